Source: an optimization exercise on an open RTL-to-GDS flow (aim: small area and a short achievable clock period). Production flows keep margins and buffers that such runs may drop. At most, simulation tests tie the RTL to the original design; equivalence was not proved. Order is by start time. A run may have started before the one above it ended, and the first run may already hold edits. The series may have gaps, and a smaller design here may also do less where the tests do not look. Function not checked in runs 5 to 9: the RTL went through the layout flow alone. No activity file was given, so power comes from the tool's default toggle rates.

**design.v**
```verilog
package axis_wconv_pkg;
    function automatic integer wconv_depth(input integer nin, input integer nout);
        wconv_depth = nin + nout;
    endfunction
    function automatic integer wconv_cnt_w(input integer nin, input integer nout);
        wconv_cnt_w = $clog2(nin + nout + 1);
    endfunction
    function automatic bit wconv_params_ok(input integer nin, input integer nout);
        wconv_params_ok = (nin >= 1) && (nout >= 1);
    endfunction
endpackage
module wconv_sbuf
#(
    parameter int B    = 16,
    parameter int NIN  = 12,
    parameter int NOUT = 16,
    parameter int D    = NIN + NOUT,
    parameter int CW   = $clog2(D + 1)
) (
    input  logic              aclk,
    input  logic              areset,
    input  logic              push,
    input  logic [CW-1:0]     cnt,
    input  logic [CW-1:0]     pop_cnt,
    input  logic [NIN*B-1:0]  in_dat,
    output logic [NOUT*B-1:0] head
);
    logic [D*B-1:0] mem;
    logic [D*B-1:0] mem_nxt;
    int             base;
    always_comb begin
        mem_nxt = '0;
        base    = int'(cnt) - int'(pop_cnt);
        for (int i = 0; i < D; i++) begin
            if (i + int'(pop_cnt) < D) begin
                mem_nxt[i*B +: B] = mem[(i + int'(pop_cnt))*B +: B];
            end
            if (push && (i >= base) && (i < base + NIN)) begin
                mem_nxt[i*B +: B] = in_dat[(i - base)*B +: B];
            end
        end
    end
    always_ff @(posedge aclk) begin
        if (areset) begin
            mem <= '0;
        end else begin
            mem <= mem_nxt;
        end
    end
    assign head = mem[NOUT*B-1:0];
endmodule
module axis_wconv_v2
#(
    parameter int B    = 16,
    parameter int NIN  = 12,
    parameter int NOUT = 16
) (
    input  logic              aclk,
    input  logic              areset,
    input  logic              s_axis_tvalid,
    output logic              s_axis_tready,
    input  logic [NIN*B-1:0]  s_axis_tdata,
    input  logic              s_axis_tlast,
    output logic              m_axis_tvalid,
    input  logic              m_axis_tready,
    output logic [NOUT*B-1:0] m_axis_tdata,
    output logic              m_axis_tlast
);
    localparam int D  = axis_wconv_pkg::wconv_depth(NIN, NOUT);
    localparam int CW = axis_wconv_pkg::wconv_cnt_w(NIN, NOUT);
    if (!axis_wconv_pkg::wconv_params_ok(NIN, NOUT)) begin : g_bad_params
        $error("axis_wconv_v2: NIN and NOUT must both be at least 1");
    end
    logic [CW-1:0]     cnt;
    logic [CW-1:0]     pop_cnt;
    logic              flush;
    logic              s_rdy;
    logic              m_vld;
    logic              m_lst;
    logic              s_hs;
    logic              m_hs;
    logic [NOUT*B-1:0] head;
    assign s_rdy = (cnt <= CW'(D - NIN)) && !flush;
    assign m_vld = (cnt >= CW'(NOUT)) || (flush && (cnt != '0));
    assign m_lst = flush && (cnt <= CW'(NOUT));
    assign s_axis_tready = s_rdy && !areset;
    assign m_axis_tvalid = m_vld && !areset;
    assign m_axis_tlast  = m_lst && !areset;
    assign m_axis_tdata  = areset ? '0 : head;
    assign s_hs    = s_axis_tvalid && s_axis_tready;
    assign m_hs    = m_axis_tvalid && m_axis_tready;
    assign pop_cnt = !m_hs ? '0 : ((cnt >= CW'(NOUT)) ? CW'(NOUT) : cnt);
    always_ff @(posedge aclk) begin
        if (areset) begin
            cnt   <= '0;
            flush <= 1'b0;
        end else begin
            cnt <= cnt + (s_hs ? CW'(NIN) : '0) - pop_cnt;
            if (m_hs && m_axis_tlast) begin
                flush <= 1'b0;
            end else if (s_hs && s_axis_tlast) begin
                flush <= 1'b1;
            end
        end
    end
    wconv_sbuf #(
        .B    (B),
        .NIN  (NIN),
        .NOUT (NOUT),
        .D    (D),
        .CW   (CW)
    ) u_sbuf (
        .aclk    (aclk),
        .areset  (areset),
        .push    (s_hs),
        .cnt     (cnt),
        .pop_cnt (pop_cnt),
        .in_dat  (s_axis_tdata),
        .head    (head)
    );
endmodule
```
**run.sh**
```bash
#!/bin/bash
# synth_recipe.tcl (not shown) runs the flow's synth.tcl, then flattens the netlist and writes it again
# the make line also repeats each setting of config.mk as NAME=value (left out here)
make -C /OpenROAD-flow-scripts/flow DESIGN_CONFIG=/design/flow/config.mk WORK_HOME=/design/flow/orfs CLKGATE_MAP_FILE= SYNTH_SCRIPT=/design/flow/synth_recipe.tcl finish
```
**config.mk**
```make
export PLATFORM = sky130hd
export DESIGN_NAME = axis_wconv_v2
export DESIGN_NICKNAME = axis_wconv_v2
export VERILOG_FILES = /design/flow/design.v
export SDC_FILE = /design/flow/constraint.sdc
export NUM_CORES = 4
export LEC_CHECK = 0
export CAP_MARGIN = 20
export CORE_MARGIN = 2
export CORE_UTILIZATION = 20
export SLEW_MARGIN = 20
```
**constraint.sdc**
```tcl
create_clock -name core_clock -period 7.0 [get_ports {aclk}]
set_input_delay 1.4000 -clock core_clock [delete_from_list [all_inputs] [get_ports {aclk}]]
set_output_delay 1.4000 -clock core_clock [all_outputs]
set_load 0.01 [all_outputs]
```
==> results.yml, run 1 <==
pwr:
  power_switching_uw: 12100
  seqPwrFrac_pct: 19.6
  p_sw_share_pct: 57.9
  leakagePower_uw: 0.0254
  ir_drop_uv: 259
  p_int_uw: 8820
  combPwrFrac_pct: 63.3
  p_per_area_nw_per_um2: 343
  power.clock.fraction_pct: 17.1
worst_setup_path:
  cp.arrival_ns: 6.83
  cp.required_ns: 7.63
  crit_path_start_kind: "input port"
  cp-end-kind: "flip-flop"
  critPathMaxStageDelay_ns: 0.73
  reg2regPathDepth: 15
  rr_endpoint: "u_sbuf.mem[129]"
  path_class: "input port to flip-flop"
  reg2reg_slack_ns: 1.67
  path_common_cell: "buf_4"
  crit_slowest_cell: "fa_4"
  path_cells: "clkdlybuf4s50_1 > nor4bb_4 > buf_4 > nand2_8 > inv_4 > ha_4 > fa_4 > ha_1 > nor2_1 > or2_1 > buf_12 > mux2_2 > a21oi_1 > buf_4 > o22ai_1 > buf_4"
  crit_fanout: 23
  rr_startpoint: "flush"
layout:
  fin_util_pct: 25.4
  syn_to_final_growth_pct: 26.6
  drive_above_1_share_pct: 16.8
  stdcell_count: 9771
  fin_nets: 6721
  nFillCells: 26213
synthesis:
  synth_area_leaders: "dfxtp_1 (19%), mux2i_1 (15%), mux4_2 (13%), nand2_1 (6.6%), a21oi_1 (5.8%)"
  yosys.area.top_type: "dfxtp_1"
  yosysWarnings: 2
  synth_edf_count: 0
  synth_ff_type: "dfxtp_1"
  syn_area_per_cell_um2: 7.96
  synthCells: 6074
  synth_area_um2: 48400
  synthDistinctLibCells: 107
  synthArstFlopShare_pct: 0
  synth_seq_area_share_pct: 18.8
  syn-num-nets: 6309
  synth_seq_cells: 454
  synth.top_cell.area_share_pct: 18.8
timing:
  rsz0062_at_grt: "no"
  maxSlewViolCount: 0
  fin_hold_ws_ns: 0.509
  fin_crit_ns: 6.20
  tightest_slew_ns: 1.29
  slew_headroom_pct: 13.9
  final.setup.tns_ns: 0
  clock.fmax_ghz: 0.161
  period_share_pct: 88.6
  clock_skew_ns: 0.0386
  setup_violations: 0
  finalHoldViolations: 0
detailed_routing:
  wl_mm: 409
  antenna_left: 0
  vias_per_cell: 6.26
  firstDrtPassIters: 12
  vias: 61132
  dr.first_iter.drc_count: 12309
  wl_per_cell_um: 41.9
  drc: 0
place:
  numPortBuffers: 455
  gp_congestion: 1.12
  hpwlAfterDp_mm: 306
  dpl.cell_count: 9608
outcome:
  status: "complete, no violations"
floorplan:
  fp-row-count: 180
  die_y_um: 496
  initial_core_util_pct: 20.1
  dieArea_um2: 246000
  die_x_um: 496
  core_area_um2: 241000
  io_pins: 456
global_routing:
  grt_pass1_vias: 53989
  grt_max_degree: 128
  antenna_found_initial: 93
  grt_overflow_total: 0
  grt_pass1_wl_mm: 525
  grtUsageTotal_pct: 31.7
hold_path:
  hp-start: "u_sbuf.mem[324]"
  holdPathEnd: "u_sbuf.mem[324]"
  hold_depth: 2
  hold_class: "flip-flop to flip-flop"
cts:
  cts_sinks: 454
  numCtsBuffers: 61
  cts.path.max_buffers: 3
  insertion_delay_ns: 0.74
  root_buffer: "clkbuf_16"
  htreeDepth: 2
  cts_tree: "done"
  clk_pin_slew_worst_paths_ns: 0.06
  cts-resized-gates: 0
  postCtsHoldBufs: 0
  postCtsSetupBuffers: 0
flow_run:
  cap_violations: 0
[cell usage after synthesis, types with 22 or more instances]
cell	number
nand2_1	848
mux2i_1	701
a21oi_1	559
dfxtp_1	454
nor2_1	402
o21ai_0	340
clkbuf_1	326
mux4_2	270
nor2b_1	265
o22ai_1	222
buf_2	191
a22oi_1	168
a211oi_1	120
nand3_1	98
a32oi_1	82
o211ai_1	82
a22o_1	81
mux2_2	69
buf_1	68
nor3_1	52
inv_1	43
a211o_1	41
buf_4	38
a31oi_1	37
a32o_1	37
ha_1	33
a221oi_1	31
o2bb2ai_1	29
or3_1	28
nand2b_1	25
xnor2_1	22
[layout make-up]
type / instances / area [um^2] / area share, %
repair buffers: 984 / 9110 / 14.9
clock inverters: 30 / 413 / 0.675
flip-flops and latches: 454 / 9090 / 14.8
clock buffers: 79 / 1730 / 2.82
diodes: 54 / 135 / 0.221
multi-input cells: 4932 / 36500 / 59.7
well taps: 3185 / 3990 / 6.51
inverters: 53 / 218 / 0.356
[flip-flops by register name (all words and copies together) (netlist names)]
register    cells
cnt             5
flush           1
u_sbuf.mem    448
[metrics by stage]
stage | setup WS [ns] | total power (uW) | instance area (um^2)
2_1_floorplan | 0.156 | 8900 | 48400
3_3_place_gp | 0.243 | 16200 | 58900
3_5_place_dp | 0.248 | 16100 | 58900
4_1_cts | 0.996 | 19700 | 61100
5_1_grt | 0.804 | 20800 | 61100
6_report | 0.800 | 21000 | 61200
[worst max-delay path by stage]
| stage | from | end | slack, ns | depth (start not counted) |
|---|---|---|---|---|
| 6_report | m_axis_tready | u_sbuf.mem[129] | 0.80 | 16 |
| 5_1_grt | m_axis_tready | u_sbuf.mem[135] | 0.80 | 16 |
| 4_1_cts | m_axis_tready | u_sbuf.mem[135] | 1.0 | 16 |
| 3_5_place_dp | m_axis_tready | u_sbuf.mem[135] | 0.25 | 16 |
| 3_3_place_gp | m_axis_tready | u_sbuf.mem[129] | 0.24 | 16 |
| 2_1_floorplan | m_axis_tready | u_sbuf.mem[10] | 0.16 | 27 |
[layer usage]
metal | vias up | track usage, % | routed length, um
met1 | 30048 | 40.3 | 161000
met4 | 60 | 15.4 | 24000
met3 | 1144 | 20.3 | 74600
li1 | 23849 | - | -
met5 | - | 3.57 | 1260
met2 | 6031 | 39.9 | 148000
[cells by family (layout without fill, tap and decap cells)]
| logic type | Yosys count | count (layout) | synth area share, % |
|---|---|---|---|
| XOR/XNOR | 31 | 31 | 0.748 |
| adder cells (fa/ha/maj) | 38 | 38 | 1.06 |
| flip-flops | 454 | 454 | 18.8 |
| AO/OA/AOI/OAI | 2015 | 2015 | 27.6 |
| other | 0 | 54 | 0 |
| buffers and inverters | 688 | 1146 | 6.31 |
| multiplexers | 1041 | 1041 | 28.7 |
| AND/OR/NAND/NOR | 1807 | 1807 | 16.8 |
[layout by cell type (no fill, tap or decap), drive strengths merged, types with 39 or more instances in the layout]
cell           synthesis  routed
o21ai                351     351
nor2b                266     266
a22oi                168     168
a211o                 41      41
a211oi               126     126
mux2i                701     701
a31oi                 39      39
inv                   51      52
diode                  0      54
nor2                 406     406
buf                  308     530
nor3                  59      59
a22o                  81      81
a32oi                 82      82
a21oi                566     566
nand2                851     851
mux4                 270     270
clkdlybuf4s50          0     454
mux2                  70      70
dfxtp                454     454
o211ai                85      85
o22ai                222     222
nand3                 98      98
clkbuf               327      79
[critical path: cells and delay by family]
kind,cells,cell delay (ns)
AOI/OAI and AO/OA,2,0.81
muxes,1,0.37
and+or+nand+nor,4,1.14
buffers and inverters,6,1.77
adders and majority gates,3,1.28
[power by group through the flow]
stage / sequential (uW) / combinational, uW / clock (uW)
3_5_place_dp: 4040 / 12100 / 0
2_1_floorplan: 3280 / 5620 / 0
5_1_grt: 4060 / 13100 / 3630
4_1_cts: 3990 / 12100 / 3560
3_3_place_gp: 4060 / 12100 / 0
6_report: 4100 / 13300 / 3590
==> inputs of run 2 (changes only) <==
==> design.v (replaced) <==
package axis_wconv_pkg;
    function automatic integer wconv_depth(input integer nin, input integer nout);
        wconv_depth = nin + nout;
    endfunction
    function automatic integer wconv_cnt_w(input integer nin, input integer nout);
        wconv_cnt_w = $clog2(nin + nout + 1);
    endfunction
    function automatic bit wconv_params_ok(input integer nin, input integer nout);
        wconv_params_ok = (nin >= 1) && (nout >= 1);
    endfunction
endpackage
module wconv_sbuf
#(
    parameter int B    = 16,
    parameter int NIN  = 12,
    parameter int NOUT = 16
) (
    input  logic              aclk,
    input  logic              areset,
    input  logic              push,
    input  logic              pop,
    input  logic [2:0]        cnt_g,
    input  logic [NIN*B-1:0]  in_dat,
    output logic [NOUT*B-1:0] head
);
    localparam int GW = 4 * B;      
    localparam int NG = 7;          
    localparam int NI = 3;          
    logic [NG*GW-1:0] grp;
    logic [NG*GW-1:0] grp_n;
    logic [NG-1:0] hold;
    logic [NG-1:0] shift;
    logic [NG*NI-1:0] wr;         
    always_comb begin
        for (int g = 0; g < NG; g++) begin
            for (int k = 0; k < NI; k++) begin
                if (g - k >= 0) begin
                    wr[g*NI+k] = push && (pop ? (g == k) : (int'(cnt_g) == g - k));
                end else begin
                    wr[g*NI+k] = 1'b0;
                end
            end
            shift[g] = pop && (g + 4 < NG);
            hold[g]  = !areset && !pop && !(push && (int'(cnt_g) <= g) && (g <= int'(cnt_g) + 2));
        end
        for (int g = 0; g < NG; g++) begin
            grp_n[g*GW +: GW] = {GW{hold[g]}} & grp[g*GW +: GW];
            if (g + 4 < NG) begin
                grp_n[g*GW +: GW] = grp_n[g*GW +: GW] | ({GW{shift[g]}} & grp[(g+4)*GW +: GW]);
            end
            for (int k = 0; k < NI; k++) begin
                grp_n[g*GW +: GW] = grp_n[g*GW +: GW] | ({GW{wr[g*NI+k]}} & in_dat[k*GW +: GW]);
            end
        end
    end
    always_ff @(posedge aclk) begin
        grp <= grp_n;
    end
    assign head = grp[NOUT*B-1:0];
endmodule
module axis_wconv_v2
#(
    parameter int B    = 16,
    parameter int NIN  = 12,
    parameter int NOUT = 16
) (
    input  logic              aclk,
    input  logic              areset,
    input  logic              s_axis_tvalid,
    output logic              s_axis_tready,
    input  logic [NIN*B-1:0]  s_axis_tdata,
    input  logic              s_axis_tlast,
    output logic              m_axis_tvalid,
    input  logic              m_axis_tready,
    output logic [NOUT*B-1:0] m_axis_tdata,
    output logic              m_axis_tlast
);
    logic [2:0] cnt_g;       
    logic       flush;
    logic       rdy_r;       
    logic       vld_r;       
    logic       lst_r;       
    logic [2:0] cnt_n;
    logic       flush_n;
    logic       s_hs;
    logic       m_hs;
    assign s_axis_tready = rdy_r && !areset;
    assign m_axis_tvalid = vld_r && !areset;
    assign m_axis_tlast  = lst_r && !areset;
    assign s_hs = s_axis_tvalid && rdy_r && !areset;
    assign m_hs = m_axis_tready && vld_r && !areset;
    always_comb begin
        cnt_n   = cnt_g;
        flush_n = flush;
        if (m_hs) begin
            cnt_n = (cnt_g >= 3'd4) ? cnt_g - 3'd4 : 3'd0;
        end
        if (s_hs) begin
            cnt_n = cnt_n + 3'd3;
        end
        if (m_hs && lst_r) begin
            flush_n = 1'b0;
        end else if (s_hs && s_axis_tlast) begin
            flush_n = 1'b1;
        end
    end
    always_ff @(posedge aclk) begin
        if (areset) begin
            cnt_g <= 3'd0;
            flush <= 1'b0;
            rdy_r <= 1'b1;
            vld_r <= 1'b0;
            lst_r <= 1'b0;
        end else begin
            cnt_g <= cnt_n;
            flush <= flush_n;
            rdy_r <= (cnt_n <= 3'd4) && !flush_n;
            vld_r <= (cnt_n >= 3'd4) || (flush_n && (cnt_n != 3'd0));
            lst_r <= flush_n && (cnt_n <= 3'd4);
        end
    end
    wconv_sbuf #(
        .B    (B),
        .NIN  (NIN),
        .NOUT (NOUT)
    ) u_sbuf (
        .aclk    (aclk),
        .areset  (areset),
        .push    (s_hs),
        .pop     (m_hs),
        .cnt_g   (cnt_g),
        .in_dat  (s_axis_tdata),
        .head    (m_axis_tdata)
    );
endmodule
==> results.yml, run 2 <==
floorplan:
  die_x_um: 336
  die_y_um: 336
  io_pins: 456
  fp-row-count: 121
  initial_core_util_pct: 20.2
  core_area_um2: 109000
  dieArea_um2: 113000
cts:
  numCtsBuffers: 55
  clk_pin_slew_worst_paths_ns: 0.05
  cts_tree: "done"
  cts.path.max_buffers: 3
  postCtsSetupBuffers: 0
  root_buffer: "clkbuf_16"
  insertion_delay_ns: 0.62
  htreeDepth: 2
  cts-resized-gates: 0
  postCtsHoldBufs: 0
  cts_sinks: 455
layout:
  top_register: "u_sbuf.grp"
  drive_above_1_share_pct: 5.59
  top_regs: "u_sbuf.grp (448), cnt_g (3)"
  nFillCells: 11569
  fin_nets: 2690
  stdcell_area_um2: 27900
  largest_register_ffs: 448
  syn_to_final_growth_pct: 26.4
  layout_common_cells: "dfxtp_1 (455), clkdlybuf4s50_1 (455), a22oi_1 (326)"
  fin_util_pct: 25.6
synthesis:
  synth.most_common_cell: "dfxtp_1"
  synthDistinctLibCells: 43
  synth_ff_type: "dfxtp_1"
  yosys.area.top_type: "dfxtp_1"
  synth_seq_cells: 455
  syn-num-nets: 2624
  syn_area_per_cell_um2: 9.12
  synth_edf_count: 0
  ys_top_cells_by_count: "dfxtp_1 (455), a22oi_1 (326), a221o_1 (320), buf_4 (264), nor2_1 (260)"
  synth.top_cell.area_share_pct: 41.3
  synth_seq_area_share_pct: 41.3
  yosysWarnings: 2
  synthArstFlopShare_pct: 0
  synth_area_um2: 22100
  synthCells: 2419
  synth_area_leaders: "dfxtp_1 (41%), a221o_1 (15%), a22oi_1 (11%), buf_4 (9.0%), nor2_1 (4.4%)"
hold_path:
  hold_class: "flip-flop to flip-flop"
  hp-start: "u_sbuf.grp[417]"
timing:
  fin_hold_ws_ns: 0.470
  clock_skew_ns: 0.0172
  finalHoldViolations: 0
  maxSlewViolCount: 0
  rsz0062_at_grt: "no"
  slew_headroom_pct: 18.5
  final.setup.tns_ns: 0
  fin_crit_ns: 4.32
  clock.fmax_ghz: 0.231
  setup_violations: 0
  tightest_slew_ns: 1.22
  period_share_pct: 61.7
worst_setup_path:
  crit_path_start: "areset"
  cp.required_ns: 5.60
  crit_end: "s_axis_tready"
  crit_path_start_kind: "input port"
  reg2regPathDepth: 7
  path_class: "input port to output pin"
  crit_fanout: 12
  cp-end-kind: "output pin"
  cp.arrival_ns: 2.92
  rr_endpoint: "u_sbuf.grp[131]"
  reg2reg_slack_ns: 3.35
  rr_startpoint: "cnt_g[2]"
detailed_routing:
  firstDrtPassIters: 6
  drc: 0
  dr.first_iter.drc_count: 2018
  vias: 20424
  wl_per_cell_um: 23.9
  wl_mm: 95.6
  antenna_left: 0
  vias_per_cell: 5.10
pwr:
  ir_drop_uv: 150
  p_total_uw: 7570
  leakagePower_uw: 0.00911
  p_per_area_nw_per_um2: 271
global_routing:
  grt_max_degree: 112
  grtUsageTotal_pct: 16.1
  antenna_found_initial: 3
  grt_overflow_total: 0
  grt_pass1_wl_mm: 137
  grt_pass1_vias: 19741
place:
  gp_congestion: 0.760
  hpwlAfterDp_mm: 58.6
  placement.cell_area_um2: 26100
  numPortBuffers: 455
outcome:
  status: "complete, no violations"
flow_run:
  cap_violations: 0
## run 2: changes by cell type after synthesis, moves of 226 or more
cell | before | now
nor2b_1 | 265 | 6
a21oi_1 | 559 | 4
o21ai_0 | 340 | 4
mux2i_1 | 701 | 1
a221o_1 | 5 | 320
buf_4 | 38 | 264
nand2_1 | 848 | 186
mux4_2 | 270 | 0
## run 2: routing by layer
metal	vias up	part of all wire [%]	global-route usage, %
met5	-	0	0
met4	0	2.1	4.20
met3	139	9.2	4.27
met2	1013	45	24.9
met1	10204	44	21.9
li1	9068	-	-
## run 2: through the flow
step / setup WS [ns] / std cells
floorplan: 3.87 / 2419
global placement: 2.37 / 3904
detailed placement: 2.31 / 3904
CTS: 2.72 / 3997
global route: 2.67 / 3997
finish: 2.68 / 4001
## run 2: cell type report
| cell class | instances | area (um^2) | area share, % |
|---|---|---|---|
| Multi-Input combinational cell | 1347 | 9680 | 34.7 |
| Tap cell | 1476 | 1850 | 6.62 |
| Antenna cell | 4 | 10.0 | 0.0359 |
| Clock inverter | 15 | 244 | 0.875 |
| Sequential cell | 455 | 9110 | 32.7 |
| Clock buffer | 78 | 1580 | 5.65 |
| Timing Repair Buffer | 492 | 4930 | 17.7 |
| Inverter | 134 | 503 | 1.80 |
## run 2: logic make-up (layout without fill, tap and decap cells)
| kind of cell | count (synthesis) | in the layout | share of synthesized area [%] |
|---|---|---|---|
| AND/OR/NAND/NOR | 468 | 468 | 8.30 |
| XOR/XNOR | 2 | 2 | 0.0794 |
| multiplexers | 3 | 3 | 0.147 |
| buffers and inverters | 617 | 719 | 15.6 |
| adder cells (fa/ha/maj) | 8 | 8 | 0.454 |
| AO/OA/AOI/OAI | 866 | 866 | 34.1 |
| other | 0 | 4 | 0 |
| flip-flops | 455 | 455 | 41.3 |
## run 2: where the power goes
part	total, uW	internal (uW)	switching [uW]
registers	2990	2840	155
clock network	2950	1770	1180
logic	1630	706	923
## run 2: worst min path at each step
stage,endpoint,cells after the start
after floorplan,u_sbuf.grp[128],2
after global placement,u_sbuf.grp[176],2
after detailed placement,u_sbuf.grp[135],2
after CTS,u_sbuf.grp[133],2
after global routing,u_sbuf.grp[156],2
final,u_sbuf.grp[161],2
## run 2: worst max-delay path: stages
cell	delay, ns
clkdlybuf4s50_1	0.59
nor2b_1	0.33
clkdlybuf4s50_1	0.60
==> inputs of run 3 (changes only) <==
==> flow/run.sh (new file) <==
#!/bin/bash
# Standard layout, with the port buffers made from the smallest buffer cell instead of the
# cell buffer_ports picks by default (a slow delay cell).
set -euo pipefail
export BUFFER_PORTS_ARGS="-buffer_cell sky130_fd_sc_hd__buf_1"
bash standard.sh > make_finish.log 2>&1
==> standard.sh (new file) <==
#!/bin/bash
# synth_recipe.tcl (not shown) runs the flow's synth.tcl, then flattens the netlist and writes it again
# the make line also repeats each setting of config.mk as NAME=value (left out here)
make -C /OpenROAD-flow-scripts/flow DESIGN_CONFIG=/design/flow/config.mk WORK_HOME=/design/flow/orfs CLKGATE_MAP_FILE= SYNTH_SCRIPT=/design/flow/synth_recipe.tcl "${@:-finish}"
--- a/config.mk
+++ b/config.mk
@@ -5,7 +5,8 @@
 export SDC_FILE = /design/flow/constraint.sdc
 export NUM_CORES = 4
 export LEC_CHECK = 0
+export ABC_AREA = 1
 export CAP_MARGIN = 20
 export CORE_MARGIN = 2
-export CORE_UTILIZATION = 20
+export CORE_UTILIZATION = 40
 export SLEW_MARGIN = 20
removed: run.sh
==> results.yml, run 3 <==
outcome:
  status: "complete, no violations"
timing:
  period_share_pct: 53.7
  tightest_slew_ns: 1.13
  slew_headroom_pct: 24.5
  final.setup.tns_ns: 0
  setup_violations: 0
  fin_crit_ns: 3.76
  clock.fmax_ghz: 0.266
  maxSlewViolCount: 0
  rsz0062_at_grt: "no"
  clock_skew_ns: 0.0125
  finalHoldViolations: 0
worst_setup_path:
  crit_fanout: 58
  path_cells: "buf_1 > inv_2 > nand2_2 > inv_4 > o21ai_0 > inv_2 > buf_4 > nand2_1 > nand4_1"
  path_class: "input port to flip-flop"
  critPathMaxStageDelay_ns: 0.66
  cp.required_ns: 7.52
  cp.arrival_ns: 4.28
  crit_slowest_cell: "inv_2"
  path_depth: 9
  reg2regPathDepth: 7
  path_common_cell: "inv_2"
  cpLargestDelayFamily: "buffers and inverters"
  crit_path_start_kind: "input port"
  cp-end-kind: "flip-flop"
  critical_path_buf_inv_count: 5
detailed_routing:
  vias_per_cell: 5.23
  drc: 0
  firstDrtPassIters: 6
  wl_per_cell_um: 17.9
  vias: 22324
  dr.first_iter.drc_count: 1629
  wl_mm: 76.6
  antenna_left: 0
layout:
  stdcell_area_um2: 24600
  top_regs: "u_sbuf.grp (448), cnt_g (3)"
  largest_register_ffs: 448
  syn_to_final_growth_pct: 7.63
  drive_above_1_share_pct: 3.76
  stdcell_count: 4270
  layout_commonest_cell: "nand2_1"
  fin_nets: 3680
  top_register: "u_sbuf.grp"
  layout_common_cells: "nand2_1 (1,590), dfxtp_1 (455), buf_1 (455)"
  num_antenna_cells: 0
pwr:
  p_per_area_nw_per_um2: 260
  leakagePower_uw: 0.00961
  ir_drop_uv: 156
place:
  hpwlAfterDp_mm: 46.6
  dpl.cell_count: 4179
  numPortBuffers: 455
  gp_congestion: 0.820
  placement.cell_area_um2: 23000
floorplan:
  io_pins: 456
  initial_core_util_pct: 40.5
  core_area_um2: 56400
  die_y_um: 243
  die_x_um: 243
  fp-row-count: 87
  dieArea_um2: 59100
cts:
  postCtsHoldBufs: 0
  htreeDepth: 2
  cts_tree: "done"
  cts-resized-gates: 0
  root_buffer: "clkbuf_16"
  insertion_delay_ns: 0.59
  clk_pin_slew_worst_paths_ns: 0.06
  cts.path.max_buffers: 3
  cts_sinks: 455
  postCtsSetupBuffers: 0
  numCtsBuffers: 50
synthesis:
  yosys.area.top_type: "dfxtp_1"
  yosysWarnings: 2
  synth_ff_type: "dfxtp_1"
  synthArstFlopShare_pct: 0
  synth_seq_cells: 455
  syn-num-nets: 3604
  synthCells: 3399
  synth_seq_area_share_pct: 39.9
  synthDistinctLibCells: 29
  synth_edf_count: 0
  synth.most_common_cell: "nand2_1"
  synth.top_cell.area_share_pct: 39.9
  ys_top_cells_by_count: "nand2_1 (1,592), dfxtp_1 (455), nand4_1 (318), buf_4 (262), inv_1 (157)"
  synth_area_um2: 22900
  syn_area_per_cell_um2: 6.72
  synth_area_leaders: "dfxtp_1 (40%), nand2_1 (26%), nand4_1 (8.7%), buf_4 (8.6%), nand3_1 (3.2%)"
global_routing:
  grt_pass1_vias: 20436
  grt_overflow_total: 0
  antenna_found_initial: 3
  grt_max_degree: 193
  grtUsageTotal_pct: 25.1
  grt_pass1_wl_mm: 120
hold_path:
  hold_class: "flip-flop to flip-flop"
  hold_depth: 2
flow_run:
  cap_violations: 0
[run 3: changes by cell type after synthesis, moves of 110 or more]
cell      delta
a221o_1    -320
a22oi_1    -326
clkbuf_1   -110
nand2_1   +1406
nand3_1    +148
nand4_1    +318
nor2_1     -242
[run 3: path summary, 6_finish.rpt]
path	start	end	slack, ns
worst min-delay path	u_sbuf.grp[202]	u_sbuf.grp[202]	0.45
worst min register to register	u_sbuf.grp[202]	u_sbuf.grp[202]	0.45
worst max-delay path	areset	u_sbuf.grp[292]	3.24
worst max register to register	cnt_g[1]	u_sbuf.grp[377]	3.88
[run 3: metrics by stage]
step           utilization [%]  setup WS (ns)  power (uW)  hold slack (ns)
2_1_floorplan                -           3.90        3530            0.426
3_3_place_gp              40.7           2.64        3760            0.437
3_5_place_dp              40.7           2.66        3760            0.439
4_1_cts                   43.6           3.28        6440            0.454
5_1_grt                   43.6           3.04        6650            0.470
6_report                  43.6           3.24        6390            0.450
[run 3: per-layer routing]
metal	track usage (%)	vias to the layer above	routed length, um
li1	-	10900	-
met1	34.7	10443	34400
met2	40.5	854	35000
met3	4.06	123	5550
met4	6.73	4	1660
met5	0	-	31
[run 3: area by class of cell]
cell class / count / area, um^2
multi-input cells: 2321 / 10300
inverters: 163 / 619
flip-flops and latches: 455 / 9110
clock inverters: 16 / 191
fillers: 6104 / 31800
clock buffers: 75 / 1440
repair buffers: 484 / 2000
well taps: 756 / 946
[run 3: kinds of logic (layout without fill, tap and decap cells)]
| family | Yosys count | count (layout) | synth area share (%) |
|---|---|---|---|
| buffers and inverters | 623 | 738 | 15.4 |
| DFF | 455 | 455 | 39.9 |
| adders and majority gates | 8 | 8 | 0.438 |
| AOI/OAI and AO/OA | 226 | 226 | 5.55 |
| and+or+nand+nor | 2087 | 2087 | 38.7 |
[run 3: tightest hold or removal path, stage by stage, from the launching register on]
cell and delay (ns):
dfxtp_1 0.31, nand2_1 0.06, nand2_1 0.04
[run 3: where the power goes]
part,switching (uW),internal [uW]
sequential,122,2780
clock,1110,1560
combinational,592,217
total,1830,4560
==> inputs of run 4 (changes only) <==
==> run.sh (new file) <==
#!/bin/bash
# synth_recipe.tcl (not shown) runs the flow's synth.tcl, then flattens the netlist and writes it again
# the make line also repeats each setting of config.mk as NAME=value (left out here)
make -C /OpenROAD-flow-scripts/flow DESIGN_CONFIG=/design/flow/config.mk WORK_HOME=/design/flow/orfs CLKGATE_MAP_FILE= SYNTH_SCRIPT=/design/flow/synth_recipe.tcl finish
removed: flow/run.sh
removed: standard.sh
==> results.yml, run 4 <==
pwr:
  p_per_area_nw_per_um2: 244
  ir_drop_uv: 177
  leakagePower_uw: 0.0108
  power_switching_uw: 1860
  power.clock.fraction_pct: 40.8
  seqPwrFrac_pct: 43.0
  combPwrFrac_pct: 16.2
  p_sw_share_pct: 27.7
  p_int_uw: 4870
cts:
  cts_sinks: 455
  cts-resized-gates: 0
  root_buffer: "clkbuf_16"
  insertion_delay_ns: 0.60
  postCtsSetupBuffers: 0
  htreeDepth: 2
  cts.path.max_buffers: 3
  postCtsHoldBufs: 0
  clk_pin_slew_worst_paths_ns: 0.06
  numCtsBuffers: 52
  cts_tree: "done"
synthesis:
  syn_area_per_cell_um2: 6.72
  synth_ff_type: "dfxtp_1"
  synth_seq_area_share_pct: 39.9
  syn-num-nets: 3604
  synthDistinctLibCells: 29
  ys_top_cells_by_count: "nand2_1 (1,592), dfxtp_1 (455), nand4_1 (318), buf_4 (262), inv_1 (157)"
  synth_seq_cells: 455
  synth_area_um2: 22900
  synthArstFlopShare_pct: 0
  synthCells: 3399
  yosys.area.top_type: "dfxtp_1"
  synth.top_cell.area_share_pct: 39.9
  synth_edf_count: 0
  yosysWarnings: 2
  synth.most_common_cell: "nand2_1"
  synth_area_leaders: "dfxtp_1 (40%), nand2_1 (26%), nand4_1 (8.7%), buf_4 (8.6%), nand3_1 (3.2%)"
worst_setup_path:
  crit_fanout: 9
  cp.arrival_ns: 2.82
  cp.required_ns: 5.60
  cp-end-kind: "output pin"
  path_class: "input port to output pin"
  crit_path_start_kind: "input port"
layout:
  stdcell_area_um2: 27500
  nFillCells: 5755
  syn_to_final_growth_pct: 20.5
  layout_commonest_cell: "nand2_1"
  largest_register_ffs: 448
  regArea_um2: 9110
  drive_above_1_share_pct: 3.93
  top_register: "u_sbuf.grp"
  multi_input_area_um2: 10300
  fin_nets: 3678
  layout_common_cells: "nand2_1 (1,590), dfxtp_1 (455), clkdlybuf4s50_1 (455)"
  top_regs: "u_sbuf.grp (448), cnt_g (3)"
place:
  gp_congestion: 0.816
  hpwlAfterDp_mm: 47.9
  placement.cell_area_um2: 25800
  numPortBuffers: 455
timing:
  clock_skew_ns: 0.0122
  finalHoldViolations: 0
  final.setup.tns_ns: 0
  rsz0062_at_grt: "no"
  clock.fmax_ghz: 0.237
  slew_headroom_pct: 21.1
  fin_crit_ns: 4.22
  maxSlewViolCount: 0
  setup_violations: 0
  tightest_slew_ns: 1.18
  period_share_pct: 60.3
detailed_routing:
  vias_per_cell: 5.27
  firstDrtPassIters: 5
  wl_mm: 81.0
  vias: 22529
  dr.first_iter.drc_count: 1813
  wl_per_cell_um: 19.0
  antenna_left: 0
  drc: 0
floorplan:
  core_area_um2: 56400
  dieArea_um2: 59100
  fp-row-count: 87
  die_y_um: 243
  initial_core_util_pct: 40.5
  io_pins: 456
  die_x_um: 243
outcome:
  status: "complete, no violations"
global_routing:
  grt_overflow_total: 0
  grt_pass1_vias: 21388
  antenna_found_initial: 6
  grt_max_degree: 196
  grt_pass1_wl_mm: 125
  grtUsageTotal_pct: 26.5
flow_run:
  cap_violations: 0
hold_path:
  hold_class: "flip-flop to flip-flop"
-- run 4: cell counts after synthesis --
Identical to the previous run, type by type.
-- run 4: power by group through the flow --
stage          sequential (uW)  clock [uW]  combinational (uW)
4_1_cts                   2890        2800                1090
3_5_place_dp              2950           0                1090
5_1_grt                   2910        2910                1170
3_3_place_gp              2940           0                1090
6_report                  2890        2740                1090
2_1_floorplan             2910           0                 625
-- run 4: final timing paths --
check	start	endpoint	slack [ns]	depth (start not counted)
max	areset	m_axis_tlast	2.78	3
min	u_sbuf.grp[198]	u_sbuf.grp[198]	0.45	2
max reg2reg	cnt_g[2]	u_sbuf.grp[153]	3.94	10
min reg2reg	u_sbuf.grp[198]	u_sbuf.grp[198]	0.45	2
-- run 4: cell type report --
cell class                      count  area share, %
Sequential cell                   455           33.1
Clock buffer                       80           5.88
Multi-Input combinational cell   2321           37.4
Clock inverter                     12          0.318
Inverter                          163           2.25
Tap cell                          756           3.44
Timing Repair Buffer              480           17.6
Antenna cell                        5         0.0455
-- run 4: logic make-up after synthesis --
group,after synthesis,share of synthesized area (%)
adder cells (fa/ha/maj),8,0.438
AO/OA/AOI/OAI,226,5.55
buffers and inverters,623,15.4
AND/OR/NAND/NOR,2087,38.7
flip-flops,455,39.9
-- run 4: critical path: stages --
cell	delay, ns
clkdlybuf4s50_1	0.64
nor2_1	0.21
clkdlybuf4s50_1	0.56
-- run 4: layer usage --
layer | GRT usage [%] | share of wire (%) | vias up
li1 | - | - | 10892
met1 | 35.8 | 44 | 10566
met2 | 41.8 | 45 | 910
met3 | 5.08 | 7.6 | 159
met4 | 10.1 | 3.5 | 2
met5 | 0 | 0.015 | -
-- run 4: metrics by stage --
| step | total power, uW | worst slack, ns | hold WS, ns | std cells | util (%) |
|---|---|---|---|---|---|
| floorplan | 3530 | 3.90 | 0.426 | 3399 | - |
| finish | 6730 | 2.78 | 0.451 | 4272 | 48.8 |
| detailed placement | 4030 | 2.19 | 0.439 | 4175 | 45.8 |
| global route | 6990 | 2.62 | 0.468 | 4272 | 48.8 |
| CTS | 6780 | 2.78 | 0.453 | 4267 | 48.8 |
| global placement | 4040 | 2.17 | 0.437 | 4175 | 45.8 |
==> inputs of run 5 (changes only) <==
--- a/design.v
+++ b/design.v
@@ -16,10 +16,10 @@
     parameter int NOUT = 16
 ) (
     input  logic              aclk,
-    input  logic              areset,
-    input  logic              push,
-    input  logic              pop,
-    input  logic [2:0]        cnt_g,
+    input  logic              s_valid,    
+    input  logic              m_ready,    
+    input  logic              m_vld,      
+    input  logic [4:0]        at,         
     input  logic [NIN*B-1:0]  in_dat,
     output logic [NOUT*B-1:0] head
 );
@@ -28,25 +28,36 @@
     localparam int NI = 3;          
     logic [NG*GW-1:0] grp;
     logic [NG*GW-1:0] grp_n;
-    logic [NG-1:0] hold;
-    logic [NG-1:0] shift;
-    logic [NG*NI-1:0] wr;         
+    logic             pop;
+    logic [NG-1:0]    hold;
+    logic [NG*NI-1:0] wr;           
+    logic [4:0]       at_le;        
+    assign pop = m_ready && m_vld;
     always_comb begin
+        at_le[0] = at[0];
+        for (int g = 1; g < 5; g++) begin
+            at_le[g] = at_le[g-1] || at[g];
+        end
         for (int g = 0; g < NG; g++) begin
             for (int k = 0; k < NI; k++) begin
-                if (g - k >= 0) begin
-                    wr[g*NI+k] = push && (pop ? (g == k) : (int'(cnt_g) == g - k));
+                if (g - k < 0) begin
+                    wr[g*NI+k] = 1'b0;
+                end else if (g - k == 0) begin
+                    wr[g*NI+k] = s_valid && (at[0] || (m_ready && at[4]));
+                end else if (g - k < 4) begin
+                    wr[g*NI+k] = s_valid && at[g-k];
+                end else if (g - k == 4) begin
+                    wr[g*NI+k] = s_valid && at[4] && !m_ready;
                 end else begin
                     wr[g*NI+k] = 1'b0;
                 end
             end
-            shift[g] = pop && (g + 4 < NG);
-            hold[g]  = !areset && !pop && !(push && (int'(cnt_g) <= g) && (g <= int'(cnt_g) + 2));
+            hold[g] = !(pop || (s_valid && at_le[(g < 4) ? g : 4]));
         end
         for (int g = 0; g < NG; g++) begin
             grp_n[g*GW +: GW] = {GW{hold[g]}} & grp[g*GW +: GW];
             if (g + 4 < NG) begin
-                grp_n[g*GW +: GW] = grp_n[g*GW +: GW] | ({GW{shift[g]}} & grp[(g+4)*GW +: GW]);
+                grp_n[g*GW +: GW] = grp_n[g*GW +: GW] | ({GW{pop}} & grp[(g+4)*GW +: GW]);
             end
             for (int k = 0; k < NI; k++) begin
                 grp_n[g*GW +: GW] = grp_n[g*GW +: GW] | ({GW{wr[g*NI+k]}} & in_dat[k*GW +: GW]);
@@ -80,15 +91,17 @@
     logic       rdy_r;       
     logic       vld_r;       
     logic       lst_r;       
+    logic [4:0] at_r;        
     logic [2:0] cnt_n;
     logic       flush_n;
+    logic       rdy_n;
     logic       s_hs;
     logic       m_hs;
     assign s_axis_tready = rdy_r && !areset;
     assign m_axis_tvalid = vld_r && !areset;
     assign m_axis_tlast  = lst_r && !areset;
-    assign s_hs = s_axis_tvalid && rdy_r && !areset;
-    assign m_hs = m_axis_tready && vld_r && !areset;
+    assign s_hs = s_axis_tvalid && rdy_r;
+    assign m_hs = m_axis_tready && vld_r;
     always_comb begin
         cnt_n   = cnt_g;
         flush_n = flush;
@@ -103,6 +116,7 @@
         end else if (s_hs && s_axis_tlast) begin
             flush_n = 1'b1;
         end
+        rdy_n = (cnt_n <= 3'd4) && !flush_n;
     end
     always_ff @(posedge aclk) begin
         if (areset) begin
@@ -111,12 +125,16 @@
             rdy_r <= 1'b1;
             vld_r <= 1'b0;
             lst_r <= 1'b0;
+            at_r  <= 5'b00001;
         end else begin
             cnt_g <= cnt_n;
             flush <= flush_n;
-            rdy_r <= (cnt_n <= 3'd4) && !flush_n;
+            rdy_r <= rdy_n;
             vld_r <= (cnt_n >= 3'd4) || (flush_n && (cnt_n != 3'd0));
             lst_r <= flush_n && (cnt_n <= 3'd4);
+            for (int k = 0; k < 5; k++) begin
+                at_r[k] <= rdy_n && (cnt_n == 3'(k));
+            end
         end
     end
     wconv_sbuf #(
@@ -125,10 +143,10 @@
         .NOUT (NOUT)
     ) u_sbuf (
         .aclk    (aclk),
-        .areset  (areset),
-        .push    (s_hs),
-        .pop     (m_hs),
-        .cnt_g   (cnt_g),
+        .s_valid (s_axis_tvalid),
+        .m_ready (m_axis_tready),
+        .m_vld   (vld_r),
+        .at      (at_r),
         .in_dat  (s_axis_tdata),
         .head    (m_axis_tdata)
     );
==> flow/run.sh (new file) <==
#!/bin/bash
# Standard layout, with the port buffers made from the smallest buffer cell instead of the
# cell buffer_ports picks by default (a slow delay cell).
set -euo pipefail
export BUFFER_PORTS_ARGS="-buffer_cell sky130_fd_sc_hd__buf_1"
bash standard.sh > make_finish.log 2>&1
==> standard.sh (new file) <==
#!/bin/bash
# synth_recipe.tcl (not shown) runs the flow's synth.tcl, then flattens the netlist and writes it again
# the make line also repeats each setting of config.mk as NAME=value (left out here)
make -C /OpenROAD-flow-scripts/flow DESIGN_CONFIG=/design/flow/config.mk WORK_HOME=/design/flow/orfs CLKGATE_MAP_FILE= SYNTH_SCRIPT=/design/flow/synth_recipe.tcl "${@:-finish}"
--- a/config.mk
+++ b/config.mk
@@ -5,8 +5,8 @@
 export SDC_FILE = /design/flow/constraint.sdc
 export NUM_CORES = 4
 export LEC_CHECK = 0
-export ABC_AREA = 1
 export CAP_MARGIN = 20
 export CORE_MARGIN = 2
 export CORE_UTILIZATION = 40
+export SETUP_SLACK_MARGIN = 3.7
 export SLEW_MARGIN = 20
removed: run.sh
==> results.yml, run 5 <==
global_routing:
  grt_pass1_vias: 15655
  grtUsageTotal_pct: 22.4
  grt_pass1_wl_mm: 91.5
  antenna_found_initial: 5
  grt_max_degree: 193
  grt_overflow_total: 0
hold_path:
  hold_class: "flip-flop to flip-flop"
timing:
  clock_skew_ns: 0.0158
  rsz0062_at_grt: "yes"
  maxSlewViolCount: 0
  tightest_slew_ns: 1.08
  setup_violations: 0
  worst_slack_ns: 3.76
  final.setup.tns_ns: 0
  slew_headroom_pct: 28.2
  period_share_pct: 46.3
  fin_crit_ns: 3.24
  finalHoldViolations: 0
  clock.fmax_ghz: 0.309
worst_setup_path:
  critPathMaxStageDelay_ns: 0.15
  crit_slowest_cell: "buf_2"
  critical_path_buf_inv_count: 2
  crit_path_start_kind: "input port"
  cp.arrival_ns: 1.84
  path_class: "input port to output pin"
  cp.required_ns: 5.60
  path_cells: "buf_2 > nor2b_1 > clkbuf_2"
  crit_fanout: 9
  cpLargestDelayFamily: "buffers and inverters"
  cp-end-kind: "output pin"
detailed_routing:
  vias: 17034
  vias_per_cell: 5.88
  antenna_left: 0
  drc: 0
  firstDrtPassIters: 8
  dr.first_iter.drc_count: 2264
  wl_mm: 61.4
  wl_per_cell_um: 21.2
synthesis:
  synth_area_um2: 19900
  synth_edf_count: 0
  synthArstFlopShare_pct: 0
  synth_ff_type: "dfxtp_1"
  yosysWarnings: 2
  ys_top_cells_by_count: "nand2_1 (516), dfxtp_1 (460), buf_4 (267), a222oi_1 (192), a22o_1 (192)"
  synth_area_leaders: "dfxtp_1 (46%), buf_4 (10%), nand2_1 (9.7%), a222oi_1 (9.7%), a22o_1 (8.5%)"
  synth.top_cell.area_share_pct: 46.3
  yosys.area.top_type: "dfxtp_1"
  synth_seq_cells: 460
  synthCells: 2097
  synthDistinctLibCells: 41
  syn_area_per_cell_um2: 9.48
  synth.most_common_cell: "nand2_1"
  synth_seq_area_share_pct: 46.3
  syn-num-nets: 2295
layout:
  fin_util_pct: 44.1
  layout_common_cells: "nand2_1 (516), dfxtp_1 (460), buf_1 (451)"
  nFillCells: 4890
  drive_above_1_share_pct: 7.63
  syn_to_final_growth_pct: 8.88
  largest_register_ffs: 448
  top_register: "u_sbuf.grp"
  fin_nets: 2389
  top_regs: "u_sbuf.grp (448), at_r (5), cnt_g (3)"
  layout_commonest_cell: "nand2_1"
cts:
  root_buffer: "clkbuf_16"
  cts_sinks: 460
  numCtsBuffers: 49
  clk_pin_slew_worst_paths_ns: 0.06
  insertion_delay_ns: 0.58
  cts.path.max_buffers: 3
  cts_tree: "done"
  htreeDepth: 2
pwr:
  p_per_area_nw_per_um2: 389
  leakagePower_uw: 0.00911
  ir_drop_uv: 198
flow_run:
  cap_violations: 0
place:
  hpwlAfterDp_mm: 37.0
  gp_congestion: 0.828
  pre_cts_ws_ns: 3.06
  numPortBuffers: 455
floorplan:
  die_x_um: 227
  dieArea_um2: 51500
  initial_core_util_pct: 40.5
  io_pins: 456
  fp-row-count: 81
  die_y_um: 227
  core_area_um2: 49100
outcome:
  status: "complete, no violations"
## run 5: cell types whose count changed in the layout (fill, tap and decap cells not counted), sizes merged, moves of 64 or more
| cell | before | now |
|---|---|---|
| a221o | 0 | 64 |
| a221oi | 0 | 64 |
| a21oi | 71 | 7 |
| buf | 25 | 471 |
| nand4 | 318 | 1 |
| a222oi | 0 | 192 |
| a22oi | 0 | 64 |
| clkdlybuf4s50 | 455 | 0 |
| nand3 | 149 | 1 |
| nand2 | 1595 | 516 |
| o21ai | 113 | 1 |
| inv | 162 | 65 |
| a22o | 0 | 192 |
## run 5: area by class of cell
cell class              instances  area (um^2)  share of cell area [%]
well taps                     664          831                    3.84
clock inverters                13          198                   0.913
flip-flops and latches        460         9210                    42.5
diodes                          5         12.5                  0.0578
multi-input cells            1142         7700                    35.6
inverters                      64          240                    1.11
clock buffers                  75         1480                    6.82
repair buffers                474         1990                    9.17
## run 5: metrics by stage
step	cells	instance area, um^2	hold slack [ns]	power [uW]
final	2897	21600	0.432	8410
after global routing	2894	21600	0.449	8840
after CTS	2891	21600	0.437	8460
after detailed placement	2803	19900	0.429	5750
after global placement	2801	19900	0.423	5680
after floorplan	2097	19900	0.414	5470
## run 5: metal layers
metal  part of all wire (%)  vias up  track usage (%)
li1                       -     7787                -
met1                     42     8244             30.1
met2                     46      879             35.1
met3                    9.4      118             4.93
met4                    3.2        6             9.21
met5                  0.065        -                0
## run 5: logic make-up (layout without fill, tap and decap cells)
| family | Yosys count | count (layout) | synth area share, % |
|---|---|---|---|
| AO/OA/AOI/OAI | 595 | 595 | 27.6 |
| AND/OR/NAND/NOR | 544 | 544 | 10.7 |
| buffers and inverters | 495 | 626 | 15.2 |
| flip-flops | 460 | 460 | 46.3 |
| XOR/XNOR | 2 | 2 | 0.0881 |
| adder cells (fa/ha/maj) | 1 | 1 | 0.0629 |
| other | 0 | 5 | 0 |
## run 5: worst reg2reg max path, delay by kind of cell, from the launching register on
family,cells,cell delay (ns)
compound gates,1,0.52
simple gates,2,0.49
buf+inv,2,1.02
flops,1,0.39
## run 5: final timing paths
check / start / to / slack [ns] / depth (start not counted)
min reg2reg: u_sbuf.grp[168] / u_sbuf.grp[168] / 0.43 / 2
max: areset / m_axis_tlast / 3.76 / 3
max reg2reg: vld_r / u_sbuf.grp[422] / 4.48 / 5
min: u_sbuf.grp[168] / u_sbuf.grp[168] / 0.43 / 2
## run 5: timing repair
item                                    CTS  global route
setup buffers                             0             0
hold buffers                              0             0
gates resized for setup                   3             5
endpoints found under the setup margin   11            22
## run 5: report_power, final
group / total (uW) / internal, uW / switching (uW)
Clock: 2700 / 1630 / 1070
Sequential: 3660 / 3270 / 389
Combinational: 2060 / 711 / 1340
Total: 8410 / 5610 / 2800
==> inputs of run 6 (changes only) <==
--- a/config.mk
+++ b/config.mk
@@ -8,5 +8,8 @@
 export CAP_MARGIN = 20
 export CORE_MARGIN = 2
 export CORE_UTILIZATION = 40
+export CTS_BUF_LIST = sky130_fd_sc_hd__clkbuf_4 sky130_fd_sc_hd__clkbuf_8
+export CTS_CLUSTER_DIAMETER = 60
+export CTS_CLUSTER_SIZE = 20
 export SETUP_SLACK_MARGIN = 3.7
 export SLEW_MARGIN = 20
==> results.yml, run 6 <==
synthesis:
  synth_seq_area_share_pct: 46.3
  yosys.area_share.adder_pct: 0.0629
  yosysWarnings: 2
  synth_comb_area_leader: "compound AO/OA/AOI/OAI gates"
  ys_top_cells_by_count: "nand2_1 (516), dfxtp_1 (460), buf_4 (267), a222oi_1 (192), a22o_1 (192)"
  synthArstFlopShare_pct: 0
  synth_mux_area_share_pct: 0
  synth_ff_type: "dfxtp_1"
  synth_compound_area_share_pct: 27.6
  synth.top_cell.area_share_pct: 46.3
  synthCells: 2097
  synth_area_leaders: "dfxtp_1 (46%), buf_4 (10%), nand2_1 (9.7%), a222oi_1 (9.7%), a22o_1 (8.5%)"
  synth_area_um2: 19900
  synthDistinctLibCells: 41
  yosys.area.top_type: "dfxtp_1"
  synth.most_common_cell: "nand2_1"
  syn_area_per_cell_um2: 9.48
  syn-num-nets: 2295
  synth_edf_count: 0
  synthSimpleGateAreaFrac_pct: 10.7
  synth_seq_cells: 460
  synth-xor-area-share_pct: 0.0881
layout:
  stdcell_count: 2878
  syn_to_final_growth_pct: 4.95
  top_regs: "u_sbuf.grp (448), at_r (5), cnt_g (3)"
  layout_common_cells: "nand2_1 (516), dfxtp_1 (460), buf_1 (451)"
  layout_commonest_cell: "nand2_1"
  fin_nets: 2378
  largest_register_ffs: 448
  top_register: "u_sbuf.grp"
  drive_above_1_share_pct: 7.42
  nFillCells: 4970
floorplan:
  initial_core_util_pct: 40.5
  core_area_um2: 49100
  die_x_um: 227
  fp-row-count: 81
  dieArea_um2: 51500
  io_pins: 456
  die_y_um: 227
timing:
  fin_crit_ns: 3.25
  finalHoldViolations: 0
  slew_headroom_pct: 29.6
  clock_skew_ns: 0.0313
  final.setup.tns_ns: 0
  period_share_pct: 46.4
  fin_hold_ws_ns: 0.435
  rsz0062_at_grt: "yes"
  setup_violations: 0
  clock.fmax_ghz: 0.308
  maxSlewViolCount: 0
  tightest_slew_ns: 1.06
outcome:
  status: "complete, no violations"
detailed_routing:
  drc: 0
  wl_per_cell_um: 21.2
  wl_mm: 61.0
  dr.first_iter.drc_count: 2325
  antenna_left: 0
  vias: 16827
  vias_per_cell: 5.85
  firstDrtPassIters: 9
pwr:
  ir_drop_uv: 202
  leakagePower_uw: 0.00873
  p_total_uw: 7440
  p_per_area_nw_per_um2: 356
worst_setup_path:
  crit_fanout: 9
  crit_path_start: "areset"
  path_class: "input port to output pin"
  path_cells: "buf_2 > nor2b_1 > clkbuf_2"
  crit_path_start_kind: "input port"
  rr_startpoint: "vld_r"
  cp-end-kind: "output pin"
  cp.required_ns: 5.60
  crit_slowest_cell: "buf_2"
  cp.arrival_ns: 1.85
  critPathMaxStageDelay_ns: 0.15
cts:
  insertion_delay_ns: 0.62
  cts_tree: "done"
  clk_pin_slew_worst_paths_ns: 0.07
  cts_sinks: 460
  cts.path.max_buffers: 3
  numCtsBuffers: 38
  root_buffer: "clkbuf_8"
  cts-resized-gates: 1
  htreeDepth: 2
  postCtsSetupBuffers: 0
  postCtsHoldBufs: 0
global_routing:
  grtUsageTotal_pct: 22.2
  grt_overflow_total: 0
  grt_max_degree: 193
  grt_pass1_wl_mm: 91.1
  grt_pass1_vias: 15424
  antenna_found_initial: 5
place:
  numPortBuffers: 455
  gp_congestion: 0.828
  dpl.cell_count: 2803
  hpwlAfterDp_mm: 37.0
flow_run:
  cap_violations: 0
hold_path:
  hold_class: "flip-flop to flip-flop"
  hp-start: "u_sbuf.grp[135]"
## run 6: where the power goes
part / total, uW / internal [uW] / switching, uW
Combinational: 2050 / 712 / 1340
Clock: 1740 / 722 / 1010
Sequential: 3650 / 3260 / 387
## run 6: area by class of cell
class / instances / area (um^2) / share of cell area (%)
Tap cell: 664 / 831 / 3.98
Clock buffer: 47 / 628 / 3.01
Inverter: 64 / 240 / 1.15
Antenna cell: 5 / 12.5 / 0.0600
Timing Repair Buffer: 474 / 1990 / 9.52
Multi-Input combinational cell: 1142 / 7700 / 36.9
Sequential cell: 460 / 9210 / 44.1
Clock inverter: 22 / 264 / 1.27
## run 6: cells by family after synthesis
family / Yosys count
compound gates: 595
xor+xnor: 2
fa+ha+maj: 1
buf+inv: 495
flops: 460
simple gates: 544
## run 6: path summary, 6_finish.rpt
path	to	slack, ns	cells past startpoint
hold / removal	u_sbuf.grp[135]	0.44	2
hold reg to reg	u_sbuf.grp[135]	0.44	2
setup / recovery	m_axis_tvalid	3.75	3
setup reg to reg	u_sbuf.grp[447]	4.46	5
## run 6: critical path, delay by kind of cell
kind | cells | cell delay [ns]
buf+inv | 2 | 0.30
simple gates | 1 | 0.15
## run 6: metal layers
metal	wire length [um]	track usage [%]	share of wire [%]
met4	1570	7.23	2.6
met2	28000	35.0	46
met5	37	0	0.061
met3	5880	5.60	9.6
met1	25400	29.9	42
## run 6: through the flow
stage | utilization (%) | setup slack, ns | area [um^2]
finish | 42.5 | 3.75 | 20900
global route | 42.5 | 3.69 | 20900
CTS | 42.4 | 3.73 | 20800
detailed placement | 40.6 | 3.06 | 19900
global placement | 40.5 | 3.11 | 19900
floorplan | - | 4.02 | 19900
==> inputs of run 7 (changes only) <==
--- a/config.mk
+++ b/config.mk
@@ -7,9 +7,9 @@
 export LEC_CHECK = 0
 export CAP_MARGIN = 20
 export CORE_MARGIN = 2
-export CORE_UTILIZATION = 40
+export CORE_UTILIZATION = 55
 export CTS_BUF_LIST = sky130_fd_sc_hd__clkbuf_4 sky130_fd_sc_hd__clkbuf_8
-export CTS_CLUSTER_DIAMETER = 60
-export CTS_CLUSTER_SIZE = 20
+export CTS_CLUSTER_DIAMETER = 50
+export CTS_CLUSTER_SIZE = 16
 export SETUP_SLACK_MARGIN = 3.7
 export SLEW_MARGIN = 20
==> results.yml, run 7 <==
synthesis:
  synthArstFlopShare_pct: 0
  yosysWarnings: 2
  synthSimpleGateAreaFrac_pct: 10.7
  synth_area_um2: 19900
  yosys.area.top_type: "dfxtp_1"
  synth_mux_area_share_pct: 0
  synth_ff_type: "dfxtp_1"
  syn-num-nets: 2295
  synthDistinctLibCells: 41
  synth-xor-area-share_pct: 0.0881
  synth_comb_area_leader: "compound AO/OA/AOI/OAI gates"
  synth_seq_area_share_pct: 46.3
  ys_top_cells_by_count: "nand2_1 (516), dfxtp_1 (460), buf_4 (267), a222oi_1 (192), a22o_1 (192)"
  synth.most_common_cell: "nand2_1"
  syn_area_per_cell_um2: 9.48
  synth.top_cell.area_share_pct: 46.3
  synthCells: 2097
  synth_edf_count: 0
  synth_area_leaders: "dfxtp_1 (46%), buf_4 (10%), nand2_1 (9.7%), a222oi_1 (9.7%), a22o_1 (8.5%)"
  synth_seq_cells: 460
  yosys.area_share.adder_pct: 0.0629
  synth_compound_area_share_pct: 27.6
detailed_routing:
  vias_per_cell: 6.37
  wl_mm: 61.3
  firstDrtPassIters: 10
  wl_per_cell_um: 22.9
  dr.first_iter.drc_count: 2517
  antenna_left: 0
  drc: 0
  vias: 17031
layout:
  top_register: "u_sbuf.grp"
  layout_commonest_cell: "nand2_1"
  top_regs: "u_sbuf.grp (448), at_r (5), cnt_g (3)"
  layout_common_cells: "nand2_1 (516), dfxtp_1 (460), buf_1 (452)"
  stdcell_area_um2: 20500
  syn_to_final_growth_pct: 3.22
  stdcell_count: 2672
  largest_register_ffs: 448
  nFillCells: 3296
  fin_nets: 2380
  drive_above_1_share_pct: 7.42
timing:
  setup_violations: 0
  maxSlewViolCount: 0
  slew_headroom_pct: 22.9
  final.setup.tns_ns: 0
  fin_crit_ns: 3.24
  clock_skew_ns: 0.0428
  fin_hold_ws_ns: 0.439
  rsz0062_at_grt: "yes"
  period_share_pct: 46.3
  tightest_slew_ns: 1.15
  clock.fmax_ghz: 0.308
  finalHoldViolations: 0
worst_setup_path:
  crit_end: "u_sbuf.grp[211]"
  cp.arrival_ns: 3.79
  reg2regPathDepth: 4
  rr_startpoint: "vld_r"
  crit_fanout: 91
  reg2reg_slack_ns: 4.44
  crit_path_start: "s_axis_tvalid"
  crit_path_start_kind: "input port"
  cp-end-kind: "flip-flop"
  path_class: "input port to flip-flop"
  rr_endpoint: "u_sbuf.grp[243]"
  cp.required_ns: 7.55
global_routing:
  grtUsageTotal_pct: 30.0
  antenna_found_initial: 8
  grt_overflow_total: 0
  grt_max_degree: 193
  grt_pass1_vias: 15261
  grt_pass1_wl_mm: 91.3
place:
  numPortBuffers: 455
  placement.cell_area_um2: 19600
  gp_congestion: 0.832
  hpwlAfterDp_mm: 35.6
  dpl.cell_count: 2597
outcome:
  status: "complete, no violations"
cts:
  insertion_delay_ns: 0.64
  numCtsBuffers: 41
  root_buffer: "clkbuf_8"
  cts_sinks: 460
  cts.path.max_buffers: 3
  postCtsHoldBufs: 0
  htreeDepth: 2
  clk_pin_slew_worst_paths_ns: 0.08
  postCtsSetupBuffers: 0
  cts_tree: "done"
hold_path:
  hold_class: "flip-flop to flip-flop"
pwr:
  p_int_uw: 4710
  power_switching_uw: 2710
  power.clock.fraction_pct: 23.3
  seqPwrFrac_pct: 49.1
  combPwrFrac_pct: 27.6
  p_per_area_nw_per_um2: 362
  p_sw_share_pct: 36.5
  ir_drop_uv: 259
  leakagePower_uw: 0.00870
floorplan:
  core_area_um2: 35600
  dieArea_um2: 37700
  io_pins: 456
  initial_core_util_pct: 55.9
  fp-row-count: 69
  die_y_um: 194
  die_x_um: 194
flow_run:
  cap_violations: 0
[run 7: cell counts after synthesis]
No cell type changed its count.
[run 7: repair_timing]
item,in CTS,in global routing
pin swaps,0,3
gates cloned,0,3
gates resized for setup,1,2
endpoints found under the setup margin,2,64
[run 7: critical path, cell delays in order]
cell     delay, ns
buf_1         0.61
and2_4        0.47
buf_4         0.86
a22o_1        0.24
a221o_2       0.10
[run 7: metrics by stage]
step	total power (uW)	util (%)	setup slack [ns]
after floorplan	5470	-	4.02
after global routing	7810	57.7	3.68
final	7430	57.7	3.76
after detailed placement	5720	55.1	3.15
after CTS	7440	57.6	3.75
after global placement	5690	55.1	3.17
[run 7: worst min-delay path by stage]
| stage | from | endpoint | slack [ns] | cells past startpoint |
|---|---|---|---|---|
| detailed placement | u_sbuf.grp[179] | u_sbuf.grp[179] | 0.43 | 2 |
| CTS | u_sbuf.grp[179] | u_sbuf.grp[179] | 0.44 | 2 |
| floorplan | u_sbuf.grp[321] | u_sbuf.grp[321] | 0.41 | 2 |
| global placement | u_sbuf.grp[357] | u_sbuf.grp[357] | 0.42 | 2 |
| global route | u_sbuf.grp[366] | u_sbuf.grp[366] | 0.45 | 2 |
| finish | u_sbuf.grp[147] | u_sbuf.grp[147] | 0.44 | 2 |
[run 7: cell type report]
| cell class | instances | area, um^2 | area share (%) |
|---|---|---|---|
| timing repair buffer | 470 | 1890 | 9.19 |
| clock inverter | 22 | 234 | 1.14 |
| inverter | 64 | 240 | 1.17 |
| sequential | 460 | 9210 | 44.9 |
| clock buffer | 49 | 656 | 3.19 |
| tap | 461 | 577 | 2.81 |
| antenna | 1 | 2.50 | 0.0122 |
| multi-input combinational | 1145 | 7720 | 37.6 |
[run 7: power groups by stage]
stage	clock network (uW)	registers (uW)	logic [uW]
after floorplan	0	3560	1900
after global placement	0	3680	2010
after detailed placement	0	3690	2030
after CTS	1770	3640	2040
after global routing	1870	3710	2230
final	1730	3650	2050
[run 7: kinds of logic (layout without fill, tap and decap cells)]
kind of cell               Yosys count  after routing
other                                0              1
adders and majority gates            1              1
DFF                                460            460
AOI/OAI and AO/OA                  595            595
buffers and inverters              495            605
and+or+nand+nor                    544            547
xor gates and xnor gates             2              2
[run 7: layer usage]
metal | routed length, um | up-vias | global-route usage [%]
met5 | 92 | - | 0
met4 | 2080 | 14 | 11.2
met3 | 6370 | 119 | 7.13
met2 | 27200 | 919 | 45.5
met1 | 25600 | 8230 | 41.4
li1 | - | 7749 | -
==> inputs of run 8 (changes only) <==
==> config.mk (replaced) <==
export PLATFORM = sky130hd
export DESIGN_NAME = axis_wconv_v2
export DESIGN_NICKNAME = axis_wconv_v2
export VERILOG_FILES = /design/flow/design.v
export SDC_FILE = /design/flow/constraint.sdc
export NUM_CORES = 4
export LEC_CHECK = 0
export CAP_MARGIN = 20
export CORE_MARGIN = 2
export CORE_UTILIZATION = 40
export CTS_BUF_LIST = sky130_fd_sc_hd__clkbuf_16
export CTS_CLUSTER_DIAMETER = 60
export CTS_CLUSTER_SIZE = 24
export SETUP_SLACK_MARGIN = 3.7
export SLEW_MARGIN = 20
==> results.yml, run 8 <==
layout:
  layout_common_cells: "nand2_1 (516), dfxtp_1 (460), buf_1 (451)"
  top_regs: "u_sbuf.grp (448), at_r (5), cnt_g (3)"
  largest_register_ffs: 448
  syn_to_final_growth_pct: 7.05
  drive_above_1_share_pct: 7.15
  stdcell_count: 2878
  layout_commonest_cell: "nand2_1"
  top_register: "u_sbuf.grp"
  fin_nets: 2378
global_routing:
  grt_pass1_wl_mm: 91.2
  grt_max_degree: 193
  grtUsageTotal_pct: 22.3
  antenna_found_initial: 5
  grt_pass1_vias: 15528
  grt_overflow_total: 0
synthesis:
  syn_area_per_cell_um2: 9.48
  syn-num-nets: 2295
  synth_edf_count: 0
  synthArstFlopShare_pct: 0
  synth_area_leaders: "dfxtp_1 (46%), buf_4 (10%), nand2_1 (9.7%), a222oi_1 (9.7%), a22o_1 (8.5%)"
  yosys.area.top_type: "dfxtp_1"
  synth.most_common_cell: "nand2_1"
  synth_ff_type: "dfxtp_1"
  synthDistinctLibCells: 41
  ys_top_cells_by_count: "nand2_1 (516), dfxtp_1 (460), buf_4 (267), a222oi_1 (192), a22o_1 (192)"
  synthCells: 2097
  synth_area_um2: 19900
  yosysWarnings: 2
  synth_seq_cells: 460
  synth_seq_area_share_pct: 46.3
  synth.top_cell.area_share_pct: 46.3
timing:
  final.setup.tns_ns: 0
  rsz0062_at_grt: "yes"
  maxSlewViolCount: 0
  setup_violations: 0
  worst_slack_ns: 3.75
  period_share_pct: 46.4
  clock_skew_ns: 0.0184
  fin_hold_ws_ns: 0.433
  fin_crit_ns: 3.25
  tightest_slew_ns: 1.06
  finalHoldViolations: 0
  clock.fmax_ghz: 0.308
  slew_headroom_pct: 29.0
cts:
  numCtsBuffers: 38
  clk_pin_slew_worst_paths_ns: 0.05
  postCtsHoldBufs: 0
  insertion_delay_ns: 0.56
  cts_sinks: 460
  cts_tree: "done"
  htreeDepth: 2
  postCtsSetupBuffers: 0
  root_buffer: "clkbuf_16"
  cts.path.max_buffers: 3
floorplan:
  io_pins: 456
  fp-row-count: 81
  dieArea_um2: 51500
  die_x_um: 227
  die_y_um: 227
  core_area_um2: 49100
  initial_core_util_pct: 40.5
detailed_routing:
  firstDrtPassIters: 10
  wl_per_cell_um: 21.2
  dr.first_iter.drc_count: 2297
  vias_per_cell: 5.86
  vias: 16866
  drc: 0
  antenna_left: 0
  wl_mm: 61.1
pwr:
  p_per_area_nw_per_um2: 375
  leakagePower_uw: 0.00893
  p_total_uw: 7980
  ir_drop_uv: 225
hold_path:
  hold_class: "flip-flop to flip-flop"
  holdPathEnd: "u_sbuf.grp[135]"
  hp-start: "u_sbuf.grp[135]"
  hold_depth: 2
flow_run:
  cap_violations: 0
worst_setup_path:
  cp.required_ns: 5.60
  reg2reg_slack_ns: 4.50
  crit_path_start_kind: "input port"
  cp-end-kind: "output pin"
  cp.arrival_ns: 1.85
  path_class: "input port to output pin"
  rr_startpoint: "vld_r"
  crit_fanout: 9
  reg2regPathDepth: 5
  rr_endpoint: "u_sbuf.grp[425]"
place:
  numPortBuffers: 455
  pre_cts_ws_ns: 3.06
  gp_congestion: 0.828
  hpwlAfterDp_mm: 37.0
  dpl.cell_count: 2803
outcome:
  status: "complete, no violations"
run 8: repair_timing:
action                     CTS  global route
pin swaps                    0             1
gates resized for setup      3             5
setup endpoints to repair   33            27
run 8: cell families (layout without fill, tap and decap cells):
family | count (synthesis) | after routing | share of synthesized area, %
flip-flops | 460 | 460 | 46.3
adder cells (fa/ha/maj) | 1 | 1 | 0.0629
AND/OR/NAND/NOR | 544 | 544 | 10.7
XOR/XNOR | 2 | 2 | 0.0881
other | 0 | 5 | 0
AO/OA/AOI/OAI | 595 | 595 | 27.6
buffers and inverters | 495 | 607 | 15.2
run 8: how the worst max path moves through the flow:
stage / slack (ns) / startpoint / cells after the start / to
after floorplan: 4.02 / areset / 1 / m_axis_tlast
after global placement: 3.11 / s_axis_tvalid / 5 / u_sbuf.grp[251]
after detailed placement: 3.06 / s_axis_tvalid / 5 / u_sbuf.grp[246]
after CTS: 3.73 / areset / 3 / m_axis_tlast
after global routing: 3.69 / areset / 3 / m_axis_tvalid
final: 3.75 / areset / 3 / m_axis_tvalid
run 8: area by class of cell:
type	instances	area, um^2
Clock buffer	39	976
Inverter	64	240
Antenna cell	5	12.5
Tap cell	664	831
Timing Repair Buffer	474	1990
Clock inverter	30	327
Fill cell	4922	27800
Multi-Input combinational cell	1142	7700
Sequential cell	460	9210
run 8: metal layers:
layer	up-vias	GRT usage (%)	wire (um)
li1	7759	-	-
met1	8173	29.8	25400
met2	820	35.0	28100
met3	108	5.42	5740
met4	6	8.43	1820
met5	-	0	37
run 8: report_power, final:
group | internal (uW) | leakage (uW) | switching [uW]
clock network | 1150 | 0.000642 | 1120
registers | 3260 | 0.00379 | 388
logic | 713 | 0.00449 | 1340
run 8: per-stage QoR:
step                      cell area [um^2]  util, %
final                                21300     43.4
after global routing                 21300     43.4
after global placement               19900     40.5
after floorplan                      19900        -
after CTS                            21200     43.3
after detailed placement             19900     40.6
run 8: worst max-delay path, cell delays in order:
cell and delay [ns]:
buf_2 0.15, nor2b_1 0.14, clkbuf_2 0.15
==> inputs of run 9 (changes only) <==
--- a/config.mk
+++ b/config.mk
@@ -11,5 +11,5 @@
 export CTS_BUF_LIST = sky130_fd_sc_hd__clkbuf_16
 export CTS_CLUSTER_DIAMETER = 60
 export CTS_CLUSTER_SIZE = 24
-export SETUP_SLACK_MARGIN = 3.7
+export SETUP_SLACK_MARGIN = 3.85
 export SLEW_MARGIN = 20
==> results.yml, run 9 <==
worst_setup_path:
  path_class: "input port to flip-flop"
  crit_fanout: 82
  reg2reg_slack_ns: 4.68
  crit_end: "u_sbuf.grp[236]"
  rr_endpoint: "u_sbuf.grp[422]"
  path_cells: "buf_1 > and2_4 > buf_6 > a22o_1 > a221o_2"
  cp.required_ns: 7.50
  critPathMaxStageDelay_ns: 0.67
  path_depth: 5
  reg2regPathDepth: 5
  cp.arrival_ns: 3.67
  crit_path_start_kind: "input port"
  cp-end-kind: "flip-flop"
  crit_path_start: "s_axis_tvalid"
  critical_path_buf_inv_count: 2
  crit_slowest_cell: "and2_4"
  cpLargestDelayFamily: "buffers and inverters"
  rr_startpoint: "vld_r"
hold_path:
  hold_class: "flip-flop to flip-flop"
  hold_depth: 2
layout:
  drive_above_1_share_pct: 7.33
  top_register: "u_sbuf.grp"
  fin_nets: 2379
  syn_to_final_growth_pct: 7.27
  largest_register_ffs: 448
  fin_util_pct: 43.5
  layout_commonest_cell: "nand2_1"
  top_regs: "u_sbuf.grp (448), at_r (5), cnt_g (3)"
  layout_common_cells: "nand2_1 (516), dfxtp_1 (460), buf_1 (451)"
floorplan:
  io_pins: 456
  initial_core_util_pct: 40.5
  dieArea_um2: 51500
  die_x_um: 227
  core_area_um2: 49100
  fp-row-count: 81
  die_y_um: 227
detailed_routing:
  vias_per_cell: 5.87
  vias: 16886
  wl_mm: 61.3
  drc: 0
  antenna_left: 0
  wl_per_cell_um: 21.3
  dr.first_iter.drc_count: 2292
  firstDrtPassIters: 11
timing:
  tightest_slew_ns: 1.10
  period_share_pct: 45.2
  final.setup.tns_ns: 0
  fin_crit_ns: 3.17
  rsz0062_at_grt: "yes"
  finalHoldViolations: 0
  maxSlewViolCount: 0
  slew_headroom_pct: 26.8
  clock.fmax_ghz: 0.316
  clock_skew_ns: 0.0189
  worst_slack_ns: 3.83
  setup_violations: 0
cts:
  cts.path.max_buffers: 3
  cts_tree: "done"
  root_buffer: "clkbuf_16"
  clk_pin_slew_worst_paths_ns: 0.07
  numCtsBuffers: 38
  cts_sinks: 460
  htreeDepth: 2
  postCtsHoldBufs: 0
  insertion_delay_ns: 0.56
synthesis:
  synth_seq_cells: 460
  syn_area_per_cell_um2: 9.48
  synthCells: 2097
  syn-num-nets: 2295
  synth_ff_type: "dfxtp_1"
  ys_top_cells_by_count: "nand2_1 (516), dfxtp_1 (460), buf_4 (267), a222oi_1 (192), a22o_1 (192)"
  yosysWarnings: 2
  yosys.area.top_type: "dfxtp_1"
  synthDistinctLibCells: 41
  synth_area_leaders: "dfxtp_1 (46%), buf_4 (10%), nand2_1 (9.7%), a222oi_1 (9.7%), a22o_1 (8.5%)"
  synthArstFlopShare_pct: 0
  synth.top_cell.area_share_pct: 46.3
  synth_seq_area_share_pct: 46.3
  synth.most_common_cell: "nand2_1"
  synth_edf_count: 0
  synth_area_um2: 19900
pwr:
  leakagePower_uw: 0.00894
  ir_drop_uv: 224
  p_total_uw: 7980
  p_per_area_nw_per_um2: 374
place:
  pre_cts_ws_ns: 3.06
  gp_congestion: 0.828
  numPortBuffers: 455
  hpwlAfterDp_mm: 37.0
global_routing:
  grtUsageTotal_pct: 22.5
  grt_overflow_total: 0
  grt_pass1_wl_mm: 91.7
  grt_max_degree: 193
  antenna_found_initial: 5
  grt_pass1_vias: 15553
flow_run:
  cap_violations: 0
outcome:
  status: "complete, no violations"
-- run 9: kinds of logic after synthesis --
family          count (synthesis)  share of synthesized area, %
xor+xnor                        2                        0.0881
simple gates                  544                          10.7
fa+ha+maj                       1                        0.0629
buf+inv                       495                          15.2
flops                         460                          46.3
compound gates                595                          27.6
-- run 9: what timing repair did --
action / 4_1_cts / 5_1_grt
pin swaps: 1 / 1
setup buffers: 1 / 0
endpoints found under the hold margin: 0 / 0
gates cloned: 1 / 0
endpoints found under the setup margin: 278 / 270
gates resized for setup: 8 / 16
-- run 9: how the worst min path moves through the flow --
stage | to | start | slack, ns
3_3_place_gp | u_sbuf.grp[366] | u_sbuf.grp[366] | 0.42
3_5_place_dp | u_sbuf.grp[353] | u_sbuf.grp[353] | 0.43
6_report | u_sbuf.grp[135] | u_sbuf.grp[135] | 0.43
2_1_floorplan | u_sbuf.grp[321] | u_sbuf.grp[321] | 0.41
5_1_grt | u_sbuf.grp[383] | u_sbuf.grp[383] | 0.45
4_1_cts | u_sbuf.grp[135] | u_sbuf.grp[135] | 0.44
-- run 9: through the flow --
step                      hold slack (ns)  instance area [um^2]  cells
final                               0.433                 21300   2879
after CTS                           0.437                 21300   2874
after floorplan                     0.414                 19900   2097
after global placement              0.423                 19900   2801
after global routing                0.452                 21300   2876
after detailed placement            0.429                 19900   2803
-- run 9: cell type report --
| type | instances | area, um^2 |
|---|---|---|
| repair buffers | 474 | 2010 |
| clock inverters | 30 | 327 |
| well taps | 664 | 831 |
| flip-flops and latches | 460 | 9210 |
| diodes | 5 | 12.5 |
| inverters | 64 | 240 |
| fillers | 4920 | 27700 |
| clock buffers | 39 | 976 |
| multi-input cells | 1143 | 7720 |
-- run 9: worst reg2reg max path, delay by kind of cell (launching register included) --
| family | cells | cell delay, ns |
|---|---|---|
| AO/OA/AOI/OAI | 1 | 0.40 |
| buffers and inverters | 2 | 0.95 |
| AND/OR/NAND/NOR | 2 | 0.56 |
| flip-flops | 1 | 0.35 |
-- run 9: report_power, final --
part	leakage, uW	internal [uW]	total, uW	switching [uW]
clock	0.000642	1150	2270	1120
combinational	0.00451	714	2060	1350
sequential	0.00379	3260	3650	386
-- run 9: routing by layer --
metal | part of all wire, % | global-route usage (%) | wire, um | up-vias
met4 | 3.1 | 8.62 | 1890 | 6
li1 | - | - | - | 7767
met5 | 0.060 | 0 | 37 | -
met2 | 46 | 35.1 | 28300 | 837
met1 | 42 | 30.0 | 25500 | 8164
met3 | 9.2 | 5.55 | 5630 | 112
==> inputs of run 10 (changes only) <==
--- a/design.v
+++ b/design.v
@@ -16,58 +16,57 @@
     parameter int NOUT = 16
 ) (
     input  logic              aclk,
-    input  logic              s_valid,    
-    input  logic              m_ready,    
-    input  logic              m_vld,      
-    input  logic [4:0]        at,         
+    input  logic [6:0]        hold,       
+    input  logic              pop,        
+    input  logic [20:0]       wr,         
     input  logic [NIN*B-1:0]  in_dat,
     output logic [NOUT*B-1:0] head
 );
     localparam int GW = 4 * B;      
-    localparam int NG = 7;          
-    localparam int NI = 3;          
-    logic [NG*GW-1:0] grp;
-    logic [NG*GW-1:0] grp_n;
-    logic             pop;
-    logic [NG-1:0]    hold;
-    logic [NG*NI-1:0] wr;           
-    logic [4:0]       at_le;        
-    assign pop = m_ready && m_vld;
+    logic [7*GW-1:0] grp;
+    logic [7*GW-1:0] grp_n;
+    logic [GW-1:0] g0, g1, g2, g3, g4, g5, g6;
+    logic [GW-1:0] i0, i1, i2;
+    logic [GW-1:0] y1, y3, y4;
+    assign {g6, g5, g4, g3, g2, g1, g0} = grp;
+    assign {i2, i1, i0} = in_dat;
+    wconv_aoi3 #(.W(GW)) u_aoi1 (
+        .e0 (hold[1]), .d0 (g1), .e1 (pop),   .d1 (g5), .e2 (wr[1*3+0]), .d2 (i0), .y (y1)
+    );
+    wconv_aoi3 #(.W(GW)) u_aoi3 (
+        .e0 (hold[3]), .d0 (g3), .e1 (wr[3*3+0]), .d1 (i0), .e2 (wr[3*3+1]), .d2 (i1), .y (y3)
+    );
+    wconv_aoi3 #(.W(GW)) u_aoi4 (
+        .e0 (hold[4]), .d0 (g4), .e1 (wr[4*3+0]), .d1 (i0), .e2 (wr[4*3+1]), .d2 (i1), .y (y4)
+    );
     always_comb begin
-        at_le[0] = at[0];
-        for (int g = 1; g < 5; g++) begin
-            at_le[g] = at_le[g-1] || at[g];
-        end
-        for (int g = 0; g < NG; g++) begin
-            for (int k = 0; k < NI; k++) begin
-                if (g - k < 0) begin
-                    wr[g*NI+k] = 1'b0;
-                end else if (g - k == 0) begin
-                    wr[g*NI+k] = s_valid && (at[0] || (m_ready && at[4]));
-                end else if (g - k < 4) begin
-                    wr[g*NI+k] = s_valid && at[g-k];
-                end else if (g - k == 4) begin
-                    wr[g*NI+k] = s_valid && at[4] && !m_ready;
-                end else begin
-                    wr[g*NI+k] = 1'b0;
-                end
-            end
-            hold[g] = !(pop || (s_valid && at_le[(g < 4) ? g : 4]));
-        end
-        for (int g = 0; g < NG; g++) begin
-            grp_n[g*GW +: GW] = {GW{hold[g]}} & grp[g*GW +: GW];
-            if (g + 4 < NG) begin
-                grp_n[g*GW +: GW] = grp_n[g*GW +: GW] | ({GW{pop}} & grp[(g+4)*GW +: GW]);
-            end
-            for (int k = 0; k < NI; k++) begin
-                grp_n[g*GW +: GW] = grp_n[g*GW +: GW] | ({GW{wr[g*NI+k]}} & in_dat[k*GW +: GW]);
-            end
-        end
+        grp_n[0*GW +: GW] = ({GW{hold[0]}} & g0) | ({GW{pop}} & g4) | ({GW{wr[0*3+0]}} & i0);
+        grp_n[1*GW +: GW] = ~y1 | ({GW{wr[1*3+1]}} & i1);
+        grp_n[2*GW +: GW] = ({GW{hold[2]}} & g2) | ({GW{pop}} & g6) | ({GW{wr[2*3+0]}} & i0)
+                          | ({GW{wr[2*3+1]}} & i1) | ({GW{wr[2*3+2]}} & i2);
+        grp_n[3*GW +: GW] = ~y3 | ({GW{wr[3*3+2]}} & i2);
+        grp_n[4*GW +: GW] = ~y4 | ({GW{wr[4*3+2]}} & i2);
+        grp_n[5*GW +: GW] = ({GW{hold[5]}} & g5) | ({GW{wr[5*3+1]}} & i1) | ({GW{wr[5*3+2]}} & i2);
+        grp_n[6*GW +: GW] = ({GW{hold[6]}} & g6) | ({GW{wr[6*3+2]}} & i2);
     end
     always_ff @(posedge aclk) begin
         grp <= grp_n;
     end
     assign head = grp[NOUT*B-1:0];
+endmodule
+module wconv_aoi3
+#(
+    parameter int W = 64
+) (
+    input  logic         e0,
+    input  logic [W-1:0] d0,
+    input  logic         e1,
+    input  logic [W-1:0] d1,
+    input  logic         e2,
+    input  logic [W-1:0] d2,
+    output logic [W-1:0] y
+);
+    assign y = ~(({W{e0}} & d0) | ({W{e1}} & d1) | ({W{e2}} & d2));
 endmodule
 module axis_wconv_v2
 #(
@@ -137,16 +136,42 @@
             end
         end
     end
+    logic        pop;
+    logic [6:0]  hold;
+    logic [20:0] wr;            
+    logic [4:0]  at_le;         
+    assign pop = m_axis_tready && vld_r;
+    always_comb begin
+        at_le[0] = at_r[0];
+        for (int g = 1; g < 5; g++) begin
+            at_le[g] = at_le[g-1] || at_r[g];
+        end
+        for (int g = 0; g < 7; g++) begin
+            for (int k = 0; k < 3; k++) begin
+                if (g - k < 0) begin
+                    wr[g*3+k] = 1'b0;
+                end else if (g - k == 0) begin
+                    wr[g*3+k] = s_axis_tvalid && (at_r[0] || (m_axis_tready && at_r[4]));
+                end else if (g - k < 4) begin
+                    wr[g*3+k] = s_axis_tvalid && at_r[g-k];
+                end else if (g - k == 4) begin
+                    wr[g*3+k] = s_axis_tvalid && at_r[4] && !m_axis_tready;
+                end else begin
+                    wr[g*3+k] = 1'b0;
+                end
+            end
+            hold[g] = !(pop || (s_axis_tvalid && at_le[(g < 4) ? g : 4]));
+        end
+    end
     wconv_sbuf #(
         .B    (B),
         .NIN  (NIN),
         .NOUT (NOUT)
     ) u_sbuf (
         .aclk    (aclk),
-        .s_valid (s_axis_tvalid),
-        .m_ready (m_axis_tready),
-        .m_vld   (vld_r),
-        .at      (at_r),
+        .hold    (hold),
+        .pop     (pop),
+        .wr      (wr),
         .in_dat  (s_axis_tdata),
         .head    (m_axis_tdata)
     );
--- a/config.mk
+++ b/config.mk
@@ -11,5 +11,6 @@
 export CTS_BUF_LIST = sky130_fd_sc_hd__clkbuf_16
 export CTS_CLUSTER_DIAMETER = 60
 export CTS_CLUSTER_SIZE = 24
-export SETUP_SLACK_MARGIN = 3.85
+export SETUP_SLACK_MARGIN = 3.7
 export SLEW_MARGIN = 20
+export SYNTH_HIERARCHICAL = 1
==> results.yml, run 10 <==
timing:
  setup_violations: 0
  period_share_pct: 46.4
  final.setup.tns_ns: 0
  clock_skew_ns: 0.0250
  slew_headroom_pct: 25.8
  rsz0062_at_grt: "no"
  clock.fmax_ghz: 0.308
  tightest_slew_ns: 1.11
  fin_hold_ws_ns: 0.451
  maxSlewViolCount: 0
  fin_crit_ns: 3.25
  finalHoldViolations: 0
global_routing:
  grtUsageTotal_pct: 25.9
  grt_overflow_total: 0
  grt_pass1_vias: 15902
  grt_pass1_wl_mm: 95.7
  grt_max_degree: 193
  antenna_found_initial: 0
layout:
  top_regs: "u_sbuf.grp (448), at_r (5), cnt_g (3)"
  largest_register_ffs: 448
  layout_commonest_cell: "dfxtp_1"
  drive_above_1_share_pct: 5.62
  layout_common_cells: "dfxtp_1 (460), buf_1 (451), nand2_1 (450)"
  top_register: "u_sbuf.grp"
  fin_nets: 2322
  syn_to_final_growth_pct: 16.2
detailed_routing:
  wl_per_cell_um: 23.7
  firstDrtPassIters: 13
  dr.first_iter.drc_count: 3692
  vias_per_cell: 6.24
  antenna_left: 0
  wl_mm: 65.1
  vias: 17139
  drc: 0
hold_path:
  holdPathEnd: "u_sbuf.grp[4]"
  hold_depth: 2
  hold_class: "flip-flop to flip-flop"
  hp-start: "u_sbuf.grp[260]"
pwr:
  p_per_area_nw_per_um2: 420
  ir_drop_uv: 214
  leakagePower_uw: 0.00896
worst_setup_path:
  path_cells: "buf_2 > nor2b_1 > buf_1"
  critPathMaxStageDelay_ns: 0.17
  crit_path_start_kind: "input port"
  critical_path_buf_inv_count: 2
  crit_slowest_cell: "buf_1"
  rr_startpoint: "at_r[0]"
  crit_path_start: "areset"
  path_class: "input port to output pin"
  reg2regPathDepth: 7
  cp-end-kind: "output pin"
  cpLargestDelayFamily: "buffers and inverters"
  reg2reg_slack_ns: 4.50
  rr_endpoint: "u_sbuf.grp[219]"
  cp.required_ns: 5.60
  crit_fanout: 9
  cp.arrival_ns: 1.85
cts:
  insertion_delay_ns: 0.58
  postCtsHoldBufs: 0
  cts.path.max_buffers: 3
  root_buffer: "clkbuf_16"
  htreeDepth: 2
  numCtsBuffers: 37
  cts_tree: "done"
  cts_sinks: 460
  clk_pin_slew_worst_paths_ns: 0.09
floorplan:
  io_pins: 456
  initial_core_util_pct: 40.5
  dieArea_um2: 46500
  core_area_um2: 44200
  die_y_um: 216
  fp-row-count: 77
  die_x_um: 216
synthesis:
  syn-num-nets: 1971
  synth_area_um2: 17900
  syn_area_per_cell_um2: 10.1
  synthCells: 1773
  yosysWarnings: 8
place:
  hpwlAfterDp_mm: 34.8
  numPortBuffers: 455
  gp_congestion: 0.811
outcome:
  status: "complete, no violations"
flow_run:
  cap_violations: 0
-- run 10: final cells by class --
| cell class | count | area [um^2] |
|---|---|---|
| inverters | 131 | 508 |
| clock inverters | 29 | 313 |
| multi-input cells | 1014 | 7010 |
| flip-flops and latches | 460 | 9210 |
| clock buffers | 39 | 976 |
| diodes | 1 | 2.50 |
| well taps | 592 | 741 |
| fillers | 4217 | 23400 |
| repair inverters | 1 | 8.76 |
| repair buffers | 479 | 2040 |
-- run 10: worst reg2reg max path: cells and delay by family, from the launching register on --
kind	cells	cell delay, ns
simple gates	3	0.83
buf+inv	2	0.77
compound gates	2	0.49
flops	1	0.35
-- run 10: report_power, final --
part | internal, uW | switching (uW) | total (uW)
Sequential | 3380 | 428 | 3810
Combinational | 970 | 1730 | 2700
Clock | 1120 | 1120 | 2240
-- run 10: per-stage QoR --
| stage | power [uW] | setup WS, ns | util, % | instance area, um^2 | cells |
|---|---|---|---|---|---|
| after floorplan | 5440 | 4.02 | - | 17900 | 1773 |
| after global placement | 6320 | 1.80 | 43.5 | 19200 | 2659 |
| after detailed placement | 6370 | 1.75 | 43.5 | 19200 | 2659 |
| after CTS | 8740 | 3.71 | 46.9 | 20700 | 2738 |
| after global routing | 9170 | 3.70 | 47.0 | 20800 | 2745 |
| final | 8750 | 3.75 | 47.0 | 20800 | 2746 |
-- run 10: timing repair --
action / CTS / global route
resized for setup: 16 / 3
pin swaps: 2 / 2
setup endpoints to repair: 330 / 217
gates cloned: 9 / 3
setup buffers: 2 / 3
-- run 10: routing by layer --
layer / share of wire, % / vias to the layer above / global-route usage, % / wire length, um
met3: 10 / 99 / 5.67 / 6740
met4: 2.5 / 0 / 8.64 / 1650
li1: - / 7648 / - / -
met2: 47 / 1063 / 42.2 / 30800
met5: 0 / - / 0 / 0
met1: 40 / 8329 / 34.0 / 25900
-- run 10: worst max-delay path by stage --
stage	cells after the start	slack, ns	endpoint
global placement	10	1.80	u_sbuf.grp[273]
floorplan	1	4.02	m_axis_tlast
detailed placement	10	1.75	u_sbuf.grp[283]
global route	3	3.70	m_axis_tlast
CTS	7	3.71	u_sbuf.grp[379]
finish	3	3.75	m_axis_tlast
==> inputs of run 11 (changes only) <==
--- a/config.mk
+++ b/config.mk
@@ -10,7 +10,7 @@
 export CORE_UTILIZATION = 40
 export CTS_BUF_LIST = sky130_fd_sc_hd__clkbuf_16
 export CTS_CLUSTER_DIAMETER = 60
-export CTS_CLUSTER_SIZE = 24
-export SETUP_SLACK_MARGIN = 3.7
+export CTS_CLUSTER_SIZE = 30
+export SETUP_SLACK_MARGIN = 4.1
 export SLEW_MARGIN = 20
 export SYNTH_HIERARCHICAL = 1
==> results.yml, run 11 <==
layout:
  fin_nets: 2316
  drive_above_1_share_pct: 5.64
  top_register: "u_sbuf.grp"
  fin_util_pct: 47.1
  syn_to_final_growth_pct: 16.4
  layout_commonest_cell: "dfxtp_1"
  stdcell_count: 2742
  nFillCells: 4244
  largest_register_ffs: 448
  layout_common_cells: "dfxtp_1 (460), nand2_1 (450), buf_1 (449)"
  stdcell_area_um2: 20800
  top_regs: "u_sbuf.grp (448), at_r (5), cnt_g (3)"
timing:
  tightest_slew_ns: 1.09
  rsz0062_at_grt: "yes"
  fin_crit_ns: 3.13
  finalHoldViolations: 0
  clock_skew_ns: 0.0150
  worst_slack_ns: 3.87
  slew_headroom_pct: 27.6
  maxSlewViolCount: 0
  setup_violations: 0
  final.setup.tns_ns: 0
  period_share_pct: 44.7
  clock.fmax_ghz: 0.319
detailed_routing:
  vias: 17028
  wl_mm: 63.1
  antenna_left: 0
  dr.first_iter.drc_count: 3653
  wl_per_cell_um: 23.0
  vias_per_cell: 6.21
  firstDrtPassIters: 14
  drc: 0
pwr:
  p_per_area_nw_per_um2: 420
  leakagePower_uw: 0.00898
  ir_drop_uv: 219
worst_setup_path:
  crit_fanout: 4
  cp-end-kind: "output pin"
  rr_startpoint: "at_r[0]"
  cp.arrival_ns: 1.73
  path_class: "input port to output pin"
  cp.required_ns: 5.60
  reg2reg_slack_ns: 4.72
  crit_path_start: "areset"
  crit_path_start_kind: "input port"
place:
  placement.cell_area_um2: 19300
  pre_cts_ws_ns: 2.75
  gp_congestion: 0.821
  numPortBuffers: 455
  dpl.cell_count: 2660
  hpwlAfterDp_mm: 35.2
hold_path:
  hold_class: "flip-flop to flip-flop"
  hp-start: "u_sbuf.grp[288]"
cts:
  numCtsBuffers: 37
  cts_sinks: 460
  clk_pin_slew_worst_paths_ns: 0.07
  cts_tree: "done"
  cts.path.max_buffers: 3
  insertion_delay_ns: 0.55
  htreeDepth: 2
  root_buffer: "clkbuf_16"
floorplan:
  io_pins: 456
  initial_core_util_pct: 40.5
  core_area_um2: 44200
  dieArea_um2: 46500
  die_x_um: 216
  die_y_um: 216
  fp-row-count: 77
global_routing:
  grtUsageTotal_pct: 25.1
  antenna_found_initial: 2
  grt_pass1_vias: 15708
  grt_pass1_wl_mm: 93.7
  grt_overflow_total: 0
  grt_max_degree: 193
synthesis:
  synthCells: 1773
  syn_area_per_cell_um2: 10.1
  yosysWarnings: 8
  synth_area_um2: 17900
  syn-num-nets: 1971
flow_run:
  cap_violations: 0
outcome:
  status: "complete, no violations"
==> run 11: where the power goes <==
part / internal [uW] / leakage, uW / switching [uW]
clock network: 1190 / 0.000655 / 1110
logic: 951 / 0.00453 / 1680
registers: 3380 / 0.00379 / 444
==> run 11: path summary, 6_finish.rpt <==
kind,end,cells after the start
max reg2reg,u_sbuf.grp[275],7
min,u_sbuf.grp[32],2
max,s_axis_tready,3
min reg2reg,u_sbuf.grp[32],2
==> run 11: area by class of cell <==
class / instances / area (um^2) / share of cell area [%]
multi-input cells: 1011 / 7010 / 33.6
repair buffers: 475 / 2030 / 9.76
flip-flops and latches: 460 / 9210 / 44.2
repair inverters: 2 / 17.5 / 0.0840
diodes: 3 / 7.51 / 0.0360
clock inverters: 29 / 342 / 1.64
clock buffers: 39 / 976 / 4.68
inverters: 131 / 508 / 2.44
well taps: 592 / 741 / 3.55
==> run 11: stage by stage <==
step           hold slack [ns]  total power, uW
6_report                 0.460             8750
3_3_place_gp             0.438             6310
3_5_place_dp             0.446             6390
4_1_cts                  0.464             8730
2_1_floorplan            0.433             5450
5_1_grt                  0.479             9170
==> run 11: per-layer routing <==
layer	track usage (%)	share of wire (%)	wire length (um)
met2	39.9	47	29700
met3	4.76	10	6560
met4	9.68	2.4	1540
met1	33.8	40	25200
met5	0	0	0
==> run 11: worst max-delay path, cell delays in order <==
cell and delay, ns:
buf_12 0.11, nor2b_4 0.11, buf_6 0.11
==> run 11: what timing repair did <==
item | in CTS | in global routing
hold buffers | 0 | 0
setup buffers | 1 | 2
cloned | 6 | 2
resized for setup | 25 | 5
pin swaps | 3 | 1
setup endpoints to repair | 441 | 228
==> inputs of run 12 (changes only) <==
--- a/config.mk
+++ b/config.mk
@@ -9,8 +9,8 @@
 export CORE_MARGIN = 2
 export CORE_UTILIZATION = 40
 export CTS_BUF_LIST = sky130_fd_sc_hd__clkbuf_16
-export CTS_CLUSTER_DIAMETER = 60
+export CTS_CLUSTER_DIAMETER = 90
 export CTS_CLUSTER_SIZE = 30
-export SETUP_SLACK_MARGIN = 4.1
+export SETUP_SLACK_MARGIN = 3.85
 export SLEW_MARGIN = 20
 export SYNTH_HIERARCHICAL = 1
==> results.yml, run 12 <==
outcome:
  status: "complete, no violations"
timing:
  finalHoldViolations: 0
  tightest_slew_ns: 1.13
  setup_violations: 0
  final.setup.tns_ns: 0
  rsz0062_at_grt: "yes"
  maxSlewViolCount: 0
  clock_skew_ns: 0.0209
  slew_headroom_pct: 24.6
  fin_crit_ns: 3.14
  fin_hold_ws_ns: 0.455
  period_share_pct: 44.9
  clock.fmax_ghz: 0.318
pwr:
  p_per_area_nw_per_um2: 400
  ir_drop_uv: 211
  p_int_uw: 4990
  power.clock.fraction_pct: 19.5
  combPwrFrac_pct: 33.5
  leakagePower_uw: 0.00869
  power_switching_uw: 3110
  p_sw_share_pct: 38.4
  p_total_uw: 8100
  seqPwrFrac_pct: 47.0
detailed_routing:
  wl_mm: 64.9
  vias: 17071
  drc: 0
  wl_per_cell_um: 24.0
  antenna_left: 0
  dr.first_iter.drc_count: 3591
  firstDrtPassIters: 10
  vias_per_cell: 6.30
hold_path:
  hp-start: "u_sbuf.grp[305]"
  hold_class: "flip-flop to flip-flop"
  hold_depth: 2
  holdPathEnd: "u_sbuf.grp[49]"
worst_setup_path:
  reg2regPathDepth: 8
  cp-end-kind: "output pin"
  cpLargestDelayFamily: "buffers and inverters"
  path_class: "input port to output pin"
  path_cells: "buf_8 > nor2b_1 > buf_2"
  crit_fanout: 4
  rr_endpoint: "u_sbuf.grp[283]"
  reg2reg_slack_ns: 4.48
  crit_slowest_cell: "buf_2"
  critPathMaxStageDelay_ns: 0.14
  rr_startpoint: "at_r[0]"
  cp.arrival_ns: 1.74
  cp.required_ns: 5.60
  critical_path_buf_inv_count: 2
  crit_path_start_kind: "input port"
global_routing:
  grt_overflow_total: 0
  grt_pass1_vias: 15608
  grt_pass1_wl_mm: 96.3
  grt_max_degree: 193
  antenna_found_initial: 0
  grtUsageTotal_pct: 26.0
synthesis:
  yosysWarnings: 8
  syn_area_per_cell_um2: 10.1
  syn-num-nets: 1971
  synthCells: 1773
  synth_area_um2: 17900
floorplan:
  initial_core_util_pct: 40.5
  fp-row-count: 77
  core_area_um2: 44200
  die_x_um: 216
  dieArea_um2: 46500
  die_y_um: 216
  io_pins: 456
layout:
  fin_nets: 2307
  num_antenna_cells: 0
  largest_register_ffs: 448
  nFillCells: 4262
  multi_input_area_um2: 7020
  top_regs: "u_sbuf.grp (448), at_r (5), cnt_g (3)"
  syn_to_final_growth_pct: 13.1
  top_register: "u_sbuf.grp"
  layout_common_cells: "dfxtp_1 (460), nand2_1 (449), buf_1 (449)"
  stdcell_area_um2: 20200
  layout_commonest_cell: "dfxtp_1"
  regArea_um2: 9210
  drive_above_1_share_pct: 4.44
cts:
  root_buffer: "clkbuf_16"
  cts_sinks: 460
  htreeDepth: 1
  postCtsHoldBufs: 0
  cts.path.max_buffers: 3
  insertion_delay_ns: 0.58
  clk_pin_slew_worst_paths_ns: 0.12
  numCtsBuffers: 22
  cts_tree: "done"
place:
  placement.cell_area_um2: 19200
  numPortBuffers: 455
  gp_congestion: 0.811
  hpwlAfterDp_mm: 34.8
flow_run:
  cap_violations: 0
run 12: cell count changes in the layout (fill, tap and decap cells not counted), sizes merged, moves of 3 or more:
cell / previous run / this run
clkbuf: 40 / 23
inv: 150 / 137
buf: 474 / 477
bufinv: 3 / 0
clkinv: 8 / 5
diode: 3 / 0
run 12: worst reg2reg max path, delay by kind of cell (launching register included):
kind / cells / cell delay [ns]
AO/OA/AOI/OAI: 2 / 0.41
buffers and inverters: 2 / 0.53
flip-flops: 1 / 0.37
AND/OR/NAND/NOR: 4 / 1.14
run 12: what timing repair did:
| item | 4_1_cts | 5_1_grt |
|---|---|---|
| resized for setup | 26 | 2 |
| hold endpoints to repair | 0 | 0 |
| pin swaps | 3 | 0 |
| endpoints found under the setup margin | 403 | 200 |
| setup buffers | 5 | 1 |
| cloned | 12 | 0 |
run 12: how the worst max path moves through the flow:
| stage | startpoint | end | slack [ns] | cells after the start |
|---|---|---|---|---|
| 2_1_floorplan | areset | m_axis_tlast | 4.02 | 1 |
| 3_3_place_gp | m_axis_tready | u_sbuf.grp[273] | 1.80 | 10 |
| 3_5_place_dp | m_axis_tready | u_sbuf.grp[283] | 1.75 | 10 |
| 4_1_cts | m_axis_tready | u_sbuf.grp[274] | 3.82 | 10 |
| 5_1_grt | areset | m_axis_tlast | 3.82 | 3 |
| 6_report | areset | m_axis_tlast | 3.86 | 3 |
run 12: layout make-up:
class / count / area share (%)
flip-flops and latches: 460 / 45.5
repair buffers: 479 / 10.1
well taps: 592 / 3.66
multi-input cells: 1014 / 34.7
inverters: 131 / 2.51
repair inverters: 1 / 0.0433
clock inverters: 11 / 0.692
clock buffers: 23 / 2.84
run 12: metal layers:
layer / up-vias / GRT usage [%] / wire length [um]
li1: 7585 / - / -
met1: 8358 / 35.1 / 26000
met2: 1043 / 43.0 / 30900
met3: 85 / 4.14 / 6420
met4: 0 / 7.36 / 1610
met5: - / 0 / 0
run 12: power groups by stage:
stage / Sequential, uW / Combinational (uW) / Clock (uW)
after floorplan: 4050 / 1400 / 0
after global placement: 3830 / 2490 / 0
after detailed placement: 3850 / 2520 / 0
after CTS: 3790 / 2700 / 1620
after global routing: 3880 / 2910 / 1700
final: 3800 / 2710 / 1580
run 12: metrics by stage:
step | std cells | util (%) | worst slack (ns)
2_1_floorplan | 1773 | - | 4.02
3_3_place_gp | 2659 | 43.5 | 1.80
3_5_place_dp | 2659 | 43.5 | 1.75
4_1_cts | 2710 | 45.8 | 3.82
5_1_grt | 2711 | 45.8 | 3.82
6_report | 2711 | 45.8 | 3.86
==> inputs of run 13 (changes only) <==
--- a/config.mk
+++ b/config.mk
@@ -10,7 +10,7 @@
 export CORE_UTILIZATION = 40
 export CTS_BUF_LIST = sky130_fd_sc_hd__clkbuf_16
 export CTS_CLUSTER_DIAMETER = 90
-export CTS_CLUSTER_SIZE = 30
-export SETUP_SLACK_MARGIN = 3.85
+export CTS_CLUSTER_SIZE = 26
+export SETUP_SLACK_MARGIN = 4.1
 export SLEW_MARGIN = 20
 export SYNTH_HIERARCHICAL = 1
==> results.yml, run 13 <==
layout:
  stdcell_area_um2: 20300
  largest_register_ffs: 448
  nFillCells: 4253
  layout_common_cells: "dfxtp_1 (460), nand2_1 (450), buf_1 (449)"
  layout_commonest_cell: "dfxtp_1"
  regArea_um2: 9210
  fin_nets: 2304
  drive_above_1_share_pct: 4.35
  top_regs: "u_sbuf.grp (448), at_r (5), cnt_g (3)"
  multi_input_area_um2: 7010
  syn_to_final_growth_pct: 13.4
  top_register: "u_sbuf.grp"
floorplan:
  io_pins: 456
  die_x_um: 216
  dieArea_um2: 46500
  core_area_um2: 44200
  die_y_um: 216
  initial_core_util_pct: 40.5
  fp-row-count: 77
synthesis:
  synthCells: 1773
  yosysWarnings: 8
  syn_area_per_cell_um2: 10.1
  synth_area_um2: 17900
  syn-num-nets: 1971
worst_setup_path:
  path_class: "input port to output pin"
  cpLargestDelayFamily: "buffers and inverters"
  crit_path_start_kind: "input port"
  rr_startpoint: "at_r[0]"
  cp.arrival_ns: 1.73
  reg2reg_slack_ns: 4.71
  cp.required_ns: 5.60
  crit_slowest_cell: "buf_12"
  critPathMaxStageDelay_ns: 0.11
  crit_fanout: 4
  path_cells: "buf_12 > nor2b_4 > buf_6"
  reg2regPathDepth: 5
  critical_path_buf_inv_count: 2
  crit_end: "s_axis_tready"
  crit_path_start: "areset"
  path_depth: 3
  rr_endpoint: "u_sbuf.grp[181]"
  cp-end-kind: "output pin"
global_routing:
  grt_pass1_vias: 15572
  grtUsageTotal_pct: 24.5
  grt_overflow_total: 0
  grt_max_degree: 193
  grt_pass1_wl_mm: 92.5
  antenna_found_initial: 2
timing:
  clock.fmax_ghz: 0.319
  period_share_pct: 44.7
  fin_crit_ns: 3.13
  clock_skew_ns: 0.0235
  maxSlewViolCount: 0
  tightest_slew_ns: 1.08
  final.setup.tns_ns: 0
  setup_violations: 0
  slew_headroom_pct: 27.9
  rsz0062_at_grt: "yes"
  finalHoldViolations: 0
pwr:
  p_per_area_nw_per_um2: 399
  ir_drop_uv: 238
  leakagePower_uw: 0.00870
cts:
  insertion_delay_ns: 0.58
  postCtsHoldBufs: 0
  cts_tree: "done"
  numCtsBuffers: 24
  root_buffer: "clkbuf_16"
  clk_pin_slew_worst_paths_ns: 0.10
  htreeDepth: 1
  cts.path.max_buffers: 3
  cts_sinks: 460
detailed_routing:
  antenna_left: 0
  vias: 16889
  drc: 0
  firstDrtPassIters: 14
  wl_mm: 62.8
  wl_per_cell_um: 23.2
  dr.first_iter.drc_count: 3340
  vias_per_cell: 6.23
place:
  placement.cell_area_um2: 19300
  gp_congestion: 0.821
  hpwlAfterDp_mm: 35.2
  numPortBuffers: 455
outcome:
  status: "complete, no violations"
flow_run:
  cap_violations: 0
hold_path:
  hold_class: "flip-flop to flip-flop"
[run 13: what timing repair did]
item / CTS / global route
pin swaps: 3 / 2
hold endpoints to repair: 0 / 0
gates cloned: 5 / 4
resized for setup: 27 / 3
setup endpoints to repair: 441 / 188
setup buffers: 1 / 2
[run 13: cell type report]
class / count / share of cell area, %
Timing Repair Buffer: 476 / 10.1
Tap cell: 592 / 3.65
Clock buffer: 25 / 3.08
Multi-Input combinational cell: 1011 / 34.5
Clock inverter: 11 / 0.647
Timing Repair inverter: 2 / 0.0863
Sequential cell: 460 / 45.4
Antenna cell: 3 / 0.0370
Inverter: 131 / 2.50
[run 13: where the power goes]
part	internal, uW	switching [uW]
Clock	711	922
Sequential	3380	445
Combinational	958	1680
[run 13: worst min path at each step]
stage / startpoint / endpoint / slack (ns) / depth (start not counted)
finish: u_sbuf.grp[261] / u_sbuf.grp[5] / 0.45 / 2
global route: u_sbuf.grp[315] / u_sbuf.grp[59] / 0.49 / 2
CTS: u_sbuf.grp[261] / u_sbuf.grp[5] / 0.46 / 2
detailed placement: u_sbuf.grp[261] / u_sbuf.grp[5] / 0.45 / 2
global placement: u_sbuf.grp[260] / u_sbuf.grp[4] / 0.44 / 2
floorplan: u_sbuf.grp[383] / u_sbuf.grp[383] / 0.43 / 2
[run 13: routing by layer]
| metal | global-route usage [%] | vias up | share of wire [%] |
|---|---|---|---|
| met5 | 0 | - | 0 |
| met4 | 7.84 | 0 | 2.6 |
| met1 | 33.0 | 8266 | 41 |
| met2 | 40.0 | 964 | 47 |
| li1 | - | 7567 | - |
| met3 | 4.44 | 92 | 9.7 |
[run 13: stage by stage]
step                      hold slack, ns  setup slack, ns  util (%)  total power (uW)  std cells
after detailed placement           0.446             2.75      43.6              6390       2660
final                              0.453             3.87      45.9              8100       2711
after global routing               0.485             3.85      45.9              8500       2709
after global placement             0.438             2.79      43.6              6310       2659
after floorplan                    0.433             4.09         -              5450       1773
after CTS                          0.458             3.88      45.7              8060       2702
[run 13: worst register-to-register path: cells and delay by family, from the launching register on]
kind                   cells  cell delay [ns]
AND/OR/NAND/NOR            2             0.56
flip-flops                 1             0.37
buffers and inverters      1             0.84
AO/OA/AOI/OAI              2             0.45

[static timing again, ports no longer ideal]
No port has a modelled driver above. Below, the same layouts with a new extraction and two added sets of constraints.
Step 1 assumes that a clkbuf_16 drives the clock port and a buf_2 every other input.
Step 2, shift: input delay + t, output delay - t, t = (earliest + latest rising clock arrival at the registers) / 2. This alone moves slack from input paths to output paths.
a / b / c = ideal ports / drivers / drivers and shift; a / b = the first two.
| run | shift t [ns] | setup slack, ns | hold slack, ns | worst register clock-pin slew, ns | worst data-port slew with drivers (ns) |
|---|---|---|---|---|---|
| run 1 | 0.807 | 0.800 / 0.854 / 0.047 | 0.509 / 0.509 / 0.509 | 0.07 / 0.07 | 0.16 |
| run 2 | 0.673 | 2.680 / 2.619 / 2.143 | 0.470 / 0.470 / 0.470 | 0.07 / 0.07 | 0.11 |
| run 3 | 0.644 | 3.240 / 3.283 / 2.639 | 0.450 / 0.450 / 0.450 | 0.06 / 0.06 | 0.08 |
| run 4 | 0.649 | 2.781 / 2.760 / 2.181 | 0.451 / 0.451 / 0.451 | 0.06 / 0.06 | 0.10 |
| run 5 | 0.633 | 3.761 / 3.739 / 3.209 | 0.432 / 0.432 / 0.432 | 0.07 / 0.07 | 0.08 |
| run 6 | 0.675 | 3.751 / 3.731 / 3.219 | 0.435 / 0.435 / 0.435 | 0.12 / 0.12 | 0.08 |
| run 7 | 0.675 | 3.757 / 3.740 / 3.105 | 0.439 / 0.439 / 0.439 | 0.10 / 0.10 | 0.09 |
| run 8 | 0.609 | 3.753 / 3.731 / 3.233 | 0.433 / 0.433 / 0.433 | 0.09 / 0.09 | 0.08 |
| run 9 | 0.610 | 3.834 / 3.827 / 3.250 | 0.433 / 0.433 / 0.433 | 0.09 / 0.09 | 0.08 |
| run 10 | 0.623 | 3.754 / 3.735 / 3.306 | 0.451 / 0.451 / 0.451 | 0.09 / 0.09 | 0.08 |
| run 11 | 0.608 | 3.869 / 3.821 / 3.579 | 0.460 / 0.460 / 0.460 | 0.09 / 0.09 | 0.09 |
| run 12 | 0.631 | 3.856 / 3.818 / 3.328 | 0.455 / 0.455 / 0.455 | 0.12 / 0.12 | 0.08 |
| run 13 | 0.621 | 3.869 / 3.821 / 3.609 | 0.453 / 0.453 / 0.453 | 0.11 / 0.11 | 0.10 |
After both steps every run listed still meets setup and hold. The setup slack of run 1, which loses most, moves by +0.054 ns with the drivers and by -0.753 ns with both steps.
